What follows belongs to an exercise in optimizing a design on an open flow for small area; a production flow would make more cautious choices.
The RTL was checked by simulation tests, not by an equivalence proof against the original design.
The runs stand in the order in which they began. Some may have run side by side, so a run need not build on the results above it, and the first need not be the original design.
Not every run is shown, and edits may drop behaviour that the tests do not exercise.
Power figures rest on the tool's default switching activity, not on a simulated workload.

==> flow/design.v <==
module mips_id_stage #(
  parameter int NREGS = 32,
  parameter int WIDTH = 32
) (
  input  logic             clk,
  input  logic             reset,
  input  logic [31:0]      instruction32,
  input  logic [WIDTH-1:0] writeData,
  input  logic             regDst,
  input  logic             regWrite,
  output logic [WIDTH-1:0] readData1,
  output logic [WIDTH-1:0] readData2,
  output logic [WIDTH-1:0] extImmediate,
  output logic [5:0]       opcode,
  output logic [4:0]       rs,
  output logic [4:0]       rt,
  output logic [4:0]       rd,
  output logic [4:0]       shamt,
  output logic [5:0]       funct,
  output logic [15:0]      immediate,
  output logic [25:0]      address
);
  localparam int AW = $clog2(NREGS);
  logic [31:0]      ir;
  logic [WIDTH-1:0] regs [NREGS];
  logic [AW-1:0]    wa;
  always_ff @(posedge clk) begin
    if (reset) ir <= '0;
    else       ir <= instruction32;
  end
  assign opcode    = ir[31:26];
  assign rs        = ir[25:21];
  assign rt        = ir[20:16];
  assign rd        = ir[15:11];
  assign shamt     = ir[10:6];
  assign funct     = ir[5:0];
  assign immediate = ir[15:0];
  assign address   = ir[25:0];
  assign extImmediate = {{(WIDTH-16){ir[15]}}, ir[15:0]};
  assign wa = regDst ? rd : rt;
  always_ff @(posedge clk) begin
    if (reset) begin
      for (int i = 0; i < NREGS; i++) regs[i] <= '0;
    end else if (regWrite && wa != '0) begin
      regs[wa] <= writeData;
    end
  end
  assign readData1 = (rs == '0) ? '0 : regs[rs];
  assign readData2 = (rt == '0) ? '0 : regs[rt];
endmodule
==> flow/run.sh <==
#!/bin/bash
# synth_recipe.tcl (not shown) runs the flow's synth.tcl, then flattens the netlist and writes it again
# the make line also repeats each setting of config.mk as NAME=value (left out here)
make -C /OpenROAD-flow-scripts/flow DESIGN_CONFIG=/design/flow/config.mk WORK_HOME=/design/flow/orfs CLKGATE_MAP_FILE= SYNTH_SCRIPT=/design/flow/synth_recipe.tcl finish
==> flow/config.mk <==
export PLATFORM = sky130hd
export DESIGN_NAME = mips_id_stage
export DESIGN_NICKNAME = mips_id_stage
export VERILOG_FILES = /design/flow/design.v
export SDC_FILE = /design/flow/constraint.sdc
export NUM_CORES = 4
export LEC_CHECK = 0
export CAP_MARGIN = 20
export CORE_MARGIN = 2
export CORE_UTILIZATION = 40
export SLEW_MARGIN = 20
==> flow/constraint.sdc <==
create_clock -name core_clock -period 8.0 [get_ports {clk}]
set_input_delay 1.6000 -clock core_clock [delete_from_list [all_inputs] [get_ports {clk}]]
set_output_delay 1.6000 -clock core_clock [all_outputs]
set_load 0.01 [all_outputs]
==> results of run 1 <==
==> path summary, 6_finish.rpt <==
kind / start / endpoint / cells past startpoint
worst min register to register: ir[11]$_SDFF_PP0_ / regs[3][31]$_SDFFCE_PN0P_ / 4
worst max register to register: ir[17]$_SDFF_PP0_ / regs[22][4]$_SDFFCE_PN0P_ / 7
worst min-delay path: ir[11]$_SDFF_PP0_ / regs[3][31]$_SDFFCE_PN0P_ / 4
worst max-delay path: ir[17]$_SDFF_PP0_ / readData2[12] / 6
==> flip-flops by register name (all words and copies together) (netlist names) <==
| name | flops |
|---|---|
| regs | 1024 |
| ir | 32 |
==> stage by stage <==
stage	utilization [%]	instances	hold slack (ns)	worst slack, ns
after floorplan	-	3839	0.990	4.37
after global placement	43.0	5604	1.25	1.86
after detailed placement	43.0	5605	1.28	2.07
after CTS	45.7	5810	1.29	1.29
after global routing	45.6	5810	1.31	1.20
final	45.6	5813	1.29	1.26
==> critical path: stages, from the launching register on <==
cell	delay, ns
sky130_fd_sc_hd__dfxtp_4	0.86
sky130_fd_sc_hd__buf_4	0.90
sky130_fd_sc_hd__or3_1	0.57
sky130_fd_sc_hd__o22ai_1	0.17
sky130_fd_sc_hd__a2111oi_0	1.06
sky130_fd_sc_hd__a211oi_1	0.15
sky130_fd_sc_hd__clkdlybuf4s50_1	0.56
==> routing by layer <==
layer  up-vias  global-route usage (%)  routed length, µm
met2      2328                    40.8              86300
met4        20                    11.8               9560
li1      14600                       -                  -
met3       399                    5.37              20400
met1     18500                    37.7              77000
met5         -                       0                130
==> where the power goes <==
group	leakage (nW)	switching (W)	internal [W]
clock	1.82	0.00226	0.00311
combinational	9.22	0.000893	0.000595
sequential	11.2	0.000132	0.00622
total	22.3	0.00328	0.00993
==> layout by cell type, fill, tap and decap left out, drive strengths merged, types with 32 or more instances in the layout <==
cell type,netlist,layout
nor2b,70,70
conb,1,32
o22ai,48,48
a21oi,56,56
clkbuf,291,133
or2,32,32
mux4,401,401
clkinv,1,53
mux2,35,35
buf,189,150
a22oi,95,95
nor3,42,42
mux2i,255,255
a211oi,50,50
edfxtp,1024,1024
and2,1010,1010
dfxtp,32,32
clkdlybuf4s50,0,220
==> layout make-up <==
| class | count | area, µm² | share of cell area (%) |
|---|---|---|---|
| Timing Repair Buffer | 370 | 3410 | 5.37 |
| Sequential cell | 1056 | 31400 | 49.5 |
| Inverter | 4 | 15.0 | 0.0236 |
| Clock inverter | 72 | 736 | 1.16 |
| Tap cell | 1876 | 2350 | 3.69 |
| Antenna cell | 3 | 7.51 | 0.0118 |
| Clock buffer | 133 | 2970 | 4.67 |
| Multi-Input combinational cell | 2299 | 22600 | 35.6 |
==> cells by family after synthesis <==
group	count (synthesis)	share of synthesized area, %
simple gates	1199	13.3
flops	1056	56.1
mux	691	21.4
buf+inv	484	4.20
compound gates	377	4.95
other cells	1	0.00670
==> metrics list, run 1 <==
- Number of enable flip-flop cells after synthesis: 1024
- Post-CTS Resized: 0
- Post-Route WL: 193000 µm
- Final count of pins violating max slew: 0
- Highest clock rate: between 0.1 and 0.15 GHz
- Synth-to-layout area growth: 13.6%
* Most instantiated cells after synthesis: sky130_fd_sc_hd__edfxtp_1, sky130_fd_sc_hd__and2_1, sky130_fd_sc_hd__mux4_2, sky130_fd_sc_hd__clkbuf_1, sky130_fd_sc_hd__mux2i_1
* Final worst path period share: a little over four fifths
- TritonCTS built the clock tree.
- After filler insertion, the fill cell instance count of the layout stands at 12200.
- Worst-margin pin slew: 1.32 ns
- In the routed design, unresolved DRC markers number 0.
* Placeable core region: ~140000 µm²
- Cts-stage hold buffer count: 0
- For this run, the detailed router's first-pass iteration total came to 6.
* Final HPWL DP: 114000 µm
* Endpoint type of the worst setup path: output pin
* Clk sink count: 1056
* Vias in the first global route: 35300
* Clock insertion delay at the later pin of the skew report: roughly 0.74 ns
* Die outline area: 143000 µm²
- Once the floorplan was initialized, standard cells occupied between 40 and 50% of the core.
* Wire length per cell after detailed routing: 33.3 µm
- After detailed placement, the total cell area comes to 59900 µm².
- The worst path in the final design needs a cycle of 6.74 ns, including I/O delays and setup.
- Std-Cell Rows: 137
* Share of layout cells above drive strength 1: about a fifth
* Width of the chip: about 380 µm
* Vertical die dimension: between 300 and 400 µm
- Routability-driven placement finished with a final weighted congestion of 0.846.
* Final layout net count: approximately 3900
- Global routing consumed, over all layers together, between 20% and 30% of the routing resources.
* Worst-case headroom to the max-slew limit: 11.9%
* Crit path max fanout: 48
* Leak Pwr: 22.3 nW
- Synthesized instance count: 3808
- Dividing the detail-routed via count by the number of cells gives 6.15.
- Counting flops with an async set or reset pin after synthesis yields a share of 0%.
- CTS max path bufs: 3
- Clock-pin slew was measured on the worst setup and hold paths at 0.06 ns.
* Worst voltage drop across the vdd grid: 149 µV
- In this run the remaining antenna-violating nets after routing total 0.
* Yosys top cell area share: ~55%
- The tree is rooted in a sky130_fd_sc_hd__clkbuf_16.
- Number of levels the H-tree was split into: 3
* GR Overflow Total: 0
* Pin count of the biggest net entering global routing: 105
- Hold Fails Final Rpt: 0
- The first global-routing pass estimated 272000 µm of wire.
- After synthesis, flip-flops and latches occupy 56.1% of the total area.
- WS Path Type: reg2out
- Setup repair after global routing left no endpoint under its margin.
- Mean cell area of the mapped netlist: 14.7 µm²
* Antenna violations before repair: 25
- Inserted Clock Buffers: 112
- By area the synthesized netlist is led by sky130_fd_sc_hd__edfxtp_1, sky130_fd_sc_hd__mux4_2, sky130_fd_sc_hd__and2_1, sky130_fd_sc_hd__mux2i_1, sky130_fd_sc_hd__clkbuf_1.
- Finished Cell Area: 63500 µm²
- Clock tree skew after final layout: 0.0286 ns
* #FFs+latches synth: 1056
- In this run, distinct cell masters in the synthesized netlist total 42.
- Setup slack, reg-to-reg: 3.19 ns
- Run status: timing/DRC/antenna clean
* Setup-violating endpoint count in the final report: 0
* Count of input and output buffers: 237
- For this run, the number of Yosys warnings is 1.
- CP required: 6.40 ns
- Number of I/O pins: 238
- Hold/Removal Path Class: reg2reg
* Most instantiated library cell after synthesis: sky130_fd_sc_hd__edfxtp_1
- Worst Setup Start Kind: register
* Synth Flop Type: sky130_fd_sc_hd__edfxtp_1
- Arrival time worst endpoint: 5.14 ns
- Total power consumption of the routed design: ~0.013 W
- Cell type with the highest aggregate area in the netlist: sky130_fd_sc_hd__edfxtp_1
- Post-CTS setup buffer count: 0
- Netlist area before placement: between 50000 and 60000 µm²
* Routed vias: 35800
* DRC marker count from the first detailed-route iteration: 5036
- For this design the ratio of total power to cell area is 208 nW/µm².
- Max-cap violations in this run came to 0.
* Final TNS setup: 0 ns
==> run 2: changes to the inputs <==
--- a/flow/design.v
+++ b/flow/design.v
@@ -22,8 +22,11 @@
 );
   localparam int AW = $clog2(NREGS);
   logic [31:0]      ir;
-  logic [WIDTH-1:0] regs [NREGS];
+  logic [WIDTH-1:0] regs [1:NREGS-1];
   logic [AW-1:0]    wa;
+  logic [NREGS-1:1] we;
+  logic [WIDTH-1:0] wd;
+  logic [NREGS-1:1] sel1, sel2;
   always_ff @(posedge clk) begin
     if (reset) ir <= '0;
     else       ir <= instruction32;
@@ -38,13 +41,57 @@
   assign address   = ir[25:0];
   assign extImmediate = {{(WIDTH-16){ir[15]}}, ir[15:0]};
   assign wa = regDst ? rd : rt;
-  always_ff @(posedge clk) begin
-    if (reset) begin
-      for (int i = 0; i < NREGS; i++) regs[i] <= '0;
-    end else if (regWrite && wa != '0) begin
-      regs[wa] <= writeData;
+  assign wd = reset ? '0 : writeData;
+  always_comb begin
+    for (int i = 1; i < NREGS; i++) begin
+      we[i]   = reset | (regWrite & (wa == AW'(i)));
+      sel1[i] = (rs == AW'(i));
+      sel2[i] = (rt == AW'(i));
     end
   end
-  assign readData1 = (rs == '0) ? '0 : regs[rs];
-  assign readData2 = (rt == '0) ? '0 : regs[rt];
+  always_ff @(posedge clk) begin
+    for (int i = 1; i < NREGS; i++)
+      if (we[i]) regs[i] <= wd;
+  end
+  for (genvar b = 0; b < WIDTH; b++) begin : g_rd
+    logic [NREGS-1:1] col;
+    for (genvar i = 1; i < NREGS; i++) begin : g_col
+      assign col[i] = regs[i][b];
+    end
+    mips_rf_rdbit #(.N(NREGS-1)) u_rd1 (.sel(sel1), .d(col), .q(readData1[b]));
+    mips_rf_rdbit #(.N(NREGS-1)) u_rd2 (.sel(sel2), .d(col), .q(readData2[b]));
+  end
 endmodule
+module mips_rf_rdbit #(
+  parameter int N = 31
+) (
+  input  logic [N-1:0] sel,
+  input  logic [N-1:0] d,
+  output logic         q
+);
+  localparam int G = N / 3;
+  localparam int R = N - 3 * G;
+  logic [G+R-1:0] n;
+  for (genvar g = 0; g < G; g++) begin : g_grp
+    mips_rf_aoi3 u_aoi (.s(sel[3*g +: 3]), .d(d[3*g +: 3]), .y(n[g]));
+  end
+  for (genvar r = 0; r < R; r++) begin : g_rem
+    assign n[G+r] = ~(sel[3*G+r] & d[3*G+r]);
+  end
+  mips_rf_nand #(.N(G+R)) u_nand (.a(n), .y(q));
+endmodule
+module mips_rf_aoi3 (
+  input  logic [2:0] s,
+  input  logic [2:0] d,
+  output logic       y
+);
+  assign y = ~|(s & d);
+endmodule
+module mips_rf_nand #(
+  parameter int N = 11
+) (
+  input  logic [N-1:0] a,
+  output logic         y
+);
+  assign y = ~&a;
+endmodule
--- a/flow/config.mk
+++ b/flow/config.mk
@@ -9,3 +9,5 @@
 export CORE_MARGIN = 2
 export CORE_UTILIZATION = 40
 export SLEW_MARGIN = 20
+export SYNTH_HIERARCHICAL = 1
+export SYNTH_MINIMUM_KEEP_SIZE = 0
==> run 2 against run 1 <==
Still clean on timing, DRC and antenna. Count of clock-buffer cells in the layout fell by 4. Worst setup slack improved by 0.76 ns. Critical endpoint is now readData1[4]. Maximum frequency increased by 13%. Die area fell by 27%. Largest cell class unchanged. Critical path depth did not move.
==> metrics list, run 2 <==
- Vias in the first global route: 29500 (was 35300)
- Worst voltage drop across the vdd grid: 163 µV (was 149 µV)
- The class of the tightest hold or removal check was in2reg (was reg2reg).
* Arrival time worst endpoint: 4.38 ns (was 5.14 ns)
* Post-Route WL: 152000 µm (was 193000 µm)
- The share of the clock period used by the worst path after layout is 74.7% (was 84.3%).
* Min cycle time layout: 5.98 ns (was 6.74 ns)
- The post-cts resize count came to 0 (unchanged).
* Largest Register: regs (unchanged)
- Die outline area: 104000 µm² (was 143000 µm²)
- Share of layout cells above drive strength 1: 13.3% (was 21.3%)
- The total of flip-flops plus latches after synthesis came to 1024 (was 1056).
* Count of max-cap constraint violations: 0 (unchanged)
- Final count of pins violating max slew: 0 (unchanged)
- The portion of synthesized cell area occupied by the leading cell type came to 73.6% (was 55.0%).
- Number of enable flip-flop cells after synthesis: 992 (was 1024)
- CTS max path bufs: 3 (unchanged)
- Endpoint type of the worst setup path: output pin (unchanged)
- WS Path Type: reg2out (unchanged)
- Setup-violating endpoint count in the final report: 0 (unchanged)
* Synth Warn #: 8 (was 1)
* Cells taking the most area after synthesis: sky130_fd_sc_hd__edfxtp_1, sky130_fd_sc_hd__a222oi_1, sky130_fd_sc_hd__nand4_1, sky130_fd_sc_hd__dfxtp_1, sky130_fd_sc_hd__buf_4 (was sky130_fd_sc_hd__edfxtp_1, sky130_fd_sc_hd__mux4_2, sky130_fd_sc_hd__and2_1, sky130_fd_sc_hd__mux2i_1, sky130_fd_sc_hd__clkbuf_1)
* Share of the yosys chip area belonging to registers: 75.2% (was 56.1%)
- RSZ-0062 raised after global routing: false (unchanged)
- Number of I/O pins: 238 (unchanged)
- Worst-margin pin slew: 1.22 ns (was 1.32 ns)
- The final worst slack came to 2.02 ns (was 1.26 ns).
* Number of levels the H-tree was split into: 3 (unchanged)
- Vertical die dimension: 322 µm (was 378 µm)
- Hold Fails Final Rpt: 0 (unchanged)
- The initial antenna violation count is 2 (was 25).
- The post-CTS setup buffer count was 0 (unchanged).
* Most instantiated cells after synthesis: sky130_fd_sc_hd__edfxtp_1, sky130_fd_sc_hd__a222oi_1, sky130_fd_sc_hd__nand4_1, sky130_fd_sc_hd__buf_4, sky130_fd_sc_hd__nand2_1 (was sky130_fd_sc_hd__edfxtp_1, sky130_fd_sc_hd__and2_1, sky130_fd_sc_hd__mux4_2, sky130_fd_sc_hd__clkbuf_1, sky130_fd_sc_hd__mux2i_1)
* Std-Cell Rows: 116 (was 137)
* Max reg flops: 992 (was 1024)
- The overall global routing resource usage was 28.3% (was 27.0%).
- Cts-stage hold buffer count: 0 (unchanged)
* Netlist area before placement: 40500 µm² (was 56000 µm²)
* Inserted Clock Buffers: 101 (was 112)
* Fill cell instance count of the final layout: 8379 (was 12200)
- Cell type with the highest aggregate area in the netlist: sky130_fd_sc_hd__edfxtp_1 (unchanged)
- The number of standard cells after synthesis was 2289 (was 3808).
- The total number of vias was 30000 (was 35800).
- Antenna viol nets, final: 0 (unchanged)
* Pin count of the biggest net entering global routing: 38 (was 105)
- The half-perimeter wire length after detailed placement is 84000 µm (was 114000 µm).
- Synth-to-layout area growth: 19.2% (was 13.6%)
* Worst-case headroom to the max-slew limit: 18.7% (was 11.9%)
* Synth Flop Type: sky130_fd_sc_hd__edfxtp_1 (unchanged)
- Clk sink count: 1024 (was 1056)
- Count of input and output buffers: 237 (unchanged)
- The startpoint type of the worst setup path is a register (unchanged).
* Post-synthesis cell type count: 27 (was 42)
- Wire length of the first global-routing pass: 210000 µm (was 272000 µm)
* Commonest non-fill, non-tap cells in the layout: sky130_fd_sc_hd__edfxtp_1, sky130_fd_sc_hd__a222oi_1, sky130_fd_sc_hd__clkdlybuf4s50_1 (was sky130_fd_sc_hd__edfxtp_1, sky130_fd_sc_hd__and2_1, sky130_fd_sc_hd__mux4_2)
- Run status: timing/DRC/antenna clean (unchanged)
- Power per cell area: 244 nW/µm² (was 208 nW/µm²)
* CP required: 6.40 ns (about the same)
- The clock tree from TritonCTS was done (unchanged).
- The average instance area after synthesis was 17.7 µm² (was 14.7 µm²).
- Cell chosen for the clock root: sky130_fd_sc_hd__clkbuf_16 (unchanged)
- Final RePlAce weighted congestion: 0.884 (was 0.846)
- The setup TNS is 0 ns (unchanged).
- The global-route congestion overflow total is 0 (unchanged).
* Async set or reset register ratio after synthesis: 0% (unchanged)
* Highest clock rate: 0.167 GHz (was 0.148 GHz)
* Router iterations before antenna repair: 11 (was 6)
* Final layout net count: 2697 (was 3911)
- Post-Place Worst Slack: 2.84 ns (was 2.07 ns)
- The clock-pin transition on the worst setup and hold timing paths came to 0.07 ns (was 0.06 ns).
- The highest net fanout along the worst path came to 32 (was 48).
- The clock latency at the later pin of the worst-skew pair came to 0.68 ns (was 0.74 ns).
* Drt drc: 0 (unchanged)
- The worst-case clock skew was 0.0228 ns (was 0.0286 ns).
* Width of the chip: 322 µm (was 378 µm)
- The leakage power of the design came to 16.1 nW (was 22.3 nW).
* Wire length per cell after detailed routing: 37.9 µm (was 33.3 µm)
* Largest registers: regs: 992 flops, ir: 32 flops (was regs: 1024 flops, ir: 32 flops)
* Routed vias/inst: 7.48 (was 6.15)
- The number of violations reported at the end of detailed-routing iteration 0 was 8141 (was 5036).
* Initial core utilization: 40.4% (was 40.2%)
- The core box area was 100000 µm² (was 139000 µm²).
* Most common library cell in the layout ignoring fill and taps: sky130_fd_sc_hd__edfxtp_1 (unchanged)
- Most instantiated library cell after synthesis: sky130_fd_sc_hd__edfxtp_1 (unchanged)
==> run 2: cell families (layout without fill, tap and decap cells) <==
logic type	count (synthesis)	count (layout)	synth area share [%]
flops	1024	1024	75.2
mux	2	2	0.0525
buf+inv	101	519	1.68
simple gates	484	484	6.45
compound gates	678	678	16.7
other cells	0	2	0
==> run 2: power by group <==
group	leakage, nW	switching (W)	internal [W]	total (W)
Sequential	10.5	0.000168	0.00626	0.00642
Combinational	4.14	0.000626	0.000303	0.000929
Clock	1.47	0.00199	0.00245	0.00444
==> run 2: metrics by stage <==
| step | total power (W) | hold slack [ns] | cell area (µm²) | util (%) | std cells |
|---|---|---|---|---|---|
| finish | 0.0118 | 1.38 | 48200 | 48.2 | 4007 |
| global placement | 0.00738 | 1.45 | 44900 | 44.8 | 3816 |
| floorplan | 0.00686 | 1.22 | 40500 | - | 2289 |
| global route | 0.0121 | 1.41 | 48200 | 48.2 | 4005 |
| detailed placement | 0.00742 | 1.49 | 45000 | 45.0 | 3821 |
| CTS | 0.0118 | 1.34 | 48000 | 48.0 | 4002 |
==> run 2: per-module statistics from Yosys, one instance, submodules excluded, a selection <==
| module | cells | times used | flops+latches | cell area (µm²) |
|---|---|---|---|---|
| mips_rf_aoi3 | 1 | 640 | 0 | 10.0 |
| mips_id_stage | 1329 | 1 | 1024 | 32300 |
==> run 2: final cells by class <==
cell class	count	area, µm²	share of cell area (%)
well taps	1298	1620	3.37
multi-input cells	1164	9910	20.5
inverters	2	7.51	0.0156
flip-flops and latches	1024	30400	63.1
clock buffers	129	2680	5.56
diodes	2	5.00	0.0104
repair buffers	336	3250	6.74
clock inverters	52	329	0.682
==> run 2: final timing paths <==
check,start,slack (ns),endpoint,cells after the start
hold reg to reg,ir[11]$_SDFF_PP0_,1.51,regs[5][23]$_DFFE_PP_,4
setup reg to reg,ir[18]$_SDFF_PP0_,4.75,regs[12][6]$_DFFE_PP_,4
setup / recovery,ir[21]$_SDFF_PP0_,2.02,readData1[4],6
hold / removal,reset,1.38,ir[16]$_SDFF_PP0_,2
==> run 2: metal layers <==
metal,GRT usage [%],up-vias,part of all wire (%)
met5,0,-,0.019
met2,42.0,3027,43
met1,36.9,14800,35
met4,15.8,4,6.3
li1,-,11600,-
met3,9.01,494,16
==> run 2: worst max-delay path, stage by stage, from the launching register on <==
cell,delay [ns]
sky130_fd_sc_hd__dfxtp_1,0.79
sky130_fd_sc_hd__nand2_1,0.37
sky130_fd_sc_hd__nor2_4,1.00
sky130_fd_sc_hd__a222oi_1,0.27
sky130_fd_sc_hd__nand4_1,0.29
sky130_fd_sc_hd__or3_1,0.28
sky130_fd_sc_hd__clkdlybuf4s50_1,0.66
==> run 3: changes to the inputs <==
==> flow/flow/run.sh (new file) <==
#!/bin/bash
# Standard ORFS layout with two changes made through make variables:
#  - port buffers use the smallest buffer cell (every port still gets one);
#  - clock tree synthesis without dummy loads.
set -euo pipefail
bash standard.sh \
  "BUFFER_PORTS_ARGS=-buffer_cell sky130_fd_sc_hd__buf_1" \
  "CTS_ARGS=-sink_clustering_enable -repair_clock_nets -dont_use_dummy_load -buf_list {sky130_fd_sc_hd__clkbuf_4 sky130_fd_sc_hd__clkbuf_8}" \
  finish > make_finish.log 2>&1
==> flow/standard.sh (new file) <==
#!/bin/bash
# synth_recipe.tcl (not shown) runs the flow's synth.tcl, then flattens the netlist and writes it again
# the make line also repeats each setting of config.mk as NAME=value (left out here)
make -C /OpenROAD-flow-scripts/flow DESIGN_CONFIG=/design/flow/config.mk WORK_HOME=/design/flow/orfs CLKGATE_MAP_FILE= SYNTH_SCRIPT=/design/flow/synth_recipe.tcl "${@:-finish}"
--- a/flow/config.mk
+++ b/flow/config.mk
@@ -7,7 +7,8 @@
 export LEC_CHECK = 0
 export CAP_MARGIN = 20
 export CORE_MARGIN = 2
-export CORE_UTILIZATION = 40
+export CORE_UTILIZATION = 60
+export CTS_BUF_LIST = sky130_fd_sc_hd__clkbuf_4 sky130_fd_sc_hd__clkbuf_8
 export SLEW_MARGIN = 20
 export SYNTH_HIERARCHICAL = 1
 export SYNTH_MINIMUM_KEEP_SIZE = 0
removed: flow/run.sh
==> run 3 against run 2 <==
Still clean. Via count is 0.14% lower. First-iteration DRC count is 3.9% lower. Critical path depth is 1 higher. Final area is 5.2% lower. Combinational power is 14% lower. Power is 8.3% lower. Largest cell class unchanged.
==> metrics list, run 3 <==
- Commonest non-fill, non-tap cells in the layout: sky130_fd_sc_hd__edfxtp_1, sky130_fd_sc_hd__a222oi_1, sky130_fd_sc_hd__buf_1 (was sky130_fd_sc_hd__edfxtp_1, sky130_fd_sc_hd__a222oi_1, sky130_fd_sc_hd__clkdlybuf4s50_1).
* CTS tree: done (unchanged)
- The sequential share of power is 59.5% (was 54.5%).
- The die span in x is 264 µm (was 322 µm).
* Final count of pins violating max slew: 0 (unchanged)
- Cell type with the highest aggregate area in the netlist: sky130_fd_sc_hd__edfxtp_1 (unchanged)
- Netlist area before placement: 40500 µm² (unchanged)
* Async set or reset register ratio after synthesis: 0% (unchanged)
* Wire length per cell after detailed routing: 40.6 µm (was 37.9 µm)
- Final RePlAce weighted congestion: 0.901 (was 0.884)
- The part of the Yosys area used for sequential elements was 75.2% (unchanged).
- The hold-fix buffer count after cts came to 0 (unchanged).
- The count of buffers from port buffering came to 237 (unchanged).
* Std-Cell Rows: 95 (was 116)
- Largest Register: regs (unchanged)
- DRC marker count from the first detailed-route iteration: 7822 (was 8141)
- Worst voltage drop across the vdd grid: 164 µV (was 163 µV)
- The class of the tightest hold or removal check is in2reg (unchanged).
* Initial core utilization: 60.4% (was 40.4%)
- Number of enable flip-flop cells after synthesis: 992 (unchanged)
* Cell count after placement: 3391 (was 3821)
- The global-route congestion overflow total came to 0 (unchanged).
- Power per cell area: 236 nW/µm² (was 244 nW/µm²)
- Placeable core region: 67000 µm² (was 100000 µm²)
- The count of nets after finishing is 2760 (was 2697).
- Synth Warn #: 8 (unchanged)
* Antenna violations before repair: 2 (unchanged)
- Clock Pin Slew Worst Setup and Hold Paths: 0.06 ns (was 0.07 ns)
* Number of I/O pins: 238 (unchanged)
- Highest clock rate: 0.177 GHz (was 0.167 GHz)
- The total number of vias is 29900 (was 30000).
* Share of layout cells above drive strength 1: 14.7% (was 13.3%)
* Internal Power: 0.00823 W (was 0.00901 W)
- The setup TNS is 0 ns (unchanged).
- The highest net fanout along the worst path came to 17 (was 32).
* Logic pwr share: 7.4% (was 7.9%)
- Setup slack, reg-to-reg: 4.76 ns (was 4.75 ns)
- Router iterations before antenna repair: 12 (was 11)
* Most common library cell in the layout ignoring fill and taps: sky130_fd_sc_hd__edfxtp_1 (unchanged)
* WS Path Type: reg2out (unchanged)
* #FFs+latches synth: 1024 (unchanged)
- The number of inserted filler cells in the final layout came to 4559 (was 8379).
* Min cycle time layout: 5.66 ns (was 5.98 ns)
- The number of distinct library cells after synthesis was 27 (unchanged).
- Drt drc: 0 (unchanged)
* Clock power share: 33.1% (was 37.6%)
- The total count of hold-check failures in the final report is 0 (unchanged).
* Final HPWL DP: 79500 µm (was 84000 µm)
- Clk sink count: 1024 (unchanged)
* Cells taking the most area after synthesis: sky130_fd_sc_hd__edfxtp_1, sky130_fd_sc_hd__a222oi_1, sky130_fd_sc_hd__nand4_1, sky130_fd_sc_hd__dfxtp_1, sky130_fd_sc_hd__buf_4 (unchanged)
* Vias in the first global route: 29500 (about the same)
- The leakage power of the design was 15.2 nW (was 16.1 nW).
* Cell chosen for the clock root: sky130_fd_sc_hd__clkbuf_8 (was sky130_fd_sc_hd__clkbuf_16)
* Depth of the most critical reg-to-reg path: 4 (unchanged)
* Post-Route WL: 145000 µm (was 152000 µm)
- The largest net degree at the start of global routing was 69 (was 38).
- Switching power as a share of total power: 23.8% (was 23.6%)
* Die outline area: 69600 µm² (was 104000 µm²)
- Largest registers: regs: 992 flops, ir: 32 flops (unchanged)
- The depth of the CTS H-tree is 4 (was 3).
- Post-CTS Resized: 0 (unchanged)
- The main flop type after synthesis is sky130_fd_sc_hd__edfxtp_1 (unchanged).
- Endpoint of the worst-slack reg-to-reg timing path: regs[31][10]$_DFFE_PP_ (was regs[12][6]$_DFFE_PP_)
- Final worst path period share: 70.8% (was 74.7%)
- Mean cell area of the mapped netlist: 17.7 µm² (unchanged)
* Max reg flops: 992 (unchanged)
- Endpoint of the worst hold-timing path: ir[30]$_SDFF_PP0_ (was ir[16]$_SDFF_PP0_)
* Synth-to-layout area growth: 13.0% (was 19.2%)
* Synthesized instance count: 2289 (unchanged)
- The worst endpoint required time was 6.40 ns (about the same).
- The start point of the worst hold path is instruction32[30] (was reset).
- The number of buffers between clock root and the deepest sink came to 3 (unchanged).
- The number of setup violations in the final report was 0 (unchanged).
- The vertical die dimension is 264 µm (was 322 µm).
- The cell depth of the worst min-delay path was 2 (unchanged).
* R2R Path Start: ir[15]$_SDFF_PP0_ (was ir[18]$_SDFF_PP0_)
- The net switching power came to 0.00258 W (was 0.00278 W).
* Wire length of the first global-routing pass: 202000 µm (was 210000 µm)
- Total power consumption of the routed design: 0.0108 W (was 0.0118 W)
- The TritonCTS buffer count came to 162 (was 101).
- Clock tree skew after final layout: 0.0705 ns (was 0.0228 ns)
- Most instantiated library cell after synthesis: sky130_fd_sc_hd__edfxtp_1 (unchanged)
- The via density per instance came to 8.40 (was 7.48).
- Tot GR Track Use: 40.8% (was 28.3%)
* Run status: timing/DRC/antenna clean (unchanged)
- The final cell count without fillers is 3565 (was 4007).
- Post-CTS setup buffer count: 0 (unchanged)
* Yosys top cell area share: 73.6% (unchanged)
- The startpoint type of the worst setup path was a register (unchanged).
- The clock latency at the later pin of the worst-skew pair came to 0.83 ns (was 0.68 ns).
- Count of max-cap constraint violations: 0 (unchanged)
- RSZ-0062 raised after global routing: false (unchanged).
- Arrival time worst endpoint: 4.06 ns (was 4.38 ns)
* Antenna viol nets, final: 0 (unchanged)
- Most instantiated cells after synthesis: sky130_fd_sc_hd__edfxtp_1, sky130_fd_sc_hd__a222oi_1, sky130_fd_sc_hd__nand4_1, sky130_fd_sc_hd__buf_4, sky130_fd_sc_hd__nand2_1 (unchanged)
- The relative slew slack came to 16.3% (was 18.7%).
- Endpoint type of the worst setup path: output pin (unchanged)
- Worst-margin pin slew: 1.25 ns (was 1.22 ns)
run 3: layout make-up:
cell class	instances	area, µm²	area share (%)
sequential	1024	30400	66.5
multi-input combinational	1164	9960	21.8
antenna	2	5.00	0.0109
clock buffer	162	2230	4.87
timing repair buffer	338	2020	4.41
tap	873	1090	2.39
inverter	2	7.51	0.0164
run 3: logic make-up after synthesis:
| group | Yosys count | share of synthesized area [%] |
|---|---|---|
| DFF | 1024 | 75.2 |
| AOI/OAI and AO/OA | 678 | 16.7 |
| and+or+nand+nor | 484 | 6.45 |
| buffers and inverters | 101 | 1.68 |
| muxes | 2 | 0.0525 |
run 3: worst max-delay path, stage by stage (launching register included):
cell                       delay, ns
sky130_fd_sc_hd__dfxtp_1        0.40
sky130_fd_sc_hd__nand2b_1       0.79
sky130_fd_sc_hd__nor2_4         0.34
sky130_fd_sc_hd__buf_16         0.28
sky130_fd_sc_hd__a222oi_1       0.36
sky130_fd_sc_hd__nand4_1        0.45
sky130_fd_sc_hd__or3_1          0.50
sky130_fd_sc_hd__buf_1          0.13
run 3: worst max-delay path by stage:
stage | startpoint | endpoint | slack [ns] | cells past startpoint
6_report | ir[19]$_SDFF_PP0_ | readData2[9] | 2.34 | 7
5_1_grt | ir[19]$_SDFF_PP0_ | readData2[7] | 2.25 | 7
4_1_cts | ir[19]$_SDFF_PP0_ | readData2[7] | 2.41 | 7
3_5_place_dp | ir[19]$_SDFF_PP0_ | readData2[7] | 3.25 | 7
3_3_place_gp | ir[21]$_SDFF_PP0_ | readData1[22] | 3.23 | 6
2_1_floorplan | ir[22]$_SDFF_PP0_ | readData1[0] | 3.37 | 6
run 3: through the flow:
step	setup WS [ns]	util, %	hold slack, ns	instance area (µm²)
5_1_grt	2.25	68.2	0.975	45700
6_report	2.34	68.2	0.994	45700
3_5_place_dp	3.25	64.4	1.31	43200
3_3_place_gp	3.23	63.9	1.30	42900
4_1_cts	2.41	67.7	0.944	45400
2_1_floorplan	3.37	-	1.22	40500
run 3: modules after synthesis (local to each module, per instance), a selection:
module / copies in the design / cells inside / area [µm²]
mips_id_stage: 1 / 1329 / 32300
mips_rf_aoi3: 640 / 1 / 10.0
run 3: power groups by stage:
stage	clock [W]	combinational [W]	sequential [W]
2_1_floorplan	0	0.000381	0.00648
3_5_place_dp	0	0.000757	0.00652
3_3_place_gp	0	0.000740	0.00650
5_1_grt	0.00381	0.000813	0.00645
6_report	0.00358	0.000801	0.00643
4_1_cts	0.00358	0.000759	0.00642
run 3: per-layer routing:
metal	GRT usage (%)	part of all wire, %	vias to the layer above	wire, µm
met1	53.7	32	14600	46700
met4	24.4	6.7	2	9630
li1	-	-	11600	-
met3	12.4	17	549	24700
met2	60.6	44	3193	63600
met5	0	0.0035	-	5
==> run 4: changes to the inputs <==
--- a/flow/design.v
+++ b/flow/design.v
@@ -23,8 +23,9 @@
   localparam int AW = $clog2(NREGS);
   logic [31:0]      ir;
   logic [WIDTH-1:0] regs [1:NREGS-1];
+  logic [WIDTH-1:0] regs_d [1:NREGS-1];
   logic [AW-1:0]    wa;
-  logic [NREGS-1:1] we;
+  logic [NREGS-1:1] we, we_n;
   logic [WIDTH-1:0] wd;
   logic [NREGS-1:1] sel1, sel2;
   always_ff @(posedge clk) begin
@@ -45,13 +46,20 @@
   always_comb begin
     for (int i = 1; i < NREGS; i++) begin
       we[i]   = reset | (regWrite & (wa == AW'(i)));
+      we_n[i] = ~we[i];
       sel1[i] = (rs == AW'(i));
       sel2[i] = (rt == AW'(i));
     end
   end
+  for (genvar i = 1; i < NREGS; i++) begin : g_reg
+    for (genvar b = 0; b < WIDTH; b++) begin : g_bit
+      mips_rf_wbit u_w (
+        .we(we[i]), .we_n(we_n[i]), .wd(wd[b]), .q(regs[i][b]), .d(regs_d[i][b])
+      );
+    end
+  end
   always_ff @(posedge clk) begin
-    for (int i = 1; i < NREGS; i++)
-      if (we[i]) regs[i] <= wd;
+    for (int i = 1; i < NREGS; i++) regs[i] <= regs_d[i];
   end
   for (genvar b = 0; b < WIDTH; b++) begin : g_rd
     logic [NREGS-1:1] col;
@@ -61,6 +69,15 @@
     mips_rf_rdbit #(.N(NREGS-1)) u_rd1 (.sel(sel1), .d(col), .q(readData1[b]));
     mips_rf_rdbit #(.N(NREGS-1)) u_rd2 (.sel(sel2), .d(col), .q(readData2[b]));
   end
+endmodule
+module mips_rf_wbit (
+  input  logic we,
+  input  logic we_n,
+  input  logic wd,
+  input  logic q,
+  output logic d
+);
+  assign d = (we & wd) | (we_n & q);
 endmodule
 module mips_rf_rdbit #(
   parameter int N = 31
==> flow/flow/run.sh (replaced) <==
#!/bin/bash
# Standard ORFS layout (standard.sh, standard synthesis) with two
# changes passed as make variables:
#  - port buffers use the smallest buffer cell (every port still gets one);
#  - clock tree synthesis with smaller clock buffers and no dummy loads.
set -euo pipefail
bash standard.sh \
  "BUFFER_PORTS_ARGS=-buffer_cell sky130_fd_sc_hd__buf_1" \
  "CTS_ARGS=-sink_clustering_enable -repair_clock_nets -dont_use_dummy_load -buf_list sky130_fd_sc_hd__clkbuf_8 -sink_clustering_size 16 -sink_clustering_max_diameter 50" \
  finish > make_finish.log 2>&1
--- a/flow/config.mk
+++ b/flow/config.mk
@@ -7,8 +7,7 @@
 export LEC_CHECK = 0
 export CAP_MARGIN = 20
 export CORE_MARGIN = 2
-export CORE_UTILIZATION = 60
-export CTS_BUF_LIST = sky130_fd_sc_hd__clkbuf_4 sky130_fd_sc_hd__clkbuf_8
+export CORE_UTILIZATION = 50
 export SLEW_MARGIN = 20
 export SYNTH_HIERARCHICAL = 1
 export SYNTH_MINIMUM_KEEP_SIZE = 0
==> run 4 against run 3 <==
Still clean. Via count increased by 34%. Largest cell class unchanged. Critical endpoint is now readData2[23]. Critical path depth did not move. Count of clock-buffer cells in the layout decreased by 54.
==> metrics list, run 4 <==
- Run status: timing/DRC/antenna clean (unchanged).
- The worst-case clock skew is 0.0969 ns (was 0.0705 ns).
- Cell type with the highest aggregate area in the netlist: sky130_fd_sc_hd__dfxtp_1 (was sky130_fd_sc_hd__edfxtp_1)
- Count of max-cap constraint violations: 0 (unchanged)
- Setup slack, reg-to-reg: 4.55 ns (was 4.76 ns)
- Sequential power share: 57.8% (was 59.5%)
* Hold/Removal Path Class: reg2reg (was in2reg)
- Final TNS setup: 0 ns (unchanged)
* Met2 Track Usage GR: 64.1% (was 60.6%)
- Wire length of the first global-routing pass: 270000 µm (was 202000 µm)
* Clock Pin Slew Worst Setup and Hold Paths: 0.06 ns (about the same)
- Endpoint of the worst hold-timing path: regs[13][18]$_DFF_P_ (was ir[30]$_SDFF_PP0_)
- The power consumption is 0.0102 W (was 0.0108 W).
- Hold Fails Final Rpt: 0 (unchanged)
* Number of enable flip-flop cells after synthesis: 0 (was 992)
- GR Util met3: 16.7% (was 12.4%)
- Minimum setup slack in the final design: 2.05 ns (was 2.34 ns)
- Crit path max fanout: 20 (was 17)
- Post-Route WL: 192000 µm (was 145000 µm)
- The clock tree root driver cell was sky130_fd_sc_hd__clkbuf_8 (unchanged).
* Switching power as a share of total power: 29.3% (was 23.8%)
* DRC marker count from the first detailed-route iteration: 9185 (was 7822)
- R2R Path Start: ir[18]$_SDFF_PP0_ (was ir[15]$_SDFF_PP0_)
* Worst voltage drop across the vdd grid: 137 µV (was 164 µV)
- Worst-margin pin slew: 1.38 ns (was 1.25 ns)
- Wire length per cell after detailed routing: 40.4 µm (was 40.6 µm)
- Most instantiated library cell after synthesis: sky130_fd_sc_hd__dfxtp_1 (was sky130_fd_sc_hd__edfxtp_1)
* Share of the yosys chip area belonging to registers: 51.8% (was 75.2%)
- Power dissipated by switching net loads: 0.00299 W (was 0.00258 W)
* Count of input and output buffers: 237 (unchanged)
- Clock power share: 29.1% (was 33.1%)
- Final RePlAce weighted congestion: 0.908 (was 0.901)
- Cells taking the most area after synthesis: sky130_fd_sc_hd__dfxtp_1, sky130_fd_sc_hd__a22o_1, sky130_fd_sc_hd__a222oi_1, sky130_fd_sc_hd__nand4_1, sky130_fd_sc_hd__buf_4 (was sky130_fd_sc_hd__edfxtp_1, sky130_fd_sc_hd__a222oi_1, sky130_fd_sc_hd__nand4_1, sky130_fd_sc_hd__dfxtp_1, sky130_fd_sc_hd__buf_4)
* Finished Cell Area: 45000 µm² (was 45700 µm²)
* Power per cell area: 227 nW/µm² (was 236 nW/µm²)
* Synthesized instance count: 3327 (was 2289)
- Post-Place Worst Slack: 2.96 ns (was 3.25 ns)
- Worst Hold Path Cells: 1 (was 2)
- Hold slack: 0.499 ns (was 0.994 ns)
* Std-Cell Rows: 103 (was 95)
- Most instantiated cells after synthesis: sky130_fd_sc_hd__dfxtp_1, sky130_fd_sc_hd__a22o_1, sky130_fd_sc_hd__a222oi_1, sky130_fd_sc_hd__nand4_1, sky130_fd_sc_hd__buf_4 (was sky130_fd_sc_hd__edfxtp_1, sky130_fd_sc_hd__a222oi_1, sky130_fd_sc_hd__nand4_1, sky130_fd_sc_hd__buf_4, sky130_fd_sc_hd__nand2_1)
- The total number of vias was 40200 (was 29900).
- Logic pwr share: 13.2% (was 7.4%)
* Netlist area before placement: 39600 µm² (was 40500 µm²)
- Internal Power: 0.00721 W (was 0.00823 W)
* Width of the chip: 285 µm (was 264 µm)
- The relative slew slack was 7.89% (was 16.3%).
- Initial core utilization: 50.3% (was 60.4%)
- Routed vias/inst: 8.47 (was 8.40)
* CTS max path bufs: 3 (unchanged)
- The launch point of the worst path is ir[19]$_SDFF_PP0_ (unchanged).
* Leak Pwr: 16.7 nW (was 15.2 nW)
- The portion of synthesized cell area occupied by the leading cell type is 51.8% (was 73.6%).
- The half-perimeter wire length after detailed placement came to 110000 µm (was 79500 µm).
* Endpoint type of the worst setup path: output pin (unchanged)
- The total number of yosys warnings is 10 (was 8).
* Antenna violations before repair: 15 (was 2)
- Commonest non-fill, non-tap cells in the layout: sky130_fd_sc_hd__dfxtp_1, sky130_fd_sc_hd__a22o_1, sky130_fd_sc_hd__a222oi_1 (was sky130_fd_sc_hd__edfxtp_1, sky130_fd_sc_hd__a222oi_1, sky130_fd_sc_hd__buf_1).
- Drt drc: 0 (unchanged)
- The clock tree from TritonCTS is done (unchanged).
- The startpoint type of the worst setup path is a register (unchanged).
* Endpoint of the worst-slack reg-to-reg timing path: regs[25][5]$_DFF_P_ (was regs[31][10]$_DFFE_PP_)
- Number of levels the H-tree was split into: 3 (was 4)
- The share of the clock period used by the worst path after layout came to 74.3% (was 70.8%).
- The global-route track usage on met1 came to 54.7% (was 53.7%).
- GR Overflow Total: 0 (unchanged)
- Largest registers: regs: 992 flops, ir: 32 flops (unchanged)
- The via count of the first global-routing pass came to 38900 (was 29500).
- The most common cell after layout, fill and taps aside is sky130_fd_sc_hd__dfxtp_1 (was sky130_fd_sc_hd__edfxtp_1).
* Post-CTS setup buffer count: 0 (unchanged)
* Placeable core region: 78700 µm² (was 67000 µm²)
- Pin count of the biggest net entering global routing: 64 (was 69)
- Synth Flop Type: sky130_fd_sc_hd__dfxtp_1 (was sky130_fd_sc_hd__edfxtp_1)
- The fraction of layout cells with a size suffix above 1 was 11.1% (was 14.7%).
- Post-synthesis cell type count: 29 (was 27)
- Arrival time worst endpoint: 4.35 ns (was 4.06 ns)
- The layer with the highest usage was met2 (unchanged).
- #FFs+latches synth: 1024 (unchanged)
- The master of the slowest instance on the critical path is sky130_fd_sc_hd__nand2b_1 (unchanged).
- RSZ-0062 raised after global routing: false (unchanged)
- Router iterations before antenna repair: 12 (unchanged)
* Post-CTS Resized: 0 (unchanged)
- The clock latency at the later pin of the worst-skew pair came to 0.79 ns (was 0.83 ns).
- Async set or reset register ratio after synthesis: 0% (unchanged)
- Max reg flops: 992 (unchanged)
- Die outline area: 81400 µm² (was 69600 µm²)
- The most flop-heavy register is regs (unchanged).
- The max-slew violation count came to 0 (unchanged).
- The number of nets with antenna violations after routing is 0 (unchanged).
- The area added between synthesis and finish was 13.7% (was 13.0%).
- Worst path max stage delay: 0.72 ns (was 0.79 ns)
* Tot GR Track Use: 44.8% (was 40.8%)
- Hold path startpoint: regs[13][18]$_DFF_P_ (was instruction32[30])
- Highest clock rate: 0.168 GHz (was 0.177 GHz)
- Number of I/O pins: 238 (unchanged)
* Inserted Clock Buffers: 108 (was 162)
- The worst reg-to-reg path cell count came to 5 (was 4).
- Vertical die dimension: 285 µm (was 264 µm)
- CP required: 6.40 ns (about the same)
- Min cycle time layout: 5.95 ns (was 5.66 ns)
* Clk sink count: 1024 (unchanged)
- The average instance area after synthesis came to 11.9 µm² (was 17.7 µm²).
- Setup-violating endpoint count in the final report: 0 (unchanged)
* WS Path Type: reg2out (unchanged)
* Final layout net count: 3758 (was 2760)
- The instance area after placement was 43200 µm² (about the same).
* Sequence of cells on the critical path: nand2b_1, nor2_2, buf_4, a222oi_1, nand4_1, or3_1, buf_1 (was nand2b_1, nor2_4, buf_16, a222oi_1, nand4_1, or3_1, buf_1)
- The hold-fix buffer count after cts is 0 (unchanged).
==> run 4: cell types whose count changed after synthesis, sizes merged <==
cell / previous run / this run
dfxtp: 32 / 1024
clkbuf: 18 / 19
a22o: 0 / 992
edfxtp: 992 / 0
a31oi: 0 / 31
buf: 81 / 95
==> run 4: cell type report <==
class | instances | area [µm²]
clock buffers | 108 | 1490
well taps | 1050 | 1310
repair buffers | 367 | 2260
inverters | 2 | 7.51
diodes | 11 | 27.5
fillers | 6617 | 33700
flip-flops and latches | 1024 | 20500
multi-input cells | 2187 | 19400
==> run 4: critical path, delay by kind of cell (launching register included) <==
kind | cells | cell delay, ns
flip-flops | 1 | 0.39
AO/OA/AOI/OAI | 1 | 0.39
AND/OR/NAND/NOR | 4 | 2.35
buffers and inverters | 2 | 0.52
==> run 4: worst max path at each step <==
stage / slack (ns) / to
after floorplan: 3.37 / readData1[0]
after global placement: 3.10 / readData2[17]
after detailed placement: 2.96 / regs[26][8]$_DFF_P_
after CTS: 2.32 / readData2[17]
after global routing: 2.05 / readData2[23]
final: 2.05 / readData2[23]
==> run 4: stage by stage <==
stage | utilization [%] | std cells
global route | 57.1 | 4741
floorplan | - | 3327
global placement | 54.4 | 4605
detailed placement | 54.8 | 4620
finish | 57.1 | 4749
CTS | 56.7 | 4728
==> run 4: power by group through the flow <==
| stage | Sequential [W] | Clock [W] | Combinational, W |
|---|---|---|---|
| finish | 0.00589 | 0.00296 | 0.00135 |
| global placement | 0.00594 | 0 | 0.00123 |
| CTS | 0.00587 | 0.00296 | 0.00128 |
| floorplan | 0.00589 | 0 | 0.000764 |
| detailed placement | 0.00598 | 0 | 0.00128 |
| global route | 0.00593 | 0.00316 | 0.00137 |
==> run 4: cell families after synthesis <==
| group | share of synthesized area, % |
|---|---|
| buffers and inverters | 1.97 |
| AND/OR/NAND/NOR | 6.61 |
| flip-flops | 51.8 |
| AO/OA/AOI/OAI | 39.6 |
| multiplexers | 0.0632 |
==> run 4: modules after synthesis, one instance, submodules excluded, a selection <==
module | cell area (µm²) | copies in the design | cells | flip-flops and latches
mips_rf_aoi3 | 10.0 | 640 | 1 | 0
mips_id_stage | 22700 | 1 | 1375 | 1024
mips_rf_wbit | 8.76 | 992 | 1 | 0
==> run 4: routing by layer <==
layer / vias up / routed length [µm]
li1: 15800 / -
met1: 19600 / 67300
met2: 3942 / 79600
met3: 924 / 28800
met4: 8 / 16000
met5: - / 65
==> run 5: changes to the inputs <==
--- a/flow/design.v
+++ b/flow/design.v
@@ -42,14 +42,29 @@
   assign address   = ir[25:0];
   assign extImmediate = {{(WIDTH-16){ir[15]}}, ir[15:0]};
   assign wa = regDst ? rd : rt;
-  assign wd = reset ? '0 : writeData;
+  logic reset_n;
+  assign reset_n = ~reset;
+  for (genvar b = 0; b < WIDTH; b++) begin : g_wd
+    mips_rf_and2 u_wd (.a(writeData[b]), .b(reset_n), .y(wd[b]));
+  end
+  logic [3:0] rs_lo, rt_lo, wa_lo;
+  logic [7:0] rs_hi, rt_hi, wa_hi;
   always_comb begin
-    for (int i = 1; i < NREGS; i++) begin
-      we[i]   = reset | (regWrite & (wa == AW'(i)));
-      we_n[i] = ~we[i];
-      sel1[i] = (rs == AW'(i));
-      sel2[i] = (rt == AW'(i));
+    for (int k = 0; k < 4; k++) begin
+      rs_lo[k] = (rs[1:0] == 2'(k));
+      rt_lo[k] = (rt[1:0] == 2'(k));
+      wa_lo[k] = regWrite & (wa[1:0] == 2'(k));
     end
+    for (int k = 0; k < 8; k++) begin
+      rs_hi[k] = (rs[4:2] == 3'(k));
+      rt_hi[k] = (rt[4:2] == 3'(k));
+      wa_hi[k] = (wa[4:2] == 3'(k));
+    end
+  end
+  for (genvar i = 1; i < NREGS; i++) begin : g_dec
+    mips_rf_and2 u_s1 (.a(rs_lo[i%4]), .b(rs_hi[i/4]), .y(sel1[i]));
+    mips_rf_and2 u_s2 (.a(rt_lo[i%4]), .b(rt_hi[i/4]), .y(sel2[i]));
+    mips_rf_we   u_we (.a(wa_lo[i%4]), .b(wa_hi[i/4]), .r(reset), .we(we[i]), .we_n(we_n[i]));
   end
   for (genvar i = 1; i < NREGS; i++) begin : g_reg
     for (genvar b = 0; b < WIDTH; b++) begin : g_bit
@@ -112,3 +127,20 @@
 );
   assign y = ~&a;
 endmodule
+module mips_rf_and2 (
+  input  logic a,
+  input  logic b,
+  output logic y
+);
+  assign y = a & b;
+endmodule
+module mips_rf_we (
+  input  logic a,
+  input  logic b,
+  input  logic r,
+  output logic we,
+  output logic we_n
+);
+  assign we   = r | (a & b);
+  assign we_n = ~(r | (a & b));
+endmodule
--- a/flow/flow/run.sh
+++ b/flow/flow/run.sh
@@ -6,5 +6,5 @@
 set -euo pipefail
 bash standard.sh \
   "BUFFER_PORTS_ARGS=-buffer_cell sky130_fd_sc_hd__buf_1" \
-  "CTS_ARGS=-sink_clustering_enable -repair_clock_nets -dont_use_dummy_load -buf_list sky130_fd_sc_hd__clkbuf_8 -sink_clustering_size 16 -sink_clustering_max_diameter 50" \
+  "CTS_ARGS=-sink_clustering_enable -repair_clock_nets -dont_use_dummy_load -buf_list sky130_fd_sc_hd__clkbuf_4 -sink_clustering_size 10 -sink_clustering_max_diameter 40" \
   finish > make_finish.log 2>&1
--- a/flow/config.mk
+++ b/flow/config.mk
@@ -7,7 +7,7 @@
 export LEC_CHECK = 0
 export CAP_MARGIN = 20
 export CORE_MARGIN = 2
-export CORE_UTILIZATION = 50
+export CORE_UTILIZATION = 65
 export SLEW_MARGIN = 20
 export SYNTH_HIERARCHICAL = 1
 export SYNTH_MINIMUM_KEEP_SIZE = 0
==> run 5 against run 4 <==
First-iteration DRC count rose by 25%. Utilization up 15 points. Via count up 3.4%. Wire length is 4.4% lower. Non-clock buffer count is 23 higher. Register-to-register slack lost 0.23 ns. Area after synthesis decreased by 0.27%. Worst setup slack improved by 0.0050 ns. Sequential share of layout area up 1.4 points. Power fell by 4.6%. Synthesized cell count shrank 0.90%. Largest cell class unchanged.
==> metrics list, run 5 <==
- Final TNS setup: 0 ns (unchanged)
- The average instance area after synthesis was 12.0 µm² (was 11.9 µm²).
- The TritonCTS buffer count was 136 (was 108).
* Power per cell area: 223 nW/µm² (was 227 nW/µm²)
- Minimum setup slack in the final design: 2.06 ns (was 2.05 ns)
- Most instantiated cells after synthesis: sky130_fd_sc_hd__dfxtp_1, sky130_fd_sc_hd__a22o_1, sky130_fd_sc_hd__a222oi_1, sky130_fd_sc_hd__nand4_1, sky130_fd_sc_hd__and2_1 (was sky130_fd_sc_hd__dfxtp_1, sky130_fd_sc_hd__a22o_1, sky130_fd_sc_hd__a222oi_1, sky130_fd_sc_hd__nand4_1, sky130_fd_sc_hd__buf_4).
* Highest clock rate: 0.168 GHz (about the same)
- Width of the chip: 250 µm (was 285 µm)
- The count of standard-cell rows came to 90 (was 103).
* Clock tree skew after final layout: 0.0673 ns (was 0.0969 ns)
- Antenna violations before repair: 25 (was 15)
- The number of sinks driven by the clock tree came to 1024 (unchanged).
* Antenna viol nets, final: 0 (unchanged)
- Wire length of the first global-routing pass: 260000 µm (was 270000 µm)
- Most common library cell in the layout ignoring fill and taps: sky130_fd_sc_hd__dfxtp_1 (unchanged)
- Worst voltage drop across the vdd grid: 151 µV (was 137 µV)
- The area of the mapped netlist is 39500 µm² (was 39600 µm²).
- Worst-case headroom to the max-slew limit: 17.7% (was 7.89%)
* Depth of the most critical reg-to-reg path: 5 (unchanged)
- The total of flip-flops plus latches after synthesis came to 1024 (unchanged).
* Max reg flops: 992 (unchanged)
* Worst path max stage delay: 0.94 ns (was 0.72 ns)
* Fill cell instance count of the final layout: 4299 (was 6617)
- Drt drc: 0 (unchanged)
- The depth of the CTS H-tree is 4 (was 3).
- Worst-margin pin slew: 1.23 ns (was 1.38 ns)
- The max-slew violation count is 0 (unchanged).
* CTS tree: done (unchanged)
* WS Path Type: reg2out (unchanged)
* Hold Fails Final Rpt: 0 (unchanged)
* Largest registers: regs: 992 flops, ir: 32 flops (unchanged)
- Post-Layout Cell Count: 4537 (was 4749)
* Yosys top cell area share: 51.9% (was 51.8%)
- The master of the slowest instance on the critical path is sky130_fd_sc_hd__and2_1 (was sky130_fd_sc_hd__nand2b_1).
* Arrival time worst endpoint: 4.34 ns (was 4.35 ns)
- Min cycle time layout: 5.94 ns (was 5.95 ns)
- Post-synthesis cell type count: 28 (was 29)
- The total number of vias was 41600 (was 40200).
- The cell depth of the worst min-delay path was 1 (unchanged).
* Final layout net count: 3812 (was 3758)
* Share of layout cells above drive strength 1: 9.06% (was 11.1%)
* CTS max path bufs: 3 (unchanged)
* Number of enable flip-flop cells after synthesis: 0 (unchanged)
- Die outline area: 62700 µm² (was 81400 µm²)
* Sequence of cells on the critical path: nor2b_1, and2_1, buf_4, a222oi_1, nand4_1, or3_1, buf_1 (was nand2b_1, nor2_2, buf_4, a222oi_1, nand4_1, or3_1, buf_1)
* Placeable core region: 60200 µm² (was 78700 µm²)
- Leak Pwr: 16.8 nW (was 16.7 nW)
- The worst endpoint required time is 6.40 ns (about the same).
* Wire length per cell after detailed routing: 40.4 µm (about the same)
* Count of max-cap constraint violations: 0 (unchanged)
- The startpoint type of the worst setup path is a register (unchanged).
* Total power consumption of the routed design: 0.00973 W (was 0.0102 W)
- Post-Place Worst Slack: 3.13 ns (was 2.96 ns)
* Router iterations before antenna repair: 15 (was 12)
- Final RePlAce weighted congestion: 1.00 (was 0.908)
* Endpoint type of the worst setup path: output pin (unchanged)
- Pin count of the biggest net entering global routing: 95 (was 64)
- The family with the most delay on the worst path was simple AND/OR/NAND/NOR gates (unchanged).
- The start point of the worst hold path is regs[31][9]$_DFF_P_ (was regs[13][18]$_DFF_P_).
* Cell type with the highest aggregate area in the netlist: sky130_fd_sc_hd__dfxtp_1 (unchanged)
- Run status: timing/DRC/antenna clean (unchanged)
- The number of violations reported at the end of detailed-routing iteration 0 came to 11500 (was 9185).
- Setup-violating endpoint count in the final report: 0 (unchanged)
- Endpoint of the worst-slack reg-to-reg timing path: regs[24][4]$_DFF_P_ (was regs[25][5]$_DFF_P_)
* Endpoint of the worst hold-timing path: regs[31][9]$_DFF_P_ (was regs[13][18]$_DFF_P_)
- The half-perimeter wire length after detailed placement was 108000 µm (was 110000 µm).
* Number of I/O pins: 238 (unchanged)
- The clock-pin transition on the worst setup and hold timing paths came to 0.10 ns (was 0.06 ns).
- Synth-to-layout area growth: 10.5% (was 13.7%)
- The clock latency at the later pin of the worst-skew pair came to 1.06 ns (was 0.79 ns).
* Most instantiated library cell after synthesis: sky130_fd_sc_hd__dfxtp_1 (unchanged)
* RSZ-0062 raised after global routing: false (unchanged)
- Setup slack, reg-to-reg: 4.32 ns (was 4.55 ns)
- Crit path max fanout: 17 (was 20)
* Post-CTS setup buffer count: 0 (unchanged)
- The via density per instance was 9.16 (was 8.47).
- The async set-reset flop share out of synthesis was 0% (unchanged).
* Cell chosen for the clock root: sky130_fd_sc_hd__clkbuf_4 (was sky130_fd_sc_hd__clkbuf_8)
* Synth Warn #: 10 (unchanged)
- Count of input and output buffers: 237 (unchanged)
- Cell count after placement: 4383 (was 4620)
- Commonest non-fill, non-tap cells in the layout: sky130_fd_sc_hd__dfxtp_1, sky130_fd_sc_hd__a22o_1, sky130_fd_sc_hd__a222oi_1 (unchanged).
- The worst flop-to-flop path startpoint is ir[15]$_SDFF_PP0_ (was ir[18]$_SDFF_PP0_).
- Cells taking the most area after synthesis: sky130_fd_sc_hd__dfxtp_1, sky130_fd_sc_hd__a22o_1, sky130_fd_sc_hd__a222oi_1, sky130_fd_sc_hd__nand4_1, sky130_fd_sc_hd__and2_1 (was sky130_fd_sc_hd__dfxtp_1, sky130_fd_sc_hd__a22o_1, sky130_fd_sc_hd__a222oi_1, sky130_fd_sc_hd__nand4_1, sky130_fd_sc_hd__buf_4)
- The initial core utilization was 65.5% (was 50.3%).
- Cts-stage hold buffer count: 0 (unchanged)
* Vertical die dimension: 250 µm (was 285 µm)
* Post-CTS Resized: 0 (unchanged)
- The via count of the first global-routing pass is 38800 (was 38900).
- The critical path buffer and inverter count is 2 (unchanged).
- GR Overflow Total: 0 (unchanged)
- The number of standard cells after synthesis was 3297 (was 3327).
- Synth Flop Type: sky130_fd_sc_hd__dfxtp_1 (unchanged)
- Post-Route WL: 183000 µm (was 192000 µm)
* Tot GR Track Use: 55.6% (was 44.8%)
- The most flop-heavy register was regs (unchanged).
- The share of the clock period used by the worst path after layout is 74.3% (about the same).
* Hold/Removal Path Class: reg2reg (unchanged)
- Share of the yosys chip area belonging to registers: 51.9% (was 51.8%)
## run 5: cell count changes after synthesis, moves of 7 or more
cell / delta
sky130_fd_sc_hd__and2_1: +95
sky130_fd_sc_hd__nor2_1: -53
sky130_fd_sc_hd__a21o_1: +31
sky130_fd_sc_hd__a21oi_1: +31
sky130_fd_sc_hd__a31o_2: -31
sky130_fd_sc_hd__a31oi_1: -31
sky130_fd_sc_hd__nor2b_1: -29
sky130_fd_sc_hd__clkbuf_1: -14
sky130_fd_sc_hd__buf_2: -10
sky130_fd_sc_hd__nand2b_1: -8
sky130_fd_sc_hd__nand2_1: -7
sky130_fd_sc_hd__nor3b_1: +7
## run 5: metal layers
| layer | up-vias | wire length, µm | GRT usage (%) |
|---|---|---|---|
| met4 | 26 | 18000 | 42.5 |
| met5 | - | 241 | 0 |
| met2 | 4701 | 71700 | 76.0 |
| met1 | 19700 | 58400 | 66.8 |
| met3 | 1320 | 34900 | 27.1 |
| li1 | 15900 | - | - |
## run 5: power breakdown
part / leakage [nW] / internal [W] / switching (W)
Sequential: 8.51 / 0.00553 / 0.000371
Clock: 0.626 / 0.000783 / 0.00171
Combinational: 7.70 / 0.000487 / 0.000848
Total: 16.8 / 0.00680 / 0.00293
## run 5: how the worst max path moves through the flow
stage / from / depth (start not counted) / slack, ns / end
after floorplan: regDst / 5 / 4.01 / regs[11][0]$_DFF_P_
after global placement: regDst / 5 / 3.27 / regs[1][5]$_DFF_P_
after detailed placement: regDst / 5 / 3.13 / regs[3][2]$_DFF_P_
after CTS: ir[25]$_SDFF_PP0_ / 7 / 2.27 / readData1[31]
after global routing: ir[25]$_SDFF_PP0_ / 7 / 2.06 / readData1[31]
final: ir[21]$_SDFF_PP0_ / 7 / 2.06 / readData1[13]
## run 5: layout make-up
type	count	area, µm²	share of cell area (%)
sequential	1024	20500	47.0
multi-input combinational	2191	18800	43.1
timing repair buffer	390	2290	5.26
clock buffer	136	1020	2.34
tap	782	978	2.24
antenna	13	32.5	0.0746
inverter	1	3.75	0.00860
## run 5: Yosys stat by module (local to each module, per instance), a selection
| module | cells inside | copies in the design | flip-flops and latches |
|---|---|---|---|
| mips_id_stage | 1189 | 1 | 1024 |
| mips_rf_we | 2 | 31 | 0 |
| mips_rf_aoi3 | 1 | 640 | 0 |
| mips_rf_wbit | 1 | 992 | 0 |
| mips_rf_and2 | 1 | 94 | 0 |
## run 5: cells by family after synthesis
family          share of synthesized area (%)
mux                                     0.162
simple gates                             7.12
buf+inv                                  1.51
flops                                    51.9
compound gates                           39.3
## run 5: worst register-to-register path, cell delays in order (launching register included)
cell                      delay, ns
sky130_fd_sc_hd__dfxtp_1       0.93
sky130_fd_sc_hd__mux2i_1       0.40
sky130_fd_sc_hd__nor3_2        0.98
sky130_fd_sc_hd__a21o_1        0.62
sky130_fd_sc_hd__buf_4         0.44
sky130_fd_sc_hd__a22o_1        0.23
## run 5: through the flow
step           hold slack, ns  util, %  instance area (µm²)
2_1_floorplan           0.460        -                39500
3_3_place_gp            0.472     70.1                42200
3_5_place_dp            0.477     70.4                42400
4_1_cts                 0.500     72.1                43400
5_1_grt                 0.517     72.4                43600
6_report                0.504     72.4                43600
==> run 6: changes to the inputs <==
--- a/flow/flow/run.sh
+++ b/flow/flow/run.sh
@@ -6,5 +6,5 @@
 set -euo pipefail
 bash standard.sh \
   "BUFFER_PORTS_ARGS=-buffer_cell sky130_fd_sc_hd__buf_1" \
-  "CTS_ARGS=-sink_clustering_enable -repair_clock_nets -dont_use_dummy_load -buf_list sky130_fd_sc_hd__clkbuf_4 -sink_clustering_size 10 -sink_clustering_max_diameter 40" \
+  "CTS_ARGS=-sink_clustering_enable -repair_clock_nets -dont_use_dummy_load -buf_list sky130_fd_sc_hd__clkbuf_4 -sink_clustering_size 8 -sink_clustering_max_diameter 40" \
   finish > make_finish.log 2>&1
--- a/flow/config.mk
+++ b/flow/config.mk
@@ -5,9 +5,9 @@
 export SDC_FILE = /design/flow/constraint.sdc
 export NUM_CORES = 4
 export LEC_CHECK = 0
-export CAP_MARGIN = 20
+export CAP_MARGIN = 10
 export CORE_MARGIN = 2
 export CORE_UTILIZATION = 65
-export SLEW_MARGIN = 20
+export SLEW_MARGIN = 10
 export SYNTH_HIERARCHICAL = 1
 export SYNTH_MINIMUM_KEEP_SIZE = 0
==> run 6 against run 5 <==
Flip-flop and latch count unchanged. Sequential power about the same. Highest routed layer unchanged. Clock skew down 0.0088 ns. Critical endpoint is now readData2[7]. Still clean on timing, DRC and antenna.
==> metrics list, run 6 <==
- Drt drc: 0 (unchanged)
- Worst Setup Start Kind: register (unchanged)
* Hold/Removal Path Class: reg2reg (unchanged)
- CTS max path bufs: 3 (unchanged)
- Worst path max stage delay: 0.76 ns (was 0.94 ns)
* Vertical die dimension: 250 µm (unchanged)
* Largest Register: regs (unchanged)
- The total count of hold-check failures in the final report was 0 (unchanged).
* Width of the chip: 250 µm (unchanged)
- Clock tree skew after final layout: 0.0584 ns (was 0.0673 ns)
- The fraction of layout cells with a size suffix above 1 is 9.12% (was 9.06%).
- Final TNS setup: 0 ns (unchanged)
* Wire length per cell after detailed routing: 40.4 µm (about the same)
- Final layout net count: 3819 (was 3812)
* Post-CTS Resized: 0 (unchanged)
- Highest clock rate: 0.166 GHz (was 0.168 GHz)
* Synth-to-layout area growth: 10.2% (was 10.5%)
- The category of the critical setup timing path was reg2out (unchanged).
- The part of the Yosys area used for sequential elements was 51.9% (unchanged).
* CTS tree: done (unchanged)
* Crit-path leading delay family: simple AND/OR/NAND/NOR gates (unchanged)
- The max-cap check violation count came to 0 (unchanged).
- The initial antenna violation count came to 27 (was 25).
- Sequence of cells on the critical path: and3b_1, and2_1, buf_4, a222oi_1, nand4_1, or3_1, buf_1 (was nor2b_1, and2_1, buf_4, a222oi_1, nand4_1, or3_1, buf_1)
- Post-Route WL: 183000 µm (about the same)
* Final count of pins violating max slew: 0 (unchanged)
- Largest registers: regs: 992 flops, ir: 32 flops (unchanged)
- DRC marker count from the first detailed-route iteration: 11900 (was 11500)
* Depth of the most critical reg-to-reg path: 4 (was 5)
* Combined buffer and inverter count along the critical path: 2 (unchanged)
- The relative slew slack came to 6.41% (was 17.7%).
* Arrival time worst endpoint: 4.41 ns (was 4.34 ns)
- The number of nets with antenna violations after routing came to 0 (unchanged).
* Most common library cell in the layout ignoring fill and taps: sky130_fd_sc_hd__dfxtp_1 (unchanged)
* Post-synthesis cell type count: 28 (unchanged)
- The clock tree root driver cell is sky130_fd_sc_hd__clkbuf_4 (unchanged).
- Clk sink count: 1024 (unchanged)
- RSZ-0062 raised after global routing: false (unchanged)
- The sink of the worst hold path is regs[8][7]$_DFF_P_ (was regs[31][9]$_DFF_P_).
* Most instantiated cells after synthesis: sky130_fd_sc_hd__dfxtp_1, sky130_fd_sc_hd__a22o_1, sky130_fd_sc_hd__a222oi_1, sky130_fd_sc_hd__nand4_1, sky130_fd_sc_hd__and2_1 (unchanged)
* Endpoint of the worst-slack reg-to-reg timing path: regs[25][19]$_DFF_P_ (was regs[24][4]$_DFF_P_)
- The sort of element at the end of the critical path is an output pin (unchanged).
- The total power divided by cell area was 226 nW/µm² (was 223 nW/µm²).
- Worst-margin pin slew: 1.40 ns (was 1.23 ns)
- The cell count after placement is 4376 (was 4383).
* Mean cell area of the mapped netlist: 12.0 µm² (unchanged)
* Routed vias/inst: 9.12 (was 9.16)
- Cts-stage hold buffer count: 0 (unchanged)
- Commonest non-fill, non-tap cells in the layout: sky130_fd_sc_hd__dfxtp_1, sky130_fd_sc_hd__a22o_1, sky130_fd_sc_hd__a222oi_1 (unchanged)
- Yosys top cell area share: 51.9% (unchanged)
- Leak Pwr: 16.8 nW (about the same)
- Post-Layout Cell Count: 4542 (was 4537)
- Number of enable flip-flop cells after synthesis: 0 (unchanged)
* Hold path startpoint: regs[8][7]$_DFF_P_ (was regs[31][9]$_DFF_P_)
- Cell type with the highest aggregate area in the netlist: sky130_fd_sc_hd__dfxtp_1 (unchanged)
- Die outline area: 62700 µm² (unchanged)
- Routed vias: 41400 (was 41600)
* Tot GR Track Use: 55.7% (was 55.6%)
- Synthesized instance count: 3297 (unchanged)
- #FFs+latches synth: 1024 (unchanged)
* Setup-violating endpoint count in the final report: 0 (unchanged)
- The initial core utilization is 65.5% (unchanged).
- Max reg flops: 992 (unchanged)
- The cell depth of the worst min-delay path came to 1 (unchanged).
- Inserted Clock Buffers: 150 (was 136)
* Placeable core region: 60200 µm² (unchanged)
* Run status: timing/DRC/antenna clean (unchanged)
- The worst-case vdd ir drop came to 189 µV (was 151 µV).
- Number of I/O pins: 238 (unchanged)
- Router iterations before antenna repair: 15 (unchanged)
- Setup slack, reg-to-reg: 4.35 ns (was 4.32 ns)
* Number of levels the H-tree was split into: 4 (unchanged)
- Clock insertion delay at the later pin of the skew report: 1.06 ns (about the same)
- Clock Pin Slew Worst Setup and Hold Paths: 0.10 ns (about the same)
- Pin count of the biggest net entering global routing: 95 (unchanged)
- Most instantiated library cell after synthesis: sky130_fd_sc_hd__dfxtp_1 (unchanged)
* Final RePlAce weighted congestion: 1.00 (unchanged)
* Slowest stage cell on the critical path: sky130_fd_sc_hd__nand4_1 (was sky130_fd_sc_hd__and2_1)
- Cells taking the most area after synthesis: sky130_fd_sc_hd__dfxtp_1, sky130_fd_sc_hd__a22o_1, sky130_fd_sc_hd__a222oi_1, sky130_fd_sc_hd__nand4_1, sky130_fd_sc_hd__and2_1 (unchanged)
- Netlist area before placement: 39500 µm² (unchanged)
- The total number of yosys warnings is 10 (unchanged).
- The via count of the first global-routing pass came to 39100 (was 38800).
- The depth of the critical timing path with buffers and inverters included is 7 (unchanged).
* Wire length of the first global-routing pass: 261000 µm (was 260000 µm)
* Post-CTS setup buffer count: 0 (unchanged)
- Synth Flop Type: sky130_fd_sc_hd__dfxtp_1 (unchanged)
- The time the worst path needs with I/O delays and setup came to 6.01 ns (was 5.94 ns).
* GR Overflow Total: 0 (unchanged)
- The async set-reset flop share out of synthesis came to 0% (unchanged).
* Std-Cell Rows: 90 (unchanged)
- The highest net fanout along the worst path was 32 (was 17).
- Final HPWL DP: 106000 µm (was 108000 µm)
- Count of input and output buffers: 237 (unchanged)
- Final worst path period share: 75.1% (was 74.3%)
- CP required: 6.40 ns (about the same)
- The worst hold margin is 0.504 ns (about the same).
- The worst flop-to-flop path startpoint is ir[15]$_SDFF_PP0_ (unchanged).
run 6: changes by cell type in the layout (fill, tap and decap cells not counted), sizes merged:
cell | before | now
buf | 389 | 382
clkbuf | 137 | 151
diode | 13 | 11
run 6: power breakdown:
group / leakage [nW] / internal [W] / total, W / switching, W
sequential: 8.51 / 0.00553 / 0.00590 / 0.000369
combinational: 7.60 / 0.000475 / 0.00132 / 0.000848
clock: 0.690 / 0.000861 / 0.00261 / 0.00175
run 6: how the worst max path moves through the flow:
stage | slack [ns] | startpoint | to
5_1_grt | 1.97 | ir[17]$_SDFF_PP0_ | readData2[19]
2_1_floorplan | 4.01 | regDst | regs[11][0]$_DFF_P_
3_3_place_gp | 3.27 | regDst | regs[1][5]$_DFF_P_
4_1_cts | 2.31 | ir[25]$_SDFF_PP0_ | readData1[13]
6_report | 1.99 | ir[20]$_SDFF_PP0_ | readData2[7]
3_5_place_dp | 3.12 | regDst | regs[2][0]$_DFF_P_
run 6: stage by stage:
stage	cell area (µm²)	power (W)	setup slack (ns)	util, %
after global placement	42200	0.00712	3.27	70.1
after floorplan	39500	0.00662	4.01	-
after detailed placement	42200	0.00720	3.12	70.1
after global routing	43500	0.0100	1.97	72.2
after CTS	43400	0.00966	2.31	72.0
final	43500	0.00983	1.99	72.2
run 6: cells by family (layout without fill, tap and decap cells):
group,Yosys count,in the layout,synth area share (%)
flip-flops,1024,1024,51.9
AND/OR/NAND/NOR,487,487,7.12
AO/OA/AOI/OAI,1698,1698,39.3
multiplexers,6,6,0.162
other,0,11,0
buffers and inverters,82,534,1.51
run 6: final cells by class:
cell class / instances / area [µm²]
flip-flops and latches: 1024 / 20500
multi-input cells: 2191 / 18800
fillers: 4317 / 16800
repair buffers: 383 / 2080
clock buffers: 150 / 1130
well taps: 782 / 978
diodes: 11 / 27.5
inverters: 1 / 3.75
run 6: modules after synthesis (local to each module, per instance), a selection:
module         area (µm²)  flip-flops and latches  times used  cells
mips_id_stage       21600                    1024           1   1189
mips_rf_and2         6.26                       0          94      1
mips_rf_aoi3         10.0                       0         640      1
mips_rf_wbit         8.76                       0         992      1
mips_rf_we           12.5                       0          31      2
run 6: worst reg2reg max path: stages, from the launching register on:
cell and delay (ns):
sky130_fd_sc_hd__dfxtp_1 0.93, sky130_fd_sc_hd__mux2i_1 0.35, sky130_fd_sc_hd__nor3_2 0.96, sky130_fd_sc_hd__a21o_1 1.05, sky130_fd_sc_hd__a22o_1 0.30
run 6: layer usage:
| metal | global-route usage [%] | wire length [µm] |
|---|---|---|
| met1 | 67.0 | 59100 |
| met4 | 43.3 | 18300 |
| met5 | 0.618 | 198 |
| met2 | 75.7 | 71200 |
| met3 | 26.8 | 34500 |
==> run 7: changes to the inputs <==
--- a/flow/design.v
+++ b/flow/design.v
@@ -110,7 +110,12 @@
   for (genvar r = 0; r < R; r++) begin : g_rem
     assign n[G+r] = ~(sel[3*G+r] & d[3*G+r]);
   end
-  mips_rf_nand #(.N(G+R)) u_nand (.a(n), .y(q));
+  logic [1:0] x;
+  logic       y;
+  mips_rf_nand #(.N(4)) u_x0 (.a(n[3:0]), .y(x[0]));
+  mips_rf_nand #(.N(4)) u_x1 (.a(n[7:4]), .y(x[1]));
+  mips_rf_nor2          u_y  (.a(x[0]), .b(x[1]), .y(y));
+  mips_rf_nand #(.N(4)) u_q  (.a({y, n[10:8]}), .y(q));
 endmodule
 module mips_rf_aoi3 (
   input  logic [2:0] s,
@@ -126,6 +131,13 @@
   output logic         y
 );
   assign y = ~&a;
+endmodule
+module mips_rf_nor2 (
+  input  logic a,
+  input  logic b,
+  output logic y
+);
+  assign y = ~(a | b);
 endmodule
 module mips_rf_and2 (
   input  logic a,
--- a/flow/config.mk
+++ b/flow/config.mk
@@ -7,7 +7,7 @@
 export LEC_CHECK = 0
 export CAP_MARGIN = 10
 export CORE_MARGIN = 2
-export CORE_UTILIZATION = 65
+export CORE_UTILIZATION = 55
 export SLEW_MARGIN = 10
 export SYNTH_HIERARCHICAL = 1
 export SYNTH_MINIMUM_KEEP_SIZE = 0
==> run 7 against run 6 <==
Largest cell class unchanged. Hold slack lost 0.0033 ns. Critical endpoint is now readData2[2]. Still clean. Clock skew grew 0.029 ns. Cell count grew 4.0%.
==> metrics list, run 7 <==
- Run status: timing/DRC/antenna clean (unchanged).
- Crit-path leading delay family: simple AND/OR/NAND/NOR gates (unchanged)
* Share of layout cells above drive strength 1: 9.56% (was 9.12%)
- Most frequent CP cell: sky130_fd_sc_hd__nand4_1
* Logic pwr share: 13.5% (about the same)
* Fill cell instance count of the final layout: 5944 (was 4317)
- Cell type with the highest aggregate area in the netlist: sky130_fd_sc_hd__dfxtp_1 (unchanged)
* Wire length of the first global-routing pass: 258000 µm (was 261000 µm)
- Cells taking the most area after synthesis: sky130_fd_sc_hd__dfxtp_1, sky130_fd_sc_hd__a22o_1, sky130_fd_sc_hd__a222oi_1, sky130_fd_sc_hd__nand4_1, sky130_fd_sc_hd__and2_1 (unchanged).
- The final worst slack is 2.11 ns (was 1.99 ns).
- Router iterations before antenna repair: 15 (unchanged)
- Post-CTS Resized: 0 (unchanged)
- Number of I/O pins: 238 (unchanged)
- Post-CTS setup buffer count: 0 (unchanged)
- The initial antenna violation count was 7 (was 27).
- Crit path max fanout: 24 (was 32)
- The clock tree from TritonCTS is done (unchanged).
- The share of the clock period used by the worst path after layout came to 73.7% (was 75.1%).
- Number of enable flip-flop cells after synthesis: 0 (unchanged)
- Worst-margin pin slew: 1.23 ns (was 1.40 ns)
- The die footprint was 73800 µm² (was 62700 µm²).
* CP required: 6.40 ns (about the same)
- The number of violations reported at the end of detailed-routing iteration 0 came to 10100 (was 11900).
- Largest Register: regs (unchanged)
- Cell chosen for the clock root: sky130_fd_sc_hd__clkbuf_4 (unchanged)
* Largest registers: regs: 992 flops, ir: 32 flops (unchanged)
* Setup-violating endpoint count in the final report: 0 (unchanged)
- Most instantiated cells after synthesis: sky130_fd_sc_hd__dfxtp_1, sky130_fd_sc_hd__a22o_1, sky130_fd_sc_hd__a222oi_1, sky130_fd_sc_hd__nand4_1, sky130_fd_sc_hd__and2_1 (unchanged).
- Post-synthesis cell type count: 27 (was 28)
* Combined buffer and inverter count along the critical path: 2 (unchanged)
* Cts-stage hold buffer count: 0 (unchanged)
- The initial core utilization came to 55.3% (was 65.5%).
- Share of the yosys chip area belonging to registers: 52.0% (was 51.9%)
* Count of input and output buffers: 237 (unchanged)
- Width of the chip: 272 µm (was 250 µm)
- The max-cap check violation count is 0 (unchanged).
- Post-Place Worst Slack: 3.45 ns (was 3.12 ns)
* Std-Cell Rows: 98 (was 90)
* #FFs+latches synth: 1024 (unchanged)
* Min cycle time layout: 5.89 ns (was 6.01 ns)
- Sequential power share: 59.5% (was 60.0%)
* Async set or reset register ratio after synthesis: 0% (unchanged)
- The master of the slowest instance on the critical path is sky130_fd_sc_hd__nor2_1 (was sky130_fd_sc_hd__nand4_1).
- Worst voltage drop across the vdd grid: 136 µV (was 189 µV)
* Final HPWL DP: 97300 µm (was 106000 µm)
- Drt drc: 0 (unchanged)
* Max reg flops: 992 (unchanged)
- Vertical die dimension: 272 µm (was 250 µm)
- Worst Setup Start Kind: register (unchanged)
- Power dissipated by switching net loads: 0.00299 W (was 0.00297 W)
* Vias in the first global route: 39300 (was 39100)
* Worst-case headroom to the max-slew limit: 17.9% (was 6.41%)
- The per-cell routed wire length came to 38.5 µm (was 40.4 µm).
- The longest individual stage delay on the worst path was 0.66 ns (was 0.76 ns).
- The main flop type after synthesis was sky130_fd_sc_hd__dfxtp_1 (unchanged).
- Endpoint type of the worst setup path: output pin (unchanged)
* Clock power share: 27.0% (was 26.6%)
- Commonest non-fill, non-tap cells in the layout: sky130_fd_sc_hd__dfxtp_1, sky130_fd_sc_hd__a22o_1, sky130_fd_sc_hd__a222oi_1 (unchanged).
* Final layout net count: 3835 (was 3819)
* Placeable core region: 71200 µm² (was 60200 µm²)
- The total number of yosys warnings came to 10 (unchanged).
- Final TNS setup: 0 ns (unchanged)
* Power per cell area: 227 nW/µm² (was 226 nW/µm²)
- The number of standard cells after synthesis was 3297 (unchanged).
- The largest net degree at the start of global routing is 54 (was 95).
* GR Overflow Total: 0 (unchanged)
* Inserted Clock Buffers: 157 (was 150)
- Internal Power: 0.00690 W (was 0.00686 W)
- The leakage power of the design came to 16.4 nW (was 16.8 nW).
* Most common library cell in the layout ignoring fill and taps: sky130_fd_sc_hd__dfxtp_1 (unchanged)
* Most instantiated library cell after synthesis: sky130_fd_sc_hd__dfxtp_1 (unchanged)
- The depth of the CTS H-tree came to 4 (unchanged).
* Hold Fails Final Rpt: 0 (unchanged)
- Antenna viol nets, final: 0 (unchanged)
- CTS max path bufs: 3 (unchanged)
- Clock insertion delay at the later pin of the skew report: 1.08 ns (was 1.06 ns)
- Switching power as a share of total power: 30.2% (about the same)
- The total number of vias was 40500 (was 41400).
- The worst-case clock skew was 0.0873 ns (was 0.0584 ns).
- The area of the mapped netlist came to 39400 µm² (was 39500 µm²).
- The placer's final routability congestion estimate was 0.940 (was 1.00).
- Routed vias/inst: 8.57 (was 9.12)
- The portion of synthesized cell area occupied by the leading cell type came to 52.0% (was 51.9%).
- The number of sinks driven by the clock tree was 1024 (unchanged).
- The clock-pin transition on the worst setup and hold timing paths is 0.10 ns (about the same).
- Tot GR Track Use: 46.8% (was 55.7%)
- Highest clock rate: 0.170 GHz (was 0.166 GHz)
* Mean cell area of the mapped netlist: 12.0 µm² (about the same)
* WS Path Type: reg2out (unchanged)
- The area added between synthesis and finish came to 10.8% (was 10.2%).
- Arrival time worst endpoint: 4.29 ns (was 4.41 ns)
* Hold/Removal Path Class: reg2reg (unchanged)
* Final count of pins violating max slew: 0 (unchanged)
- Sequence of cells on the critical path: nor3b_1, and2_1, buf_4, a222oi_1, nand4_1, nor2_1, nand4_1, buf_1 (was and3b_1, and2_1, buf_4, a222oi_1, nand4_1, or3_1, buf_1).
- The routed wire length came to 182000 µm (was 183000 µm).
* RSZ-0062 raised after global routing: false (unchanged)
[run 7: worst reg2reg max path, delay by kind of cell, from the launching register on]
| kind | cells | cell delay [ns] |
|---|---|---|
| simple gates | 1 | 0.74 |
| flops | 1 | 0.69 |
| buf+inv | 1 | 0.59 |
| compound gates | 2 | 0.52 |
| mux | 1 | 0.33 |
[run 7: cells by family after synthesis]
| group | synth area share, % |
|---|---|
| AO/OA/AOI/OAI | 39.4 |
| buffers and inverters | 1.51 |
| flip-flops | 52.0 |
| multiplexers | 0.162 |
| AND/OR/NAND/NOR | 6.93 |
[run 7: layer usage]
layer | part of all wire, % | wire length (µm) | global-route usage (%)
met2 | 41 | 75300 | 68.3
met3 | 17 | 31500 | 19.7
met1 | 34 | 62000 | 57.5
met5 | 0.051 | 92 | 0
met4 | 7.1 | 12900 | 27.9
[run 7: power groups by stage]
stage,registers (W),logic [W],clock network (W)
CTS,0.00586,0.00126,0.00265
finish,0.00588,0.00134,0.00267
global placement,0.00594,0.00122,0
detailed placement,0.00597,0.00125,0
floorplan,0.00589,0.000746,0
global route,0.00593,0.00136,0.00285
[run 7: layout make-up]
class                      count  area [µm²]  share of cell area [%]
antenna                        8        20.0                  0.0459
clock buffer                 157        1180                    2.70
inverter                       1        3.75                 0.00860
multi-input combinational   2191       18700                    42.8
sequential                  1024       20500                    47.0
tap                          950        1190                    2.72
timing repair buffer         392        2060                    4.71
[run 7: through the flow]
step / cell area, µm² / hold WS [ns] / cells / util [%] / total power (W)
finish: 43600 / 0.501 / 4723 / 61.3 / 0.00989
global route: 43600 / 0.514 / 4718 / 61.2 / 0.0101
CTS: 43600 / 0.500 / 4715 / 61.2 / 0.00977
detailed placement: 42400 / 0.477 / 4558 / 59.6 / 0.00723
global placement: 42400 / 0.472 / 4558 / 59.6 / 0.00716
floorplan: 39400 / 0.460 / 3297 / - / 0.00663
[run 7: path summary, 6_finish.rpt]
kind                   startpoint                    to  slack, ns  cells after the start
max             ir[18]$_SDFF_PP0_          readData2[2]       2.11                      8
min          regs[26][10]$_DFF_P_  regs[26][10]$_DFF_P_       0.50                      1
max reg2reg     ir[15]$_SDFF_PP0_  regs[29][30]$_DFF_P_       5.03                      5
min reg2reg  regs[26][10]$_DFF_P_  regs[26][10]$_DFF_P_       0.50                      1
[run 7: per-module statistics from Yosys, one instance, submodules excluded, a selection]
module         cells  copies in the design  area [µm²]  flip-flops and latches
mips_rf_aoi3       1                   640        10.0                       0
mips_rf_wbit       1                   992        8.76                       0
mips_id_stage   1189                     1       21600                    1024
mips_rf_we         2                    31        12.5                       0
mips_rf_and2       1                    94        6.26                       0
mips_rf_nor2       1                    64        3.75                       0

-- port drivers added, routing unchanged --
In the flow no input, the clock included, has a driving cell. The finished layouts below were timed again as built, in two steps. Step 1: set_driving_cell puts a clkbuf_16 on clk and a buf_2 on each other input, an assumption about the parent block. Step 2 adds t to the input delays and takes it off the output delays; t is the mean of the earliest and latest rising clock arrival at the registers after step 1. Input paths then give back, and output paths get back, about the clock's delay inside the block. Slacks: ideal ports / drivers / drivers and shift; pairs: ideal ports / drivers.
| run | t (ns) | setup slack, ns | hold slack, ns | latest minus earliest clock arrival (ns) |
|---|---|---|---|---|
| run 1 | 0.803 | 1.259 / 1.182 / 1.985 | 1.289 / 1.289 / 1.289 | 0.031 / 0.031 |
| run 2 | 0.736 | 2.021 / 1.954 / 2.690 | 1.381 / 1.336 / 1.513 | 0.032 / 0.032 |
| run 3 | 0.856 | 2.339 / 2.276 / 3.132 | 0.994 / 0.955 / 1.311 | 0.071 / 0.070 |
| run 4 | 0.815 | 2.054 / 1.981 / 2.781 | 0.499 / 0.499 / 0.499 | 0.100 / 0.100 |
| run 5 | 1.086 | 2.059 / 1.995 / 3.025 | 0.504 / 0.504 / 0.504 | 0.079 / 0.078 |
| run 6 | 1.079 | 1.989 / 1.929 / 2.903 | 0.504 / 0.504 / 0.504 | 0.087 / 0.087 |
| run 7 | 1.102 | 2.106 / 2.034 / 3.136 | 0.501 / 0.501 / 0.501 | 0.099 / 0.099 |
After both steps setup and hold are still met in every run listed.
